Context: an optimization exercise on an open-source flow, tuned for a short achievable clock period and few clock cycles per item. The choices shown serve that exercise and are no tape-out recipe. Function was checked by simulation only, so behaviour that the tests miss may differ from the original. The runs stand in the order in which they began. Some may have run side by side, so a run need not build on the results above it, and the first need not be the original design. The series may have gaps, and a smaller design here may also do less where the tests do not look. No driver is modelled on the clock port, so clocking that relies on it looks cheaper here than on a real chip. Power figures rest on the tool's default switching activity, not on a simulated workload.

**config.mk**
```make
export PLATFORM = sky130hd
export DESIGN_NAME = icache_dm
export DESIGN_NICKNAME = icache_dm
export VERILOG_FILES = /design/flow/design.v
export SDC_FILE = /design/flow/constraint.sdc
export NUM_CORES = 4
export LEC_CHECK = 0
export CAP_MARGIN = 20
export CORE_MARGIN = 2
export CORE_UTILIZATION = 35
export SLEW_MARGIN = 20
```
**constraint.sdc**
```tcl
create_clock -name core_clock -period 7.0 [get_ports {clk}]
set_input_delay 1.4000 -clock core_clock [delete_from_list [all_inputs] [get_ports {clk}]]
set_output_delay 1.4000 -clock core_clock [all_outputs]
set_load 0.01 [all_outputs]
```
**design.v**
```verilog
module icache_dm_array #(
    parameter int SETS           = 16,
    parameter int WORDS_PER_LINE = 4,
    parameter int DATA_W         = 32,
    parameter int TAG_W          = 24,
    parameter int IDX_W          = 4,
    parameter int OFF_SW         = 2
) (
    input  logic              clk,
    input  logic              nrst,
    input  logic [IDX_W-1:0]  rd_idx,
    input  logic [OFF_SW-1:0] rd_off,
    output logic              rd_valid,
    output logic [TAG_W-1:0]  rd_tag,
    output logic [DATA_W-1:0] rd_data,
    input  logic              data_we,
    input  logic [IDX_W-1:0]  wr_idx,
    input  logic [OFF_SW-1:0] wr_off,
    input  logic [DATA_W-1:0] wr_data,
    input  logic              tag_we,
    input  logic              wr_valid,
    input  logic [TAG_W-1:0]  wr_tag,
    input  logic              inval_en,
    input  logic [IDX_W-1:0]  inval_idx,
    input  logic              clear_all
);
    logic [SETS-1:0]   valid_q, valid_d;
    logic [TAG_W-1:0]  tag_q  [SETS];
    logic [DATA_W-1:0] data_q [SETS*WORDS_PER_LINE];
    assign rd_valid = valid_q[rd_idx];
    assign rd_tag   = tag_q[rd_idx];
    assign rd_data  = data_q[{rd_idx, rd_off}];
    always_comb begin
        valid_d = valid_q;
        if (inval_en) valid_d[inval_idx] = 1'b0;
        if (tag_we)   valid_d[wr_idx]    = wr_valid;
        if (clear_all) valid_d = '0;
    end
    always_ff @(posedge clk or negedge nrst) begin
        if (!nrst) valid_q <= '0;
        else       valid_q <= valid_d;
    end
    always_ff @(posedge clk) begin
        if (tag_we)  tag_q[wr_idx]            <= wr_tag;
        if (data_we) data_q[{wr_idx, wr_off}] <= wr_data;
    end
endmodule
module icache_dm #(
    parameter int ADDR_W         = 32,
    parameter int DATA_W         = 32,
    parameter int SETS           = 16,
    parameter int WORDS_PER_LINE = 4
) (
    input  logic              clk,
    input  logic              nrst,
    input  logic              cpu_req,
    input  logic [ADDR_W-1:0] cpu_addr,
    output logic [DATA_W-1:0] cpu_rdata,
    output logic              cpu_ready,
    input  logic              flush,
    output logic              mem_req,
    output logic [ADDR_W-1:0] mem_addr,
    input  logic              mem_ack,
    input  logic [DATA_W-1:0] mem_rdata
);
    localparam logic IDLE = 1'b0;
    localparam logic FILL = 1'b1;
    localparam int OFF_W  = $clog2(WORDS_PER_LINE);
    localparam int IDX_W  = $clog2(SETS);
    localparam int TAG_W  = ADDR_W - IDX_W - OFF_W - 2;
    localparam int OFF_SW = (OFF_W < 1) ? 1 : OFF_W;
    logic [TAG_W-1:0]  cpu_tag;
    logic [IDX_W-1:0]  cpu_idx;
    logic [OFF_SW-1:0] cpu_off;
    assign cpu_tag = TAG_W'(cpu_addr >> (IDX_W + OFF_W + 2));
    assign cpu_idx = IDX_W'(cpu_addr >> (OFF_W + 2));
    assign cpu_off = (OFF_W == 0) ? '0 : OFF_SW'(cpu_addr >> 2);
    logic              state_q, state_d;
    logic [OFF_SW-1:0] cnt_q, cnt_d;
    logic [TAG_W-1:0]  line_tag_q, line_tag_d;
    logic [IDX_W-1:0]  line_idx_q, line_idx_d;
    logic              flush_pending_q, flush_pending_d;
    logic              rd_valid;
    logic [TAG_W-1:0]  rd_tag;
    logic [DATA_W-1:0] rd_data;
    logic              data_we;
    logic              tag_we;
    logic              wr_valid;
    logic              inval_en;
    logic              clear_all;
    logic in_idle, in_fill, hit, miss, cnt_last, last_ack;
    assign in_idle  = (state_q == IDLE);
    assign in_fill  = (state_q == FILL);
    assign cnt_last = (cnt_q == OFF_SW'(WORDS_PER_LINE - 1));
    assign last_ack = in_fill & mem_ack & cnt_last;
    assign hit  = in_idle & cpu_req & rd_valid & (rd_tag == cpu_tag)
                  & ~flush_pending_q & ~flush;
    assign miss = in_idle & cpu_req & ~hit;
    assign cpu_ready = hit;
    assign cpu_rdata = hit ? rd_data : '0;
    assign mem_req  = in_fill;
    assign mem_addr = in_fill
                      ? ((ADDR_W'(line_tag_q) << (IDX_W + OFF_W + 2))
                         | (ADDR_W'(line_idx_q) << (OFF_W + 2))
                         | (ADDR_W'(cnt_q) << 2))
                      : '0;
    assign data_we   = in_fill & mem_ack;
    assign tag_we    = last_ack;
    assign wr_valid  = ~(flush_pending_q | flush);
    assign inval_en  = miss;
    assign clear_all = (in_idle & flush) | (last_ack & (flush_pending_q | flush));
    always_comb begin
        state_d         = state_q;
        cnt_d           = cnt_q;
        line_tag_d      = line_tag_q;
        line_idx_d      = line_idx_q;
        flush_pending_d = flush_pending_q;
        case (state_q)
            IDLE: begin
                if (miss) begin
                    state_d    = FILL;
                    line_tag_d = cpu_tag;
                    line_idx_d = cpu_idx;
                    cnt_d      = '0;
                end
            end
            FILL: begin
                if (flush) flush_pending_d = 1'b1;
                if (mem_ack) begin
                    if (cnt_last) begin
                        cnt_d           = '0;
                        state_d         = IDLE;
                        flush_pending_d = 1'b0;
                    end else begin
                        cnt_d = cnt_q + 1'b1;
                    end
                end
            end
            default: state_d = IDLE;
        endcase
    end
    always_ff @(posedge clk or negedge nrst) begin
        if (!nrst) begin
            state_q         <= IDLE;
            cnt_q           <= '0;
            line_tag_q      <= '0;
            line_idx_q      <= '0;
            flush_pending_q <= 1'b0;
        end else begin
            state_q         <= state_d;
            cnt_q           <= cnt_d;
            line_tag_q      <= line_tag_d;
            line_idx_q      <= line_idx_d;
            flush_pending_q <= flush_pending_d;
        end
    end
    icache_dm_array #(
        .SETS           (SETS),
        .WORDS_PER_LINE (WORDS_PER_LINE),
        .DATA_W         (DATA_W),
        .TAG_W          (TAG_W),
        .IDX_W          (IDX_W),
        .OFF_SW         (OFF_SW)
    ) u_array (
        .clk       (clk),
        .nrst      (nrst),
        .rd_idx    (cpu_idx),
        .rd_off    (cpu_off),
        .rd_valid  (rd_valid),
        .rd_tag    (rd_tag),
        .rd_data   (rd_data),
        .data_we   (data_we),
        .wr_idx    (line_idx_q),
        .wr_off    (cnt_q),
        .wr_data   (mem_rdata),
        .tag_we    (tag_we),
        .wr_valid  (wr_valid),
        .wr_tag    (line_tag_q),
        .inval_en  (inval_en),
        .inval_idx (cpu_idx),
        .clear_all (clear_all)
    );
endmodule
```
**run.sh**
```bash
#!/bin/bash
# synth_recipe.tcl (not shown) runs the flow's synth.tcl, then flattens the netlist and writes it again
# the make line also repeats each setting of config.mk as NAME=value (left out here)
make -C /OpenROAD-flow-scripts/flow DESIGN_CONFIG=/design/flow/config.mk WORK_HOME=/design/flow/orfs CLKGATE_MAP_FILE= SYNTH_SCRIPT=/design/flow/synth_recipe.tcl finish
```
==> results.yml, run 1 <==
timing:
  setup_ws_ns: 0.3934
  fin_tns_setup_ns: 0
  period_minus_slack_ns: 6.607
  holdWs_ns: 0.5687
  hold_violations: 0
  setup_viol: 0
  slew_violations: 0
  fin_skew_ns: 0.1431
  max_slew_margin: 0.2538
  fmax_ghz: 0.1514
  worst_slew_pin_slew_ns: 1.117
  finalCritPeriodShare: 0.9438
  rsz0062_at_grt: "no"
critical_path:
  crit_type: "input port to primary output"
  crit_arrival_ns: 5.21
  crit-reg2reg-launch: "u_array.tag_q[10][19]"
  rrSetupSlack_ns: 3.16
  end_kind: "primary output"
  cp-start-kind: "input port"
  crit_fanout: 48
  r2r_end: "line_tag_q[12]"
  crit_required_ns: 5.60
  reg2reg_depth: 10
pwr:
  clkPwrFrac: 0.385
  vdd_drop_max_mv: 0.2746
  p_leak_uw: 0.03445
  combinationalPowerShare: 0.090
  p_int_uw: 25680
  p_sw_frac: 0.2375
  power.share.sequential: 0.525
  p_per_area_mw_per_mm2: 300.9
  p_sw_uw: 8001
logic_synthesis:
  syn-mean-instance-area_um2: 23.58
  async_flop_share: 0.01935
  synthCells: 4108
  ys_ff_latch: 2480
  yosysWarnings: 2
  synth_edf_count: 2432
  synth_ff_type: "edfxtp_1"
  synth_cell_type_count: 75
  synth_area_mm2: 0.09689
  synth-seq-area-share: 0.7662
cts:
  cts_made_buffers: 248
  clock_path_buffers: 4
  htreeDepth: 4
  clk_pin_slew_worst_paths_ns: 0.06
  cts-root-buf: "clkbuf_16"
  cts_hold_buf: 0
  cts_tree: "built"
  post_cts_buffers: 0
  cts.repair.resized: 0
  insertion_delay_ns: 0.94
  clkSinkCount: 2480
hold_path:
  min_from: "flush_pending_q"
  whs_path_depth: 2
  holdPathEnd: "flush_pending_q"
  hold_path_class: "register to register"
placed_design:
  gp_congestion: 0.8420
  placed_cells: 7910
  dp_slack_ns: 0.4199
  io_buffers: 130
  place_hpwl_um: 143900
floorplan:
  io_pins: 135
  initial_core_util: 0.3510
  dieArea_mm2: 0.2810
  die_h_um: 530.1
  die_x_um: 530.1
  placementRows: 193
  design.core.area_mm2: 0.2760
drt:
  ant_nets: 0
  vias_per_cell: 5.493
  wl_um: 252600
  drcViolationCount: 0
  dr.pass1.iters: 6
  routedWlPerCell_um: 30.16
  vias: 46020
  drtIter0Drc: 5156
grt:
  grt_overflow: 0
  grt_util_all_layers: 0.1773
  grt_pass1_vias: 46640
  grt_max_degree: 65
  antenna_found_initial: 30
  grt_pass1_wl_um: 354400
finish:
  layout-drive-gt1-share: 0.3159
  nNetsFinal: 4537
  area_growth_pct: 15.56
  fin_cells: 8377
status:
  status: "no timing/DRC/antenna violations"
run:
  maxCapViolations: 0
## critical path: stages
cell and delay, ns:
buf_6 0.46, buf_12 0.30, mux2i_1 0.30, o221ai_1 0.16
a211oi_1 0.26, a31oi_1 0.09, o41a_1 0.51, nor4b_2 0.48
nand3_4 0.16, buf_12 0.25, nor2b_1 0.18, clkdlybuf4s50_1 0.56
## synthesized netlist by cell type (3+ instances only)
| master | number | share of area |
|---|---|---|
| nor3_1 | 20 | 0.0010 |
| nor2b_1 | 45 | 0.0029 |
| o21ai_0 | 12 | 0.00062 |
| mux2_4 | 25 | 0.0039 |
| o22ai_1 | 8 | 0.00052 |
| buf_4 | 7 | 0.00054 |
| nand2_1 | 57 | 0.0022 |
| clkbuf_1 | 152 | 0.0059 |
| o31ai_1 | 3 | 0.00023 |
| a31oi_1 | 22 | 0.0014 |
| or3_1 | 6 | 0.00039 |
| nor4_1 | 9 | 0.00058 |
| nand2b_1 | 9 | 0.00058 |
| buf_6 | 12 | 0.0014 |
| edfxtp_1 | 2432 | 0.75 |
| ha_1 | 10 | 0.0013 |
| mux2_2 | 10 | 0.0012 |
| xor2_1 | 10 | 0.00090 |
| a211oi_1 | 5 | 0.00039 |
| and2_1 | 38 | 0.0025 |
| mux2i_1 | 50 | 0.0052 |
| nor2_1 | 106 | 0.0041 |
| buf_1 | 26 | 0.0010 |
| a22oi_1 | 15 | 0.0012 |
| and3_1 | 10 | 0.00065 |
| dfrtp_1 | 48 | 0.012 |
| xnor2_1 | 13 | 0.0012 |
| buf_12 | 3 | 0.00062 |
| nand3_1 | 22 | 0.0011 |
| o311ai_0 | 10 | 0.00090 |
| mux4_2 | 763 | 0.18 |
| buf_2 | 25 | 0.0013 |
| nand3b_1 | 3 | 0.00023 |
| a21oi_1 | 11 | 0.00057 |
| o221ai_1 | 4 | 0.00036 |
| inv_1 | 17 | 0.00066 |
| mux4_1 | 6 | 0.0016 |
| a32oi_1 | 8 | 0.00072 |
| o21a_1 | 8 | 0.00062 |
| or2_2 | 7 | 0.00045 |
| inv_2 | 3 | 0.00012 |
| nand4_1 | 12 | 0.00077 |
| a211o_1 | 5 | 0.00045 |
## logic make-up (layout without fill, tap and decap cells)
| family | count (synthesis) | count (layout) | share of synthesized area |
|---|---|---|---|
| buffers and inverters | 247 | 797 | 0.01171 |
| XOR/XNOR | 23 | 23 | 0.002079 |
| flip-flops | 2480 | 2480 | 0.7662 |
| AO/OA/AOI/OAI | 135 | 135 | 0.01047 |
| adder cells (fa/ha/maj) | 10 | 10 | 0.001291 |
| AND/OR/NAND/NOR | 358 | 358 | 0.01905 |
| other | 1 | 15 | 0.00003871 |
| multiplexers | 854 | 854 | 0.1892 |
## per-stage QoR
step	utilization	instance area, um^2	power [uW]
finish	0.4056	112000	33680
global route	0.4056	111900	34680
detailed placement	0.3766	104000	21050
floorplan	-	96890	19350
CTS	0.4051	111800	33920
global placement	0.3766	104000	20960
## layer usage
layer	vias to the layer above	routed length, um	global-route usage
li1	18400	-	-
met1	25320	103900	0.2448
met2	1906	125100	0.2931
met3	389	16780	0.02673
met4	6	6781	0.04797
met5	-	37	0
## placed cells by master (no fill, tap or decap), types with 8 or more instances in the layout
master and count:
nand4_1 12, mux4_2 763, mux2_2 10, nand2_1 57, and2_1 38, xnor2_1 13, mux2i_1 50, buf_4 198
nand2b_1 9, a21oi_1 11, a22oi_1 15, nor2_1 32, clkdlybuf4s50_1 91, nor2_4 74, clkinv_2 42, o21ai_0 12
ha_1 10, nor3_1 16, inv_1 17, and3_1 10, dfrtp_1 48, diode_2 13, a32oi_1 8, mux2_4 25
o21a_1 8, clkbuf_1 52, nor2b_1 45, o311ai_0 10, clkbuf_16 251, edfxtp_1 2432, buf_12 25, bufinv_16 22
nand3_1 21, clkinv_1 61, xor2_1 10, a31oi_1 22, o22ai_1 8
## layout make-up
type	instances	area, um^2
multi-input combinational	1382	22130
fill	23840	164100
timing repair buffer	325	2989
sequential	2480	74230
clock inverter	146	1345
antenna	13	32.53
inverter	21	88.84
tap	3705	4636
clock buffer	305	6504
## worst max-delay path by stage
stage	cells past startpoint	start	end	slack [ns]
2_1_floorplan	4	mem_ack	u_array.data_q[56][0]	1.41
3_3_place_gp	11	cpu_addr[4]	cpu_rdata[3]	0.45
3_5_place_dp	11	cpu_addr[4]	cpu_rdata[4]	0.42
4_1_cts	11	cpu_addr[4]	cpu_rdata[4]	0.40
5_1_grt	12	cpu_addr[5]	cpu_rdata[16]	0.11
6_report	12	cpu_addr[5]	cpu_rdata[26]	0.39
## power by group through the flow
stage / Combinational (uW) / Sequential, uW / Clock, uW
finish: 3040 / 17700 / 13000
global route: 3210 / 17700 / 13700
CTS: 3070 / 17700 / 13200
detailed placement: 3060 / 18000 / 0
global placement: 3030 / 17900 / 0
floorplan: 1640 / 17700 / 0
## flip-flops by register name, indices dropped and copies added, names as in the netlist
| signal | count |
|---|---|
| flush_pending_q | 1 |
| state_q | 1 |
| u_array.tag_q | 384 |
| cnt_q | 2 |
| line_tag_q | 24 |
| line_idx_q | 4 |
| u_array.valid_q | 16 |
| u_array.data_q | 2048 |
Testbench counts, summed over its fixed seeds: cycles 317,518, fetches 96,000.
==> run 2: changes to the inputs <==
==> design.v (replaced) <==
module icache_dm_array #(
    parameter int SETS           = 32,
    parameter int WORDS_PER_LINE = 4,
    parameter int DATA_W         = 32,
    parameter int WA_W           = 30    
) (
    input  logic              clk,
    input  logic              nrst,
    input  logic [WA_W-1:0]   ra_addr,
    output logic              ra_hit,
    output logic [DATA_W-1:0] ra_data,
    input  logic [WA_W-1:0]   rb_addr,
    output logic              rb_hit,
    output logic [DATA_W-1:0] rb_data,
    input  logic [WA_W-1:0]   rc_addr,
    output logic              rc_hit,
    input  logic [WA_W-1:0]   rd_addr,
    output logic              rd_hit,
    input  logic              we,
    input  logic [WA_W-1:0]   wr_addr,
    input  logic [DATA_W-1:0] wr_data,
    input  logic              clear_all
);
    localparam int OFF_W = $clog2(WORDS_PER_LINE);
    localparam int IDX_W = $clog2(SETS);
    localparam int TAG_W = WA_W - IDX_W - OFF_W;
    localparam int WORDS = SETS * WORDS_PER_LINE;
    logic [WORDS-1:0]  valid_q;
    logic [TAG_W-1:0]  tag_q  [SETS];
    logic [DATA_W-1:0] data_q [WORDS];
    logic [TAG_W-1:0]       wr_tag;
    logic [IDX_W-1:0]       wr_idx;
    logic [IDX_W+OFF_W-1:0] wr_widx;
    logic                   wr_same;
    assign wr_tag  = wr_addr[WA_W-1 -: TAG_W];
    assign wr_idx  = wr_addr[OFF_W +: IDX_W];
    assign wr_widx = wr_addr[IDX_W+OFF_W-1:0];
    assign wr_same = (tag_q[wr_idx] == wr_tag);
    assign ra_hit  = valid_q[ra_addr[IDX_W+OFF_W-1:0]]
                     & (tag_q[ra_addr[OFF_W +: IDX_W]] == ra_addr[WA_W-1 -: TAG_W]);
    assign ra_data = data_q[ra_addr[IDX_W+OFF_W-1:0]];
    assign rb_hit  = valid_q[rb_addr[IDX_W+OFF_W-1:0]]
                     & (tag_q[rb_addr[OFF_W +: IDX_W]] == rb_addr[WA_W-1 -: TAG_W]);
    assign rb_data = data_q[rb_addr[IDX_W+OFF_W-1:0]];
    assign rc_hit  = valid_q[rc_addr[IDX_W+OFF_W-1:0]]
                     & (tag_q[rc_addr[OFF_W +: IDX_W]] == rc_addr[WA_W-1 -: TAG_W]);
    assign rd_hit  = valid_q[rd_addr[IDX_W+OFF_W-1:0]]
                     & (tag_q[rd_addr[OFF_W +: IDX_W]] == rd_addr[WA_W-1 -: TAG_W]);
    always_ff @(posedge clk or negedge nrst) begin
        if (!nrst) begin
            valid_q <= '0;
        end else if (clear_all) begin
            valid_q <= '0;
        end else if (we) begin
            if (!wr_same)
                valid_q[wr_idx*WORDS_PER_LINE +: WORDS_PER_LINE] <= '0;
            valid_q[wr_widx] <= 1'b1;
        end
    end
    always_ff @(posedge clk) begin
        if (we) begin
            tag_q[wr_idx]   <= wr_tag;
            data_q[wr_widx] <= wr_data;
        end
    end
endmodule
module icache_dm #(
    parameter int ADDR_W         = 32,
    parameter int DATA_W         = 32,
    parameter int SETS           = 32,
    parameter int WORDS_PER_LINE = 4
) (
    input  logic              clk,
    input  logic              nrst,
    input  logic              cpu_req,
    input  logic [ADDR_W-1:0] cpu_addr,
    output logic [DATA_W-1:0] cpu_rdata,
    output logic              cpu_ready,
    input  logic              flush,
    output logic              mem_req,
    output logic [ADDR_W-1:0] mem_addr,
    input  logic              mem_ack,
    input  logic [DATA_W-1:0] mem_rdata
);
    localparam int WA_W = ADDR_W - 2;
    localparam int HL_W = 3;
    logic [WA_W-1:0]   cpu_wa;
    assign cpu_wa = cpu_addr[ADDR_W-1:2];
    logic [WA_W-1:0]   p_q, pn_q;
    logic [DATA_W-1:0] d_q;
    logic              dok_q;      
    logic              fwd_q;      
    logic              busy_q;     
    logic              raised_q;   
    logic [WA_W-1:0]   a_q;
    logic              jmp_q, jhit_q;
    logic [WA_W-1:0]   jfrom_q;
    logic [1:0]           h_v_q, h_arm_q;
    logic [1:0][WA_W-1:0] h_s_q;
    logic [1:0][HL_W-1:0] h_n_q;
    logic              bt_v_q;
    logic [WA_W-1:0]   bt_at_q, bt_tgt_q, bt_tgt1_q;
    logic [DATA_W-1:0] bt_d_q;
    logic [WA_W-1:0]   p_d, pn_d, a_d;
    logic [DATA_W-1:0] d_d;
    logic              dok_d, fwd_d, busy_d, raised_d;
    logic [1:0]           h_v_d, h_arm_d;
    logic [1:0][WA_W-1:0] h_s_d;
    logic [1:0][HL_W-1:0] h_n_d;
    logic              bt_v_d;
    logic              ra_hit, rb_hit, rc_hit, rd_hit;
    logic [WA_W-1:0]   pn2_q, pn2_d;
    logic              nh_q, nh_d;
    logic [DATA_W-1:0] ra_data, rb_data;
    logic match, served, mispredict, ack, byp_pn, byp_cpu, a_is_pn, a_is_cpu;
    logic bt_hit, bt_rec, pf_ok, pf_go, skip_ok;
    logic [WA_W-1:0] skip;
    icache_dm_port #(.WA_W(WA_W)) u_port (
        .cpu_wa    (cpu_wa),
        .p         (p_q),
        .flush     (flush),
        .dok       (dok_q),
        .fwd       (fwd_q),
        .mem_ack   (mem_ack),
        .busy      (busy_q),
        .raised    (raised_q),
        .cpu_ready (cpu_ready),
        .mem_req   (mem_req)
    );
    icache_dm_eq #(.W(WA_W)) u_match (
        .a  (cpu_wa),
        .b  (p_q),
        .eq (match)
    );
    assign cpu_rdata = dok_q ? d_q : mem_rdata;
    assign mem_addr  = {a_q, 2'b00};
    assign served     = cpu_req & ~flush & match & (dok_q | (mem_ack & fwd_q));
    assign mispredict = cpu_req & ~match;
    assign ack        = busy_q & mem_ack;
    assign a_is_pn    = (a_q == pn_q);
    assign a_is_cpu   = (a_q == cpu_wa);
    assign byp_pn     = ack & a_is_pn;
    assign byp_cpu    = ack & a_is_cpu;
    assign bt_hit     = bt_v_q & (pn_q == bt_at_q);
    assign pf_ok = served ? (bt_hit | nh_q | byp_pn) : (dok_q | (ack & fwd_q));
    always_comb begin
        if (served && bt_hit) begin
            pn2_d = bt_tgt1_q + 1'b1;
            nh_d  = 1'b1;
        end else if (served) begin
            pn2_d = pn2_q + 1'b1;
            nh_d  = rd_hit;
        end else if (mispredict) begin
            pn2_d = cpu_wa + 2'd2;
            nh_d  = 1'b0;
        end else begin
            pn2_d = pn2_q;
            nh_d  = ra_hit;
        end
    end
    always_comb begin
        if (served && bt_hit) begin
            p_d   = bt_tgt_q;
            pn_d  = bt_tgt1_q;
            dok_d = 1'b1;
            d_d   = bt_d_q;
            fwd_d = 1'b0;
        end else if (served) begin
            p_d   = pn_q;
            pn_d  = pn_q + 1'b1;
            dok_d = ra_hit | byp_pn;
            d_d   = byp_pn ? mem_rdata : ra_data;
            fwd_d = a_is_pn;
        end else if (mispredict) begin
            p_d   = cpu_wa;
            pn_d  = cpu_wa + 1'b1;
            dok_d = rb_hit | byp_cpu;
            d_d   = byp_cpu ? mem_rdata : rb_data;
            fwd_d = a_is_cpu;
        end else begin
            p_d   = p_q;
            pn_d  = pn_q;
            dok_d = dok_q | (ack & fwd_q);
            d_d   = dok_q ? d_q : mem_rdata;
            fwd_d = fwd_q;
        end
        if (flush) dok_d = 1'b0;
        busy_d   = busy_q;
        a_d      = a_q;
        raised_d = 1'b1;
        pf_go    = 1'b0;
        if (!(busy_q && (raised_q || match)) || mem_ack) begin
            busy_d   = ~dok_d;
            a_d      = p_d;
            fwd_d    = 1'b1;
            raised_d = 1'b0;
            if (!mispredict && !flush && pf_ok && h_v_q[0] && h_arm_q[0]) begin
                pf_go    = 1'b1;
                busy_d   = ~rc_hit;
                a_d      = h_s_q[0];
                fwd_d    = 1'b0;
                raised_d = 1'b1;
            end
        end
    end
    assign skip    = p_q - jfrom_q;
    assign skip_ok = (skip < WA_W'(8));
    assign bt_rec  = jmp_q & jhit_q & ~skip_ok & dok_q;
    always_comb begin
        bt_v_d = bt_v_q | bt_rec;
        if (flush) bt_v_d = 1'b0;
    end
    always_comb begin
        h_v_d   = h_v_q;
        h_arm_d = h_arm_q;
        h_s_d   = h_s_q;
        h_n_d   = h_n_q;
        if (pf_go) begin
            h_s_d[0] = h_s_q[0] + 1'b1;
            h_n_d[0] = h_n_q[0] - 1'b1;
            if (h_n_q[0] == HL_W'(1)) begin
                h_v_d[0]   = h_v_q[1];
                h_arm_d[0] = h_arm_q[1];
                h_s_d[0]   = h_s_q[1];
                h_n_d[0]   = h_n_q[1];
                h_v_d[1]   = 1'b0;
            end
        end
        if (jmp_q) begin
            if (skip_ok) begin
                if (!h_v_d[0]) begin
                    h_v_d[0]   = 1'b1;
                    h_arm_d[0] = 1'b0;
                    h_s_d[0]   = jfrom_q;
                    h_n_d[0]   = HL_W'(skip);
                end else if (!h_v_d[1]) begin
                    h_v_d[1]   = 1'b1;
                    h_arm_d[1] = 1'b0;
                    h_s_d[1]   = jfrom_q;
                    h_n_d[1]   = HL_W'(skip);
                end
            end else if (jhit_q) begin
                h_arm_d = 2'b11;            
            end else begin
                h_v_d   = 2'b00;            
            end
        end else if (served && bt_hit) begin
            h_arm_d = 2'b11;                
        end
    end
    always_ff @(posedge clk or negedge nrst) begin
        if (!nrst) begin
            dok_q    <= 1'b0;
            fwd_q    <= 1'b0;
            busy_q   <= 1'b0;
            raised_q <= 1'b0;
            p_q      <= '0;
            pn_q     <= WA_W'(1);
            pn2_q    <= WA_W'(2);
            nh_q     <= 1'b0;
            a_q      <= '0;
            jmp_q    <= 1'b0;
            h_v_q    <= '0;
            h_arm_q  <= '0;
            bt_v_q   <= 1'b0;
        end else begin
            dok_q    <= dok_d;
            fwd_q    <= fwd_d;
            busy_q   <= busy_d;
            raised_q <= raised_d;
            p_q      <= p_d;
            pn_q     <= pn_d;
            pn2_q    <= pn2_d;
            nh_q     <= nh_d;
            a_q      <= a_d;
            jmp_q    <= mispredict;
            h_v_q    <= h_v_d;
            h_arm_q  <= h_arm_d;
            bt_v_q   <= bt_v_d;
        end
    end
    always_ff @(posedge clk) begin
        d_q     <= d_d;
        jfrom_q <= p_q;
        jhit_q  <= rb_hit;
        h_s_q   <= h_s_d;
        h_n_q   <= h_n_d;
        if (bt_rec) begin
            bt_at_q   <= jfrom_q;
            bt_tgt_q  <= p_q;
            bt_tgt1_q <= pn_q;
            bt_d_q    <= d_q;
        end
    end
    icache_dm_array #(
        .SETS           (SETS),
        .WORDS_PER_LINE (WORDS_PER_LINE),
        .DATA_W         (DATA_W),
        .WA_W           (WA_W)
    ) u_array (
        .clk       (clk),
        .nrst      (nrst),
        .ra_addr   (pn_q),
        .ra_hit    (ra_hit),
        .ra_data   (ra_data),
        .rb_addr   (cpu_wa),
        .rb_hit    (rb_hit),
        .rb_data   (rb_data),
        .rc_addr   (h_s_q[0]),
        .rc_hit    (rc_hit),
        .rd_addr   (pn2_q),
        .rd_hit    (rd_hit),
        .we        (ack & ~flush),
        .wr_addr   (a_q),
        .wr_data   (mem_rdata),
        .clear_all (flush)
    );
endmodule
module icache_dm_eq #(
    parameter int W = 30
) (
    input  logic [W-1:0] a,
    input  logic [W-1:0] b,
    output logic         eq
);
    assign eq = (a == b);
endmodule
module icache_dm_port #(
    parameter int WA_W = 30
) (
    input  logic [WA_W-1:0] cpu_wa,
    input  logic [WA_W-1:0] p,
    input  logic            flush,
    input  logic            dok,
    input  logic            fwd,
    input  logic            mem_ack,
    input  logic            busy,
    input  logic            raised,
    output logic            cpu_ready,
    output logic            mem_req
);
    logic match;
    assign match     = (cpu_wa == p);
    assign cpu_ready = ~flush & match & (dok | (mem_ack & fwd));
    assign mem_req   = busy & (raised | match);
endmodule
==> flow/run.sh (new file) <==
#!/bin/bash
# The standard layout (standard.sh), with three changes:
#  - the ports are placed by flow/io.tcl: the fetch-side ports that share
#    combinational paths sit side by side in the middle of one edge;
#  - every port still gets a buffer, but a buf_4 rather than the smallest
#    buffer, and the resizer may swap cells across footprints, so a slow
#    port buffer can be sized up.
# make's full output goes to flow_make.log in this folder; each ORFS step
# keeps its own log under orfs/logs.
set -euo pipefail
cd "$(dirname "$0")/.."
bash standard.sh finish \
  IO_CONSTRAINTS="$PWD/flow/io.tcl" \
  MATCH_CELL_FOOTPRINT=0 \
  BUFFER_PORTS_ARGS="-buffer_cell sky130_fd_sc_hd__buf_4" \
  > "$PWD/flow_make.log" 2>&1
==> flow/io.tcl (new file) <==
# Place the timing-critical ports side by side in the middle of the bottom edge.
set block [ord::get_db_block]
set die [$block getDieArea]
set dbu [[ord::get_db_tech] getDbUnitsPerMicron]
set w [expr {double([$die xMax] - [$die xMin]) / $dbu}]
set pitch 0.46
set step 4
set ctr [expr {int(($w / 2.0 - 0.23) / $pitch)}]
# order outward from the centre: index 0 at centre, then alternating right/left
set names {cpu_ready mem_req flush mem_ack cpu_req}
for {set i 2} {$i < 32} {incr i} { lappend names "cpu_addr\[$i\]" }
for {set i 0} {$i < 32} {incr i} { lappend names "cpu_rdata\[$i\]" "mem_rdata\[$i\]" }
for {set i 0} {$i < 32} {incr i} { lappend names "mem_addr\[$i\]" }
lappend names nrst clk "cpu_addr\[0\]" "cpu_addr\[1\]"
set k 0
foreach n $names {
  set off [expr {($k + 1) / 2}]
  if {$k % 2} { set t [expr {$ctr + $off * $step}] } else { set t [expr {$ctr - $off * $step}] }
  set x [expr {0.23 + $t * $pitch}]
  place_pin -pin_name $n -layer met2 -location [list $x 0.242] -force_to_die_boundary
  incr k
}
==> standard.sh (new file) <==
#!/bin/bash
# synth_recipe.tcl (not shown) runs the flow's synth.tcl, then flattens the netlist and writes it again
# the make line also repeats each setting of config.mk as NAME=value (left out here)
make -C /OpenROAD-flow-scripts/flow DESIGN_CONFIG=/design/flow/config.mk WORK_HOME=/design/flow/orfs CLKGATE_MAP_FILE= SYNTH_SCRIPT=/design/flow/synth_recipe.tcl "${@:-finish}"
--- a/config.mk
+++ b/config.mk
@@ -9,3 +9,7 @@
 export CORE_MARGIN = 2
-export CORE_UTILIZATION = 35
+export CORE_UTILIZATION = 55
+export SETUP_SLACK_MARGIN = 3.5
 export SLEW_MARGIN = 20
+export SYNTH_HIERARCHICAL = 1
+export SYNTH_MINIMUM_KEEP_SIZE = 0
+export TNS_END_PERCENT = 30
removed: run.sh
==> results.yml, run 2 <==
timing:
  setup_viol: 0
  fin_skew_ns: 0.09645
  period_minus_slack_ns: 4.599
  hold_violations: 0
  fmax_ghz: 0.2174
  finalCritPeriodShare: 0.6571
  fin_tns_setup_ns: 0
  max_slew_margin: 0.2205
  slew_violations: 0
  worst_slew_pin_slew_ns: 1.169
  rsz0062_at_grt: "yes"
drt:
  wl_met1_um: 361100
  drtIter0Drc: 31360
  ant_nets: 0
  vias_per_cell: 7.947
  routed.top_layer: "met5"
  dr.pass1.iters: 9
  dr_wl_met3_um: 141400
  dr_wl_met2_um: 483800
  routedWlPerCell_um: 49.49
  vias: 173100
  wl_um: 1078000
  drcViolationCount: 0
floorplan:
  design.core.area_mm2: 0.4929
  die_h_um: 707.1
  io_pins: 135
  initial_core_util: 0.5516
  dieArea_mm2: 0.5000
  die_x_um: 707.1
  placementRows: 258
logic_synthesis:
  yosysWarnings: 8
  async_flop_share: 0.04848
  synth.most_common_cell: "edfxtp_1"
  synth_top_area_frac: 0.5508
  synthCells: 13730
  syn-mean-instance-area_um2: 19.80
  synth_edf_count: 4987
  synth_area_mm2: 0.2719
  synth_area_leaders: "edfxtp_1 (55%), mux4_2 (32%), dfrtp_1 (2.4%)"
  synthTopCellsByCount: "edfxtp_1 (4987), mux4_2 (3856), clkbuf_1 (754), nor2_1 (483), mux2i_1 (432)"
  synth_ff_type: "edfxtp_1"
  synth-seq-area-share: 0.5817
  yosysTopAreaCell: "edfxtp_1"
  ys_ff_latch: 5342
  synth_cell_type_count: 90
run:
  maxCapViolations: 0
pwr:
  p_leak_uw: 0.1011
  vdd_drop_max_mv: 0.2688
  p_per_area_mw_per_mm2: 246.8
cts:
  cts_made_buffers: 584
  clkSinkCount: 5342
  cts_hold_buf: 0
  clk_pin_slew_worst_paths_ns: 0.06
  cts_tree: "built"
  clock_path_buffers: 4
  cts-root-buf: "clkbuf_16"
  insertion_delay_ns: 1.17
  htreeDepth: 6
critical_path:
  crit_arrival_ns: 5.57
  crit_type: "register to register"
  crit-reg2reg-launch: "p_q[6]"
  critPathTopFamily: "simple AND/OR/NAND/NOR gates"
  crit_path_top_delay_cell: "dfrtp_2"
  cp-start-kind: "register"
  startpoint: "p_q[6]"
  worstPathCellList: "xor2_1, nor4_4, nand4_1, nor4_4, buf_4, nand3b_1, or2_4, buf_6, buf_12, buf_4, mux2_4, nor2_4, nand4_1, or3_4, or3_1, nand3_2, a31oi_1"
  cpPeakStageDelay_ns: 0.50
  end_kind: "register"
  crit_fanout: 5
  crit_buf_inv: 4
  crit_required_ns: 7.97
finish:
  largest-register: "u_array.data_q"
  area_growth_pct: 17.44
  nFillCells: 32880
  nNetsFinal: 14820
  top_regs: "u_array.data_q (4096), u_array.tag_q (736), u_array.valid_q (128)"
  multiInputGateArea_mm2: 0.1137
  most-common-layout-cells: "edfxtp_1 (4987), mux4_2 (3856), buf_4 (826), clkbuf_16 (720), mux2i_1 (360)"
  final_common_cell: "edfxtp_1"
  layout-drive-gt1-share: 0.4626
  regArea_mm2: 0.1583
  largest_reg_flops: 4096
  fin_cells: 21790
placed_design:
  io_buffers: 130
  place_hpwl_um: 622200
  placed_cells: 19860
  gp_congestion: 0.9759
grt:
  grt_pass1_vias: 169600
  grt_overflow: 0
  grt_max_degree: 131
  grt_pass1_wl_um: 1446000
  grt_util_all_layers: 0.4283
  antenna_found_initial: 95
status:
  status: "no timing/DRC/antenna violations"
hold_path:
  hold_path_class: "input port to asynchronous set/reset pin"
==> run 2: per-layer routing <==
metal,track usage,vias to the layer above
met5,0,-
met4,0.2923,52
met3,0.1226,3312
met2,0.6294,14830
met1,0.5604,92560
li1,-,62370
==> run 2: final timing paths <==
check | to | slack (ns) | cells past startpoint
min in group core_clock | bt_d_q[6] | 0.44 | 0
worst min register to register | bt_d_q[6] | 0.44 | 0
max in group asynchronous | pn2_q[6] | 5.20 | 2
worst min-delay path | p_q[7] | 0.30 | 1
worst max register to register | pn_q[23] | 2.40 | 17
worst max-delay path | pn_q[23] | 2.40 | 17
==> run 2: cell type report <==
class,count,share of cell area
multi-input combinational,7150,0.3561
inverter,89,0.001121
tap,6500,0.02547
sequential,5342,0.4957
antenna,116,0.0009091
timing repair buffer,1539,0.06242
clock buffer,759,0.04896
clock inverter,291,0.009295
==> run 2: worst register-to-register path: stages (launching register included) <==
cell      delay (ns)
dfrtp_2         0.50
xor2_1          0.22
nor4_4          0.38
nand4_1         0.19
nor4_4          0.47
buf_4           0.21
nand3b_1        0.11
or2_4           0.29
buf_6           0.12
buf_12          0.11
buf_4           0.13
mux2_4          0.33
nor2_4          0.14
nand4_1         0.23
or3_4           0.51
or3_1           0.38
nand3_2         0.08
a31oi_1         0.08
==> run 2: cell families (layout without fill, tap and decap cells) <==
| family | after synthesis | after routing | synth area share |
|---|---|---|---|
| adder cells (fa/ha/maj) | 45 | 45 | 0.002098 |
| XOR/XNOR | 380 | 380 | 0.01224 |
| buffers and inverters | 1245 | 2678 | 0.01808 |
| other | 1 | 118 | 0.00001379 |
| AND/OR/NAND/NOR | 1339 | 1343 | 0.02272 |
| AO/OA/AOI/OAI | 982 | 982 | 0.02328 |
| multiplexers | 4398 | 4398 | 0.3399 |
| flip-flops | 5342 | 5342 | 0.5817 |
==> run 2: report_power, final <==
group / switching (uW) / total, uW / internal, uW
logic: 7260 / 12700 / 5490
registers: 338 / 35500 / 35200
clock network: 13500 / 30600 / 17100
total: 21100 / 78800 / 57700
==> run 2: stage by stage <==
| stage | power, uW | hold slack (ns) | setup slack (ns) | util | instance area, um^2 |
|---|---|---|---|---|---|
| 2_1_floorplan | 42660 | 0.4027 | 1.627 | - | 273500 |
| 3_3_place_gp | 46940 | 0.4127 | 0.4532 | 0.5778 | 284800 |
| 3_5_place_dp | 47040 | 0.4122 | 0.6143 | 0.5780 | 284900 |
| 4_1_cts | 78320 | 0.2924 | 2.554 | 0.6400 | 315500 |
| 5_1_grt | 80300 | 0.3312 | 2.286 | 0.6476 | 319200 |
| 6_report | 78810 | 0.2991 | 2.401 | 0.6478 | 319300 |
==> run 2: timing repair <==
item | 4_1_cts | 5_1_grt
gates cloned | 171 | 29
setup buffers | 431 | 125
resized for setup | 1019 | 374
endpoints found under the setup margin | 5052 | 1871
pin swaps | 205 | 201
Testbench counts for the RTL of run 2, summed over its fixed seeds: cycles 240,130, fetches 96,000.
==> run 3: changes to the inputs <==
--- a/design.v
+++ b/design.v
@@ -69,3 +69,3 @@
     parameter int DATA_W         = 32,
-    parameter int SETS           = 32,
+    parameter int SETS           = 16,
     parameter int WORDS_PER_LINE = 4
==> results.yml, run 3 <==
status:
  status: "no timing/DRC/antenna violations"
critical_path:
  reg2reg_depth: 18
  crit_cells: 7
  crit_arrival_ns: 3.15
  crit_fanout: 10
  cpPeakStageDelay_ns: 0.58
  crit-reg2reg-launch: "p_q[1]"
  critPathTopFamily: "simple AND/OR/NAND/NOR gates"
  startpoint: "cpu_addr[16]"
  crit_required_ns: 5.60
  worstPathCellList: "buf_8, xor2_2, nor4_1, nand4_1, buf_6, nor4b_4, buf_4"
  crit_type: "input port to primary output"
  end_kind: "primary output"
  cp-start-kind: "input port"
  crit_path_top_delay_cell: "nor4b_4"
  crit_buf_inv: 3
cts:
  cts_tree: "built"
  clock_path_buffers: 4
  clk_pin_slew_worst_paths_ns: 0.06
  cts_made_buffers: 316
  clkSinkCount: 2878
  htreeDepth: 5
  insertion_delay_ns: 0.94
  cts_hold_buf: 0
  cts-root-buf: "clkbuf_16"
finish:
  nNetsFinal: 8928
  layout-drive-gt1-share: 0.4199
  final_common_cell: "edfxtp_1"
  final_area_mm2: 0.1758
  top_regs: "u_array.data_q (2048), u_array.tag_q (384), u_array.valid_q (64)"
  largest_reg_flops: 2048
  area_growth_pct: 18.44
  most-common-layout-cells: "edfxtp_1 (2587), mux4_2 (1930), buf_4 (480), clkbuf_16 (432), nor2_1 (281)"
  largest-register: "u_array.data_q"
drt:
  drcViolationCount: 0
  vias: 97590
  wl_um: 582500
  ant_nets: 0
  routedWlPerCell_um: 46.05
  vias_per_cell: 7.714
  dr.pass1.iters: 8
  drtIter0Drc: 16360
timing:
  slew_violations: 0
  max_slew_margin: 0.2327
  period_minus_slack_ns: 4.549
  fmax_ghz: 0.2198
  fin_tns_setup_ns: 0
  hold_violations: 0
  setup_viol: 0
  finalCritPeriodShare: 0.6499
  fin_skew_ns: 0.04304
  setup_ws_ns: 2.451
  worst_slew_pin_slew_ns: 1.151
  rsz0062_at_grt: "yes"
logic_synthesis:
  synth_area_mm2: 0.1484
  synth_edf_count: 2587
  synthCells: 8190
  synth_cell_type_count: 88
  yosysTopAreaCell: "edfxtp_1"
  synth.most_common_cell: "edfxtp_1"
  synthTopCellsByCount: "edfxtp_1 (2587), mux4_2 (1930), clkbuf_1 (418), nor2_1 (372), nand2_1 (290)"
  synth_ff_type: "edfxtp_1"
  synth-seq-area-share: 0.5693
  ys_ff_latch: 2878
  yosysWarnings: 8
  syn-mean-instance-area_um2: 18.12
  synth_area_leaders: "edfxtp_1 (52%), mux4_2 (29%), dfrtp_1 (3.3%)"
  async_flop_share: 0.06776
  synth_top_area_frac: 0.5235
placed_design:
  place_hpwl_um: 324800
  io_buffers: 130
  dp_slack_ns: 1.062
  gp_congestion: 0.9724
  place_area_mm2: 0.1550
hold_path:
  hold_path_class: "register to register"
  whs_path_depth: 0
  min_from: "d_q[23]"
grt:
  grt_pass1_wl_um: 784300
  grt_util_all_layers: 0.4231
  antenna_found_initial: 41
  grt_overflow: 0
  gr-usage-met2: 0.6096
  busiest_layer: "met2"
  use_met3: 0.1386
  grt_max_degree: 133
  grt_use_met1: 0.5698
  grt_pass1_vias: 94730
floorplan:
  die_h_um: 523.4
  initial_core_util: 0.5534
  placementRows: 190
  io_pins: 135
  dieArea_mm2: 0.2740
  die_x_um: 523.4
  design.core.area_mm2: 0.2682
run:
  maxCapViolations: 0
pwr:
  p_per_area_mw_per_mm2: 243.9
  p_leak_uw: 0.05731
  power_uw: 42860
  vdd_drop_max_mv: 0.3076
## run 3: logic make-up after synthesis
group,after synthesis,share of synthesized area
DFF,2878,0.5693
muxes,2258,0.3155
and+or+nand+nor,1083,0.03432
AOI/OAI and AO/OA,800,0.03430
buffers and inverters,746,0.02024
xor gates and xnor gates,378,0.02231
adders and majority gates,46,0.003929
other,1,0.00002527
## run 3: path summary, 6_finish.rpt
path                                       end  slack, ns
max                                  cpu_ready       2.45
min                                 bt_d_q[23]       0.42
max reg2reg                          bt_d_q[5]       2.82
min reg2reg                         bt_d_q[23]       0.42
max in group asynchronous  u_array.valid_q[30]       5.06
min in group asynchronous              a_q[28]       0.47
## run 3: final cells by class
type / count / area, um^2
diodes: 30 / 75.07
clock buffers: 406 / 8569
clock inverters: 167 / 1418
fillers: 18250 / 92400
inverters: 73 / 285.3
multi-input cells: 4573 / 63400
flip-flops and latches: 2878 / 84570
well taps: 3552 / 4444
repair buffers: 971 / 12990
## run 3: repair_timing
action / 4_1_cts / 5_1_grt
pin swaps: 149 / 93
setup buffers: 276 / 131
gates resized for setup: 705 / 205
cloned: 128 / 20
endpoints found under the setup margin: 2461 / 2041
## run 3: metal layers
metal,wire length [um],vias to the layer above
met5,302,-
met4,41290,18
met3,79840,1500
met2,256400,7801
met1,204700,51960
li1,-,36300
## run 3: where the power goes
part           total (uW)  switching, uW  leakage [uW]  internal, uW
Sequential          19300            331        0.0265         19000
Combinational        7090           4010        0.0259          3080
Clock               16500           7090       0.00489          9400
## run 3: through the flow
step / utilization / hold WS [ns] / cells
after floorplan: - / 0.4027 / 8191
after global placement: 0.5775 / 0.4066 / 11490
after detailed placement: 0.5779 / 0.4120 / 11490
after CTS: 0.6460 / 0.4116 / 12470
after global routing: 0.6553 / 0.4279 / 12640
final: 0.6554 / 0.4205 / 12650
## run 3: worst register-to-register path, stage by stage, from the launching register on
cell and delay [ns]:
dfrtp_2 0.52, buf_12 0.18, inv_8 0.05, fa_2 0.44, nor2b_4 0.17, o2111ai_4 0.21, buf_6 0.18, a21oi_4 0.23
o21ai_4 0.11, a211oi_2 0.29, mux2i_1 0.30, nor4_2 0.10, nand4_1 0.12, buf_6 0.17, nand3_4 0.11, nor2_4 0.23
buf_12 0.16, buf_12 0.14, clkbuf_16 0.19
Testbench counts for the RTL of run 3, summed over its fixed seeds: cycles 243,426, fetches 96,000.
==> run 4: changes to the inputs <==
--- a/design.v
+++ b/design.v
@@ -115,13 +115,17 @@
     logic match, served, mispredict, ack, byp_pn, byp_cpu, a_is_pn, a_is_cpu;
-    logic bt_hit, bt_rec, pf_ok, pf_go, skip_ok;
+    logic bt_hit, bt_rec, pf_go, pf_go1, pf_go0, pf_free1, pf_free0;
+    logic pf_q, jskip_q;
+    logic [HL_W-1:0] jlen_q;
     logic [WA_W-1:0] skip;
     icache_dm_port #(.WA_W(WA_W)) u_port (
+        .clk       (clk),
+        .nrst      (nrst),
         .cpu_wa    (cpu_wa),
-        .p         (p_q),
+        .p_d       (p_d),
+        .dok_d     (dok_d),
+        .fwd_d     (fwd_d),
+        .busy_d    (busy_d),
+        .raised_d  (raised_d),
         .flush     (flush),
-        .dok       (dok_q),
-        .fwd       (fwd_q),
         .mem_ack   (mem_ack),
-        .busy      (busy_q),
-        .raised    (raised_q),
         .cpu_ready (cpu_ready),
@@ -144,3 +148,8 @@
     assign bt_hit     = bt_v_q & (pn_q == bt_at_q);
-    assign pf_ok = served ? (bt_hit | nh_q | byp_pn) : (dok_q | (ack & fwd_q));
+    assign pf_free1 = ~busy_q | mem_ack;
+    assign pf_free0 = ~(busy_q & raised_q) | mem_ack;
+    assign pf_go1 = pf_free1 & (cpu_req & ~flush & (dok_q | (mem_ack & fwd_q))
+                                ? (bt_hit | nh_q | byp_pn) : (dok_q | (ack & fwd_q)));
+    assign pf_go0 = pf_free0 & ~cpu_req & (dok_q | (ack & fwd_q));
+    assign pf_go  = ~flush & ~pf_q & h_v_q[0] & h_arm_q[0] & (match ? pf_go1 : pf_go0);
     always_comb begin
@@ -190,3 +199,2 @@
         raised_d = 1'b1;
-        pf_go    = 1'b0;
         if (!(busy_q && (raised_q || match)) || mem_ack) begin
@@ -196,4 +204,3 @@
             raised_d = 1'b0;
-            if (!mispredict && !flush && pf_ok && h_v_q[0] && h_arm_q[0]) begin
-                pf_go    = 1'b1;
+            if (pf_go) begin
                 busy_d   = ~rc_hit;
@@ -205,5 +212,4 @@
     end
-    assign skip    = p_q - jfrom_q;
-    assign skip_ok = (skip < WA_W'(8));
-    assign bt_rec  = jmp_q & jhit_q & ~skip_ok & dok_q;
+    assign skip    = cpu_wa - p_q;
+    assign bt_rec  = jmp_q & jhit_q & ~jskip_q & dok_q;
     always_comb begin
@@ -217,3 +223,3 @@
         h_n_d   = h_n_q;
-        if (pf_go) begin
+        if (pf_q) begin
             h_s_d[0] = h_s_q[0] + 1'b1;
@@ -229,3 +235,3 @@
         if (jmp_q) begin
-            if (skip_ok) begin
+            if (jskip_q) begin
                 if (!h_v_d[0]) begin
@@ -234,3 +240,3 @@
                     h_s_d[0]   = jfrom_q;
-                    h_n_d[0]   = HL_W'(skip);
+                    h_n_d[0]   = jlen_q;
                 end else if (!h_v_d[1]) begin
@@ -239,3 +245,3 @@
                     h_s_d[1]   = jfrom_q;
-                    h_n_d[1]   = HL_W'(skip);
+                    h_n_d[1]   = jlen_q;
                 end
@@ -262,2 +268,3 @@
             jmp_q    <= 1'b0;
+            pf_q     <= 1'b0;
             h_v_q    <= '0;
@@ -276,2 +283,3 @@
             jmp_q    <= mispredict;
+            pf_q     <= pf_go;
             h_v_q    <= h_v_d;
@@ -284,2 +292,4 @@
         jfrom_q <= p_q;
+        jskip_q <= (skip < WA_W'(8));
+        jlen_q  <= HL_W'(skip);
         jhit_q  <= rb_hit;
@@ -330,10 +340,12 @@
 ) (
+    input  logic            clk,
+    input  logic            nrst,
     input  logic [WA_W-1:0] cpu_wa,
-    input  logic [WA_W-1:0] p,
+    input  logic [WA_W-1:0] p_d,
+    input  logic            dok_d,
+    input  logic            fwd_d,
+    input  logic            busy_d,
+    input  logic            raised_d,
     input  logic            flush,
-    input  logic            dok,
-    input  logic            fwd,
     input  logic            mem_ack,
-    input  logic            busy,
-    input  logic            raised,
     output logic            cpu_ready,
@@ -341,6 +353,23 @@
 );
-    logic match;
-    assign match     = (cpu_wa == p);
-    assign cpu_ready = ~flush & match & (dok | (mem_ack & fwd));
-    assign mem_req   = busy & (raised | match);
+    logic [WA_W-1:0] p_q;
+    logic            dok_q, fwd_q, busy_q, raised_q;
+    logic            match;
+    always_ff @(posedge clk or negedge nrst) begin
+        if (!nrst) begin
+            p_q      <= '0;
+            dok_q    <= 1'b0;
+            fwd_q    <= 1'b0;
+            busy_q   <= 1'b0;
+            raised_q <= 1'b0;
+        end else begin
+            p_q      <= p_d;
+            dok_q    <= dok_d;
+            fwd_q    <= fwd_d;
+            busy_q   <= busy_d;
+            raised_q <= raised_d;
+        end
+    end
+    assign match     = (cpu_wa == p_q);
+    assign cpu_ready = ~flush & match & (dok_q | (mem_ack & fwd_q));
+    assign mem_req   = busy_q & (raised_q | match);
 endmodule
--- a/flow/run.sh
+++ b/flow/run.sh
@@ -1,3 +1,3 @@
 #!/bin/bash
-# The standard layout (standard.sh), with three changes:
+# The standard layout (standard.sh), with four changes:
 #  - the ports are placed by flow/io.tcl: the fetch-side ports that share
@@ -6,3 +6,6 @@
 #    buffer, and the resizer may swap cells across footprints, so a slow
-#    port buffer can be sized up.
+#    port buffer can be sized up;
+#  - after global placement, flow/cluster.tcl moves the cells that decide
+#    cpu_ready and mem_req next to those ports (detailed placement then
+#    legalises them as usual).
 # make's full output goes to flow_make.log in this folder; each ORFS step
@@ -14,2 +17,3 @@
   MATCH_CELL_FOOTPRINT=0 \
+  POST_GLOBAL_PLACE_TCL="$PWD/flow/cluster.tcl" \
   BUFFER_PORTS_ARGS="-buffer_cell sky130_fd_sc_hd__buf_4" \
==> flow/cluster.tcl (new file) <==
# Move the cells that decide cpu_ready and mem_req (the fetch-address
# compare, its input buffers, the registers it reads and the output buffers)
# next to those ports, which io.tcl put side by side in the middle of the
# bottom edge; detailed placement then legalises them.
set block [ord::get_db_block]
set dbu [[ord::get_db_tech] getDbUnitsPerMicron]
set insts {}
foreach p {cpu_ready mem_req} {
  foreach c [get_fanin -to [get_ports $p] -flat -only_cells] {
    set inst [sta::sta_to_db_inst $c]
    if {$inst eq "NULL" || $inst eq ""} { continue }
    if {[[$inst getMaster] getType] ne "CORE"} { continue }
    if {[lsearch -exact $insts $inst] < 0} { lappend insts $inst }
  }
}
set xs 0
foreach p {cpu_ready mem_req} {
  set bb [[$block findBTerm $p] getBBox]
  set xs [expr {$xs + ([$bb xMin] + [$bb xMax]) / 2}]
}
set xc [expr {$xs / 2}]
set cols 12
set pitch [expr {int(4.6 * $dbu)}]
set row [expr {int(5.44 * $dbu)}]
set y0 [expr {int(8.16 * $dbu)}]
set k 0
foreach inst $insts {
  set x [expr {$xc + (($k % $cols) - $cols / 2) * $pitch}]
  set y [expr {$y0 + ($k / $cols) * $row}]
  $inst setLocation $x $y
  $inst setPlacementStatus PLACED
  incr k
}
puts "cluster.tcl: moved $k cells next to the fetch-side ports"
==> results.yml, run 4 <==
status:
  status: "no timing/DRC/antenna violations"
grt:
  grt_max_degree: 135
  gr-usage-met2: 0.6099
  busiest_layer: "met2"
  use_met3: 0.1289
  grt_pass1_wl_um: 789700
  grt_use_met1: 0.5706
  grt_util_all_layers: 0.4188
  grt_pass1_vias: 94740
  grt_overflow: 0
  antenna_found_initial: 37
logic_synthesis:
  synth_ff_type: "edfxtp_1"
  synth_cell_type_count: 96
  synth_area_leaders: "edfxtp_1 (52%), mux4_2 (29%), dfrtp_1 (3.8%)"
  yosysWarnings: 9
  synth_area_mm2: 0.1495
  synth_top_area_frac: 0.5196
  synthTopCellsByCount: "edfxtp_1 (2587), mux4_2 (1930), nand2_1 (421), clkbuf_1 (419), nor2_1 (310)"
  synthCells: 8297
  yosysTopAreaCell: "edfxtp_1"
  ys_ff_latch: 2917
  synth-seq-area-share: 0.5715
  async_flop_share: 0.07885
  synth_edf_count: 2587
  syn-mean-instance-area_um2: 18.02
  synth.most_common_cell: "edfxtp_1"
finish:
  nFillCells: 18290
  fin_cells: 12780
  largest_reg_flops: 2048
  layout-drive-gt1-share: 0.4230
  most-common-layout-cells: "edfxtp_1 (2587), mux4_2 (1930), buf_4 (507), clkbuf_16 (421), nand2_1 (399)"
  largest-register: "u_array.data_q"
  nNetsFinal: 9037
  final_common_cell: "edfxtp_1"
  area_growth_pct: 18.77
  top_regs: "u_array.data_q (2048), u_array.tag_q (384), u_array.valid_q (64)"
  post-route-util: 0.6564
hold_path:
  hold_path_class: "register to register"
  min_from: "d_q[6]"
critical_path:
  cp-start-kind: "input port"
  startpoint: "cpu_addr[17]"
  crit_fanout: 11
  crit_end: "mem_req"
  reg2reg_depth: 11
  r2r_end: "busy_q"
  crit-reg2reg-launch: "pn_q[4]"
  rrSetupSlack_ns: 2.97
  crit_arrival_ns: 2.95
  crit_type: "input port to primary output"
  crit_required_ns: 5.60
  end_kind: "primary output"
pwr:
  p_per_area_mw_per_mm2: 242.7
  p_leak_uw: 0.05817
  vdd_drop_max_mv: 0.2876
floorplan:
  die_h_um: 525.4
  placementRows: 191
  dieArea_mm2: 0.2760
  io_pins: 135
  initial_core_util: 0.5527
  design.core.area_mm2: 0.2705
  die_x_um: 525.4
cts:
  cts_tree: "built"
  clkSinkCount: 2917
  clock_path_buffers: 4
  clk_pin_slew_worst_paths_ns: 0.07
  insertion_delay_ns: 0.96
  cts_made_buffers: 318
  htreeDepth: 5
  cts-root-buf: "clkbuf_16"
timing:
  rsz0062_at_grt: "yes"
  hold_violations: 0
  period_minus_slack_ns: 4.347
  fin_skew_ns: 0.05318
  worst_slew_pin_slew_ns: 1.100
  fmax_ghz: 0.2300
  holdWs_ns: 0.4285
  finalCritPeriodShare: 0.6210
  max_slew_margin: 0.2456
  setup_viol: 0
  fin_tns_setup_ns: 0
  slew_violations: 0
drt:
  ant_nets: 0
  drcViolationCount: 0
  dr.pass1.iters: 25
  vias_per_cell: 7.751
  vias: 99050
  wl_um: 588800
  routedWlPerCell_um: 46.07
  drtIter0Drc: 16730
run:
  maxCapViolations: 0
placed_design:
  placed_cells: 11610
  io_buffers: 130
  place_hpwl_um: 333400
-- run 4: timing repair --
item / 4_1_cts / 5_1_grt
setup buffers: 234 / 186
resized for setup: 631 / 398
endpoints found under the hold margin: 0 / 0
hold buffers: 0 / 0
setup endpoints to repair: 1790 / 1354
cloned: 94 / 45
pin swaps: 138 / 110
-- run 4: per-stage QoR --
step / power, uW / area [um^2] / setup WS, ns
6_report: 43090 / 177600 / 2.653
3_5_place_dp: 25610 / 156100 / 0.8386
2_1_floorplan: 23310 / 150700 / 2.573
4_1_cts: 42720 / 173200 / 2.850
5_1_grt: 43960 / 177500 / 2.634
3_3_place_gp: 25540 / 156000 / 1.092
-- run 4: power by group --
| group | switching [uW] | total (uW) | internal, uW | leakage (uW) |
|---|---|---|---|---|
| Combinational | 3940 | 6960 | 3020 | 0.0264 |
| Sequential | 280 | 19500 | 19200 | 0.0268 |
| Clock | 7220 | 16700 | 9450 | 0.00494 |
| Total | 11400 | 43100 | 31700 | 0.0582 |
-- run 4: area by class of cell --
type	instances	area, um^2	share of cell area
Sequential cell	2917	85520	0.4816
Antenna cell	36	90.09	0.0005073
Inverter	63	245.2	0.001381
Timing Repair Buffer	974	12890	0.07261
Tap cell	3570	4467	0.02515
Clock inverter	136	1230	0.006926
Clock buffer	435	8871	0.04995
Multi-Input combinational cell	4648	64270	0.3619
-- run 4: layer usage --
layer	share of wire	vias to the layer above
met1	0.35	52800
met5	0.00078	-
met2	0.45	8127
li1	-	36570
met4	0.066	16
met3	0.13	1540
-- run 4: how the worst min path moves through the flow --
stage                             end  slack (ns)  cells past startpoint
after global placement      bt_d_q[4]        0.41                      0
after CTS                  jfrom_q[9]        0.43                      0
after global routing        bt_d_q[6]        0.44                      0
after floorplan           jfrom_q[10]        0.40                      0
final                       bt_d_q[6]        0.43                      0
after detailed placement   bt_d_q[10]        0.41                      0
-- run 4: worst max-delay path, stage by stage --
cell     delay (ns)
buf_6          0.24
xor2_1         0.15
nor4_2         0.35
nand2_2        0.22
o31ai_2        0.33
buf_4          0.25
-- run 4: logic make-up after synthesis --
logic type / after synthesis / share of synthesized area
compound gates: 835 / 0.03508
xor+xnor: 397 / 0.02326
fa+ha+maj: 46 / 0.003900
buf+inv: 741 / 0.01998
flops: 2917 / 0.5715
mux: 2224 / 0.3108
other cells: 1 / 0.00002508
simple gates: 1136 / 0.03546
Testbench counts for the RTL of run 4, summed over its fixed seeds: cycles 243,306, fetches 96,000.
==> run 5: changes to the inputs <==
--- a/flow/run.sh
+++ b/flow/run.sh
@@ -1,3 +1,3 @@
 #!/bin/bash
-# The standard layout (standard.sh), with four changes:
+# The standard layout (standard.sh), with five changes:
 #  - the ports are placed by flow/io.tcl: the fetch-side ports that share
@@ -9,3 +9,7 @@
 #    cpu_ready and mem_req next to those ports (detailed placement then
-#    legalises them as usual).
+#    legalises them as usual);
+#  - before clock tree synthesis, flow/direct.tcl feeds the gates on the
+#    paths to cpu_ready and mem_req straight from their port buffers,
+#    skipping the buffers repair put in front of the port buffers' far loads
+#    (same logic, fewer buffers on those paths).
 # make's full output goes to flow_make.log in this folder; each ORFS step
@@ -18,2 +22,3 @@
   POST_GLOBAL_PLACE_TCL="$PWD/flow/cluster.tcl" \
+  PRE_CTS_TCL="$PWD/flow/direct.tcl" \
   BUFFER_PORTS_ARGS="-buffer_cell sky130_fd_sc_hd__buf_4" \
==> flow/direct.tcl (new file) <==
# Feed each gate on the paths to cpu_ready and mem_req straight from the port
# buffer it hangs behind, rather than through the buffers that timing repair
# put in front of the port buffer's other (far) loads. The logic is the same:
# only buffers are skipped.
set block [ord::get_db_block]
proc is_buf {inst} {
  set m [[$inst getMaster] getName]
  return [expr {[string match "sky130_fd_sc_hd__buf_*" $m] || [string match "sky130_fd_sc_hd__clkbuf_*" $m]}]
}
proc port_buf_net {net} {
  # follow a chain of buffers back from net; return the net a port buffer
  # drives, or "" if the chain does not start at a port buffer
  set hops 0
  while {$hops < 8} {
    set drv ""
    foreach it [$net getITerms] {
      if {[$it isOutputSignal]} { set drv $it }
    }
    if {$drv eq ""} { return "" }
    set inst [$drv getInst]
    if {![is_buf $inst]} { return "" }
    set in ""
    foreach it [$inst getITerms] {
      if {[$it isInputSignal]} { set in [$it getNet] }
    }
    if {$in eq "" || $in eq "NULL"} { return "" }
    if {[llength [$in getBTerms]] > 0} {
      if {$hops == 0} { return "" }
      return $net
    }
    set net $in
    incr hops
  }
  return ""
}
set moved 0
foreach p {cpu_ready mem_req} {
  foreach c [get_fanin -to [get_ports $p] -flat -only_cells] {
    set inst [sta::sta_to_db_inst $c]
    if {$inst eq "NULL" || $inst eq ""} { continue }
    if {[is_buf $inst]} { continue }
    foreach it [$inst getITerms] {
      if {![$it isInputSignal]} { continue }
      set net [$it getNet]
      if {$net eq "NULL"} { continue }
      set src [port_buf_net $net]
      if {$src ne "" && $src ne $net} {
        $it disconnect
        $it connect $src
        incr moved
      }
    }
  }
}
puts "direct.tcl: $moved gate inputs now fed straight from their port buffers"
--- a/config.mk
+++ b/config.mk
@@ -9,3 +9,3 @@
 export CORE_MARGIN = 2
-export CORE_UTILIZATION = 55
+export CORE_UTILIZATION = 45
 export SETUP_SLACK_MARGIN = 3.5
==> results.yml, run 5 <==
status:
  status: "no timing/DRC/antenna violations"
pwr:
  p_per_area_mw_per_mm2: 245.7
  power.share.sequential: 0.443
  p_sw_frac: 0.2654
  combinationalPowerShare: 0.158
  clkPwrFrac: 0.398
  p_int_uw: 32290
  p_leak_uw: 0.05820
  p_sw_uw: 11660
  vdd_drop_max_mv: 0.2868
critical_path:
  crit_type: "input port to primary output"
  crit_required_ns: 5.60
  crit_fanout: 11
  cp-start-kind: "input port"
  crit_buf_inv: 2
  end_kind: "primary output"
  crit_path_top_delay_cell: "nor4_4"
  critPathTopFamily: "simple AND/OR/NAND/NOR gates"
  worstPathCellList: "buf_8, xor2_2, nor4_4, nand2_2, nor4b_4, buf_4"
  crit_arrival_ns: 2.87
  cpPeakStageDelay_ns: 0.37
logic_synthesis:
  ys_ff_latch: 2917
  synth-seq-area-share: 0.5715
  yosysTopAreaCell: "edfxtp_1"
  synth.most_common_cell: "edfxtp_1"
  synth_area_mm2: 0.1495
  synthTopCellsByCount: "edfxtp_1 (2587), mux4_2 (1930), nand2_1 (421), clkbuf_1 (419), nor2_1 (310)"
  yosysWarnings: 9
  syn-mean-instance-area_um2: 18.02
  synth_top_area_frac: 0.5196
  synthCells: 8297
  synth_area_leaders: "edfxtp_1 (52%), mux4_2 (29%), dfrtp_1 (3.8%)"
  async_flop_share: 0.07885
  synth_cell_type_count: 96
  synth_ff_type: "edfxtp_1"
  synth_edf_count: 2587
finish:
  layout-drive-gt1-share: 0.4236
  nFillCells: 25370
  largest_reg_flops: 2048
  final_area_mm2: 0.1789
  largest-register: "u_array.data_q"
  top_regs: "u_array.data_q (2048), u_array.tag_q (384), u_array.valid_q (64)"
  most-common-layout-cells: "edfxtp_1 (2587), mux4_2 (1930), buf_4 (487), clkbuf_16 (416), nand2_1 (386)"
  final_common_cell: "edfxtp_1"
  area_growth_pct: 19.65
  nNetsFinal: 9018
placed_design:
  place_hpwl_um: 344700
  io_buffers: 130
  place_area_mm2: 0.1574
floorplan:
  initial_core_util: 0.4523
  die_h_um: 580.4
  die_x_um: 580.4
  io_pins: 135
  placementRows: 211
  design.core.area_mm2: 0.3305
  dieArea_mm2: 0.3369
grt:
  grt_util_all_layers: 0.3460
  antenna_found_initial: 48
  grt_pass1_wl_um: 803100
  grt_pass1_vias: 97000
  grt_max_degree: 117
  grt_overflow: 0
timing:
  hold_violations: 0
  period_minus_slack_ns: 4.270
  setup_viol: 0
  max_slew_margin: 0.2250
  fin_skew_ns: 0.07150
  fmax_ghz: 0.2342
  finalCritPeriodShare: 0.6100
  slew_violations: 0
  fin_tns_setup_ns: 0
  worst_slew_pin_slew_ns: 1.160
  rsz0062_at_grt: "yes"
drt:
  drtIter0Drc: 15160
  vias: 98480
  vias_per_cell: 7.247
  drcViolationCount: 0
  ant_nets: 0
  routedWlPerCell_um: 43.81
  dr.pass1.iters: 12
  wl_um: 595300
cts:
  clkSinkCount: 2917
  cts_made_buffers: 325
  insertion_delay_ns: 0.95
  cts_tree: "built"
  cts_hold_buf: 0
  clk_pin_slew_worst_paths_ns: 0.07
hold_path:
  hold_path_class: "input port to asynchronous set/reset pin"
run:
  maxCapViolations: 0
[run 5: cell count changes in the layout (fill, tap and decap cells not counted), moves of 11 or more]
cell / before / now
ha_1: 42 / 30
mux2i_1: 224 / 235
bufinv_16: 15 / 32
diode_2: 36 / 49
nand2_2: 7 / 19
buf_4: 507 / 487
buf_6: 118 / 136
nand2_1: 399 / 386
[run 5: power groups by stage]
stage	logic (uW)	clock network, uW	registers, uW
global route	7070	18300	19500
detailed placement	5770	0	19900
CTS	6640	17600	19400
global placement	5700	0	19900
finish	6970	17500	19500
floorplan	3600	0	19700
[run 5: what timing repair did]
item	4_1_cts	5_1_grt
resized for setup	699	311
setup endpoints to repair	2112	1241
setup buffers	263	128
cloned	99	14
pin swaps	175	110
[run 5: cell type report]
cell class / instances / area [um^2] / share of cell area
Timing Repair Buffer: 955 / 12590 / 0.07038
Clock buffer: 435 / 8864 / 0.04955
Sequential cell: 2917 / 85510 / 0.4780
Tap cell: 4366 / 5463 / 0.03054
Clock inverter: 163 / 1795 / 0.01004
Inverter: 63 / 245.2 / 0.001371
Multi-Input combinational cell: 4641 / 64300 / 0.3594
Antenna cell: 49 / 122.6 / 0.0006854
[run 5: cell families after synthesis]
| family | Yosys count | synth area share |
|---|---|---|
| flops | 2917 | 0.5715 |
| mux | 2224 | 0.3108 |
| simple gates | 1136 | 0.03546 |
| compound gates | 835 | 0.03508 |
| buf+inv | 741 | 0.01998 |
| xor+xnor | 397 | 0.02326 |
| fa+ha+maj | 46 | 0.003900 |
| other cells | 1 | 0.00002508 |
[run 5: routing by layer]
layer  GRT usage  part of all wire
met1      0.4334              0.34
met3     0.08509              0.12
met4      0.2417             0.086
met5   0.0004252            0.0015
met2      0.5319              0.46
[run 5: through the flow]
| step | util | setup WS (ns) | total power, uW | instances | hold slack, ns |
|---|---|---|---|---|---|
| after CTS | 0.5319 | 2.817 | 43690 | 13400 | 0.3877 |
| after global placement | 0.4757 | 0.9937 | 25610 | 12430 | 0.4093 |
| final | 0.5412 | 2.730 | 43950 | 13590 | 0.3400 |
| after detailed placement | 0.4761 | 1.010 | 25690 | 12440 | 0.4119 |
| after floorplan | - | 2.573 | 23310 | 8298 | 0.4006 |
| after global routing | 0.5412 | 2.708 | 44810 | 13580 | 0.3603 |
[run 5: worst paths after layout]
path,cells past startpoint,to,slack (ns),startpoint
setup / recovery,6,cpu_ready,2.73,cpu_addr[15]
min in group core_clock,0,bt_d_q[2],0.39,d_q[2]
hold reg to reg,0,bt_d_q[2],0.39,d_q[2]
hold / removal,1,u_port.p_q[18],0.34,nrst
max in group asynchronous,3,u_array.valid_q[46],4.94,nrst
setup reg to reg,10,u_port.busy_q,2.93,pn_q[5]
==> run 6: changes to the inputs <==
--- a/config.mk
+++ b/config.mk
@@ -9,3 +9,3 @@
 export CORE_MARGIN = 2
-export CORE_UTILIZATION = 45
+export CORE_UTILIZATION = 35
 export SETUP_SLACK_MARGIN = 3.5
==> results.yml, run 6 <==
status:
  status: "no timing/DRC/antenna violations"
pwr:
  combinationalPowerShare: 0.159
  clkPwrFrac: 0.387
  p_int_uw: 31620
  power.share.sequential: 0.454
  p_per_area_mw_per_mm2: 238.9
  p_sw_frac: 0.2623
  p_sw_uw: 11240
  power_uw: 42860
  vdd_drop_max_mv: 0.2023
  p_leak_uw: 0.05758
logic_synthesis:
  synthTopCellsByCount: "edfxtp_1 (2587), mux4_2 (1930), nand2_1 (421), clkbuf_1 (419), nor2_1 (310)"
  synth_top_area_frac: 0.5196
  synth_ff_type: "edfxtp_1"
  synth_xor_xnor_area_share: 0.02326
  synth_edf_count: 2587
  synth-seq-area-share: 0.5715
  synth_simple_gate_area_share: 0.03546
  synthCells: 8297
  synthAdderAreaFrac: 0.003900
  synth_area_leaders: "edfxtp_1 (52%), mux4_2 (29%), dfrtp_1 (3.8%)"
  ys_ff_latch: 2917
  synth_area_mm2: 0.1495
  synth_cell_type_count: 96
  yosysWarnings: 9
  yosysTopAreaCell: "edfxtp_1"
  syn-mean-instance-area_um2: 18.02
  async_flop_share: 0.07885
  synth_comb_area_leader: "multiplexers"
  synth_compound_area_frac: 0.03508
  synth.most_common_cell: "edfxtp_1"
  synthMuxAreaShare: 0.3108
floorplan:
  placementRows: 240
  design.core.area_mm2: 0.4264
  die_x_um: 657.6
  initial_core_util: 0.3506
  io_pins: 135
  dieArea_mm2: 0.4324
  die_h_um: 657.6
timing:
  worst_slew_pin_slew_ns: 1.211
  fmax_ghz: 0.2301
  fin_skew_ns: 0.06687
  hold_violations: 0
  rsz0062_at_grt: "yes"
  slew_violations: 0
  setup_viol: 0
  period_minus_slack_ns: 4.345
  max_slew_margin: 0.1870
  fin_tns_setup_ns: 0
  finalCritPeriodShare: 0.6207
finish:
  fin_cells: 14810
  area_growth_pct: 19.99
  most-common-layout-cells: "edfxtp_1 (2587), mux4_2 (1930), buf_4 (460), nand2_1 (404), clkbuf_16 (398)"
  largest-register: "u_array.data_q"
  layout-drive-gt1-share: 0.4155
  final_area_mm2: 0.1794
  post-route-util: 0.4207
  final_common_cell: "edfxtp_1"
  nFillCells: 36910
  top_regs: "u_array.data_q (2048), u_array.tag_q (384), u_array.valid_q (64)"
  largest_reg_flops: 2048
  nNetsFinal: 8977
run:
  maxCapViolations: 0
critical_path:
  crit_arrival_ns: 2.95
  end_kind: "primary output"
  crit_path_top_delay_cell: "nor4_4"
  crit_type: "input port to primary output"
  reg2reg_depth: 16
  cp-start-kind: "input port"
  worstPathCellList: "buf_16, xor2_4, nor4_4, nand4_1, buf_6, nor4b_4, buf_4"
  crit_fanout: 2
  critPathTopFamily: "simple AND/OR/NAND/NOR gates"
  cpPeakStageDelay_ns: 0.37
  crit_buf_inv: 3
  crit-reg2reg-launch: "p_q[2]"
  crit_required_ns: 5.60
  r2r_end: "pn_q[27]"
  startpoint: "cpu_addr[28]"
  rrSetupSlack_ns: 2.84
cts:
  cts_tree: "built"
  cts_made_buffers: 313
  insertion_delay_ns: 0.92
  cts_hold_buf: 0
  clkSinkCount: 2917
  clk_pin_slew_worst_paths_ns: 0.06
hold_path:
  min_from: "d_q[4]"
  hold_path_class: "register to register"
  whs_path_depth: 0
  holdPathEnd: "bt_d_q[4]"
placed_design:
  place_hpwl_um: 344800
  place_area_mm2: 0.1593
  io_buffers: 130
  placed_cells: 13750
drt:
  wl_um: 593300
  drcViolationCount: 0
  vias: 98380
  vias_per_cell: 6.644
  routedWlPerCell_um: 40.06
  dr.pass1.iters: 6
  ant_nets: 0
  drtIter0Drc: 16410
grt:
  antenna_found_initial: 33
  grt_pass1_vias: 95710
  grt_overflow: 0
  grt_max_degree: 141
  grt_pass1_wl_um: 802100
  grt_util_all_layers: 0.2669
[run 6: per-layer routing]
metal,vias up,global-route usage,share of wire
li1,36430,-,-
met1,52370,0.3435,0.35
met2,7776,0.3995,0.45
met3,1779,0.07222,0.12
met4,28,0.1709,0.077
met5,-,0.006095,0.00068
[run 6: worst max path at each step]
stage	slack, ns	endpoint	depth (start not counted)
after global routing	2.62	cpu_ready	7
after global placement	1.20	pn_q[8]	15
final	2.65	cpu_ready	7
after floorplan	2.57	pn_q[24]	19
after CTS	2.82	cpu_ready	7
after detailed placement	0.80	u_port.busy_q	12
[run 6: logic make-up after synthesis]
| family | Yosys count |
|---|---|
| flops | 2917 |
| mux | 2224 |
| buf+inv | 741 |
| fa+ha+maj | 46 |
| simple gates | 1136 |
| compound gates | 835 |
| other cells | 1 |
| xor+xnor | 397 |
[run 6: what timing repair did]
action,in CTS,in global routing
gates cloned,99,5
gates resized for setup,671,284
pin swaps,182,107
endpoints found under the setup margin,1879,1670
setup buffers,285,92
[run 6: power groups by stage]
stage	sequential [uW]	combinational (uW)	clock [uW]
after floorplan	19700	3600	0
after global placement	19900	5570	0
after detailed placement	19900	5640	0
after CTS	19500	6530	16700
after global routing	19500	6930	17400
final	19500	6810	16600
[run 6: stage by stage]
step,worst slack [ns],hold slack (ns)
3_5_place_dp,0.8025,0.4086
4_1_cts,2.824,0.4017
3_3_place_gp,1.202,0.4120
5_1_grt,2.621,0.4370
6_report,2.655,0.4257
2_1_floorplan,2.573,0.4006
[run 6: area by class of cell]
| type | instances | area (um^2) | area share |
|---|---|---|---|
| multi-input combinational | 4651 | 64180 | 0.3578 |
| clock buffer | 411 | 8513 | 0.04745 |
| timing repair buffer | 916 | 12390 | 0.06904 |
| tap | 5687 | 7116 | 0.03966 |
| antenna | 14 | 35.03 | 0.0001953 |
| sequential | 2917 | 85520 | 0.4767 |
| inverter | 63 | 254.0 | 0.001416 |
| clock inverter | 149 | 1396 | 0.007783 |

-- static timing again, ports no longer ideal --
The flow's constraints put no driver on any port. The routed layouts listed below were extracted and timed again, unchanged, in two steps. Step 1 sets driving cells, clkbuf_16 on the clock port and buf_2 on the other inputs (assumed; they add their load-dependent delay and slew). Step 2, shift: input delay + t, output delay - t, t = (earliest + latest rising clock arrival at the registers) / 2. This alone moves slack from input paths to output paths. Slacks: no drivers / after step 1 / after step 2; pairs: no drivers / after step 1.
| run | t, ns | setup slack, ns | hold slack, ns | worst setup path at the end | worst slew at a driven data input, ns |
|---|---|---|---|---|---|
| run 1 | 0.961 | 0.393 / 0.346 / 0.346 | 0.569 / 0.569 / 0.569 | input to output | 0.25 |
| run 2 | 1.235 | 2.401 / 2.042 / 0.808 | 0.299 / 0.403 / 0.440 | input to register | 0.67 |
| run 3 | 1.010 | 2.451 / 2.296 / 1.605 | 0.421 / 0.421 / 0.421 | input to register | 0.69 |
| run 4 | 1.026 | 2.653 / 2.366 / 1.508 | 0.429 / 0.429 / 0.429 | input to register | 0.52 |
| run 5 | 1.014 | 2.730 / 2.499 / 1.647 | 0.340 / 0.389 / 0.394 | input to register | 0.48 |
| run 6 | 0.969 | 2.655 / 2.462 / 1.574 | 0.426 / 0.426 / 0.426 | input to register | 0.54 |
After both steps every run listed still meets setup and hold. For run 2, which loses most, drivers alone change the setup slack by -0.359 ns; drivers and shift together by -1.593 ns.
